Source: an optimization exercise on an open RTL-to-GDS flow (aim: small area). Production flows keep margins and buffers that such runs may drop. In this exercise RTL edits were held to simulation tests only and were not proved equivalent to the original. Order is by start time. A run may have started before the one above it ended, and the first run may already hold edits. The series may have gaps, and a smaller design here may also do less where the tests do not look. Power and IR drop assume default switching activity.

**flow/design.v**
```verilog
module reg_file_mp #(
    parameter int N    = 32,
    parameter int NREG = 16,
    parameter int NRD  = 4,
    parameter int NWR  = 4,
    parameter int AW   = 4
) (
    input  logic              clk,
    input  logic              rst,
    input  logic [NRD*AW-1:0] rd_addr,
    output logic [NRD*N-1:0]  rd_data,
    output logic [NRD-1:0]    rd_busy,
    input  logic [NWR-1:0]    wr_en,
    input  logic [NWR*AW-1:0] wr_addr,
    input  logic [NWR*N-1:0]  wr_data,
    input  logic              rsv_en,
    input  logic [AW-1:0]     rsv_addr,
    input  logic              pc_write,
    input  logic [N-1:0]      pc_update,
    output logic [N-1:0]      pc,
    input  logic              cpsr_write,
    input  logic [N-1:0]      cpsr_update,
    output logic [N-1:0]      cpsr
);
    logic [NREG-1:0][N-1:0] regs;
    logic [NREG-1:0][N-1:0] nxt_regs;
    logic [NREG-1:0] busy, nxt_busy;
    function automatic logic ok(input logic [AW-1:0] a);
        ok = ({1'b0, a} < (AW+1)'(NREG));
    endfunction
    always_comb begin
        nxt_regs = regs;
        nxt_busy = busy;
        for (int j = 0; j < NWR; j++) begin
            if (wr_en[j] && ok(wr_addr[j*AW +: AW])) begin
                nxt_regs[wr_addr[j*AW +: AW]] = wr_data[j*N +: N];
                nxt_busy[wr_addr[j*AW +: AW]] = 1'b0;
            end
        end
        if (pc_write) begin
            nxt_regs[NREG-1] = pc_update;
            nxt_busy[NREG-1] = 1'b0;
        end
        if (rsv_en && ok(rsv_addr))
            nxt_busy[rsv_addr] = 1'b1;
    end
    always_ff @(posedge clk or posedge rst) begin
        if (rst) begin
            regs    <= '0;
            busy    <= '0;
            cpsr    <= '0;
            rd_data <= '0;
            rd_busy <= '0;
        end else begin
            regs <= nxt_regs;
            busy <= nxt_busy;
            if (cpsr_write)
                cpsr <= cpsr_update;
            for (int i = 0; i < NRD; i++) begin
                rd_data[i*N +: N] <= ok(rd_addr[i*AW +: AW]) ? nxt_regs[rd_addr[i*AW +: AW]] : '0;
                rd_busy[i]        <= ok(rd_addr[i*AW +: AW]) && nxt_busy[rd_addr[i*AW +: AW]];
            end
        end
    end
    assign pc = regs[NREG-1];
endmodule
```
**flow/run.sh**
```bash
#!/bin/bash
# synth_recipe.tcl (not shown) runs the flow's synth.tcl, then flattens the netlist and writes it again
# the make line also repeats each setting of config.mk as NAME=value (left out here)
make -C /OpenROAD-flow-scripts/flow DESIGN_CONFIG=/design/flow/config.mk WORK_HOME=/design/flow/orfs CLKGATE_MAP_FILE= SYNTH_SCRIPT=/design/flow/synth_recipe.tcl finish
```
**flow/config.mk**
```make
export PLATFORM = sky130hd
export DESIGN_NAME = reg_file_mp
export DESIGN_NICKNAME = reg_file_mp
export VERILOG_FILES = /design/flow/design.v
export SDC_FILE = /design/flow/constraint.sdc
export NUM_CORES = 4
export LEC_CHECK = 0
export CAP_MARGIN = 20
export CORE_MARGIN = 2
export CORE_UTILIZATION = 20
export PLACE_DENSITY = 0.3
export SLEW_MARGIN = 20
```
**flow/constraint.sdc**
```tcl
create_clock -name core_clock -period 6.0 [get_ports {clk}]
set_input_delay 1.2000 -clock core_clock [delete_from_list [all_inputs] [get_ports {clk}]]
set_output_delay 1.2000 -clock core_clock [all_outputs]
set_load 0.01 [all_outputs]
```
==> summary.txt, run 1 <==
* Register bit count reported by yosys: 692
* Top fanout value on the critical path: 8
* Family with the most delay on the worst path: compound AO/OA/AOI/OAI gates
- Library cell used as clock root buffer: clkbuf_16
- Buffer depth of the longest clock path: 4
* Site row count: between 150 and 200
- The first detailed-routing pass ran for 9 iterations.
- Data arrival, critical path: 6.59 ns
- Most used routing layer in global routing: met2
- PortBufs: ~430
- STA classifies the critical path startpoint as an input pin.
* DR DRC count: 0
- On the critical path, the stage with the largest delay is an instance of o211ai_1.
- The most used flip-flop cell after synthesis is dfrtp_1.
- Reg2reg setup slack: 2.82 ns
* Post-CTS resize count: 0
- Maximum number of pins on one net before global-route repair: 130
- Aggregate routed wire length: 750800 um
* Final critical delay including setup and external delays: 5.811 ns
- End of the worst register-to-register path: rd_data[88]$_DFF_PP0_
* VDD IR-drop max: roughly 290 uV
- Outcome: no timing/DRC/antenna violations
- For this run, the share of the core covered by cells in the final layout is 0.2902.
- The mapped netlist covers 0.05801 mm^2.
- Worst slack at placement: -0.3469 ns
- CTS built an H-tree with a depth of 3.
- Initial antenna violation count: 123
- STA classifies the critical path endpoint as a register.
- X dimension of the die: 542.5 um
- Yosys mapped a number of flops with a built-in enable equal to 0.
- At the pin with the least slew margin, the transition time is 1.433 ns.
* Die extent in y: between 500 and 600 um
- Number of non-filler instances in the completed layout: 12620
- Share of synthesized registers carrying an async set or reset: 1.000
- From synthesis to final layout, the design area changed by 44.29%.
* Cell count after synthesis: about 7200
- Buffers inserted during clock tree synthesis total 111.
* Met3 usage in global routing: 0.2679
- Of the cells placed in the final design, the portion with a size suffix greater than 1 is 0.2605.
* Post-DP HPWL: 601700 um
- Across the run, the number of max-cap violations was 0.
- Setup violations remaining at the end of the flow were counted as 0.
- Counting instances, the worst hold path has a depth of 1.
* Final worst-path setup slack: about 0.19 ns
* Average vias per placed instance: 6.574
- The first routing iteration left 15810 violations.
- Peak clock frequency supported by timing: 172.1 MHz
* Number of warnings printed during yosys synthesis: 1
* Initial core utilization: 0.2011
- Headroom to the max-slew limit came out at 0.04457.
- Path type of the worst min-delay path: reg2reg
* Final Hold Fails: 0
- Largest stage delay, worst path: 1.00 ns
* Count of unique library cells instantiated by Yosys: 110
- For the final database, setup skew stands at 0.08342 ns.
- Most used cell along the critical path: buf_4
- Worst hold start: cpsr[31]$_DFFE_PP0P_
- The analysis attributes to cell leakage a power of 35.38 nW.
- In this run the power density over the cells is a little over 400 mW/mm^2.
- In the global route stage, met2 resource usage came out at 0.6518.
- Wire length of the first global-routing pass: 922200 um
* All-Layer GR Usage: 0.4915
* Floorplan core area: between 0.2 and 0.3 mm^2
- Summing over every cut layer, the via total after detailed routing is 82950.
- Remaining global-route overflow: 0
- Of the synthesized area, sequential elements account for 0.2985.
* Overall power after layout: 0.03434 W
* Post-route setup TNS: 0 ns
- The signal on the critical path passes through clkdlybuf4s50_1 -> inv_1 -> ha_1 -> buf_4 -> and3b_1 -> o211ai_1 -> buf_4 -> o21ai_0 -> buf_4 -> a21boi_0 -> o2111ai_1 -> buf_4 -> and4_1 -> a31oi_1.
- GP Congestion: 1.107
- Total buffers and inverters traversed by the critical path: 6
* Via count of the first global-routing pass: 75180
- The count of nets left with antenna violations once routing finished came out at 0.
- Number of cells in the design after placement: 12340
- When the netlist entered floorplanning its net count stood at 7483.
- The worst setup path is of the in2reg kind.
* Layout Nets: 8935
- Final Slew Violations: 0
- Clock edge transition at the registers on the reported setup and hold paths: 0.06 ns
* WL/cell: 59.50 um
- The worst hold path terminates at cpsr[31]$_DFFE_PP0P_.
* Clock tree from TritonCTS: built
- After filler insertion, the fill cell instance count of the layout stands at 31060.
- Setup repair after global routing left no endpoint under its margin.
* R2R depth: 8
* Ports: 433
* Post-Syn Area per Cell: 8.032 um^2
- Source-to-sink clock delay at the later pin of the worst-skew pair: 0.91 ns
- The clock net in this run drives a total of 692 sinks.
* Die area: 0.2944 mm^2
* Global Route met1 Usage: 0.6032
- CTS hold repair buffers: 0
* Startpoint of the most critical register-to-register path: regs[56]$_DFF_PP0_
- Required time of the worst setup path: roughly 6.8 ns
- Post-CTS Setup Inserts: 0
- Dividing the final minimum period by the clock period gives 0.9685.
sequential cells by signal, indices dropped and copies added, names as in the netlist:
| register | flops |
|---|---|
| rd_busy | 4 |
| busy | 16 |
| rd_data | 128 |
| regs | 512 |
| cpsr | 32 |
metrics by stage:
stage,area (um^2),hold WS [ns]
after floorplan,58010,0.5392
after CTS,83500,0.5085
after global placement,79340,0.4884
final,83700,0.5043
after global routing,83540,0.5286
after detailed placement,79410,0.4945
logic make-up after synthesis:
| family | share of synthesized area |
|---|---|
| mux | 0.1082 |
| compound gates | 0.3598 |
| simple gates | 0.1517 |
| fa+ha+maj | 0.005177 |
| flops | 0.2985 |
| xor+xnor | 0.001618 |
| buf+inv | 0.07491 |
per-layer routing:
metal / up-vias / part of all wire
met1: 43030 / 0.39
met4: 38 / 0.080
met3: 1731 / 0.15
met5: - / 0.00034
met2: 7322 / 0.38
li1: 30840 / -
area by class of cell:
class                   instances  area (um^2)  share of cell area
clock buffers                 146         3161             0.03776
diodes                         72        180.2            0.002153
well taps                    3781         4731             0.05652
inverters                     285         1075             0.01284
clock inverters                58        927.1             0.01108
flip-flops and latches        692        17320              0.2069
multi-input cells            5472        37130              0.4436
repair buffers               2112        19180              0.2291
synth_stat cells (32+ instances only):
cell type / instances / area share
buf_4: 47 / 0.0061
a21oi_1: 488 / 0.042
a31oi_1: 73 / 0.0079
nor3_1: 142 / 0.012
a211oi_1: 229 / 0.030
clkbuf_1: 545 / 0.035
nand2_1: 640 / 0.041
o211ai_1: 121 / 0.016
o22a_1: 46 / 0.0069
and2_1: 35 / 0.0038
a221oi_1: 187 / 0.028
o22ai_1: 325 / 0.035
a22oi_1: 266 / 0.034
o2111ai_1: 33 / 0.0050
a22o_1: 58 / 0.0088
buf_2: 115 / 0.0099
o221ai_1: 112 / 0.017
nor2b_1: 34 / 0.0037
a211o_1: 72 / 0.011
nand4_1: 32 / 0.0035
a222oi_1: 44 / 0.0076
nor2_1: 731 / 0.047
o21ai_0: 376 / 0.032
a221o_1: 99 / 0.017
mux4_2: 70 / 0.027
inv_1: 276 / 0.018
and3_1: 37 / 0.0040
mux2i_1: 365 / 0.063
dfrtp_1: 692 / 0.30
buf_1: 60 / 0.0039
o21ai_1: 47 / 0.0041
nand3_1: 150 / 0.013
mux2_2: 91 / 0.018
worst max path at each step:
stage | startpoint | endpoint | slack (ns) | cells after the start
after floorplan | rst | busy[0]$_DFF_PP0_ | -4.67 | 1
after global routing | wr_addr[13] | rd_data[100]$_DFF_PP0_ | 0.33 | 17
after detailed placement | wr_addr[13] | rd_data[4]$_DFF_PP0_ | -0.35 | 17
after CTS | wr_addr[13] | rd_data[4]$_DFF_PP0_ | 0.56 | 17
final | wr_addr[13] | rd_data[84]$_DFF_PP0_ | 0.19 | 14
after global placement | wr_addr[13] | rd_data[93]$_DFF_PP0_ | -0.59 | 13
power by group:
group          leakage (nW)  total (W)  internal [W]  switching [W]
Clock                  2.00    0.00781       0.00467        0.00313
Sequential             8.41    0.00691       0.00616       0.000756
Combinational          25.0     0.0196       0.00626         0.0134
cells in the final DEF (no fill, tap or decap), types with 27 or more instances in the layout:
cell             count
diode_2             72
buf_12             186
nand4_1             32
a221oi_1           187
o32ai_1             27
clkbuf_16          112
o22a_1              46
a21oi_1            478
o21ai_1             41
clkdlybuf4s50_1    405
a22o_1              58
and3_1              36
mux2_2              91
inv_1              268
a211oi_1           219
dfrtp_1            692
nand2b_1            31
nand3_1            146
a222oi_1            44
a32oi_1             29
nor2b_1             32
a31oi_1             72
a211o_1             71
nor2_2              32
o2111ai_1           30
o21ai_0            370
o211ai_1           121
a22oi_1            266
o22ai_1            316
mux4_2              70
a221o_1             99
mux2i_1            365
buf_4             1501
and2_1              35
o221ai_1           112
nand2_1            635
nor2_1             692
nor3_1             139
==> inputs of run 2 (changes only) <==
==> flow/design.v (replaced) <==
module reg_file_mp #(
    parameter int N    = 32,
    parameter int NREG = 16,
    parameter int NRD  = 4,
    parameter int NWR  = 4,
    parameter int AW   = 4
) (
    input  logic              clk,
    input  logic              rst,
    input  logic [NRD*AW-1:0] rd_addr,
    output logic [NRD*N-1:0]  rd_data,
    output logic [NRD-1:0]    rd_busy,
    input  logic [NWR-1:0]    wr_en,
    input  logic [NWR*AW-1:0] wr_addr,
    input  logic [NWR*N-1:0]  wr_data,
    input  logic              rsv_en,
    input  logic [AW-1:0]     rsv_addr,
    input  logic              pc_write,
    input  logic [N-1:0]      pc_update,
    output logic [N-1:0]      pc,
    input  logic              cpsr_write,
    input  logic [N-1:0]      cpsr_update,
    output logic [N-1:0]      cpsr
);
    logic [NREG-2:0][N-1:0]   regs;
    logic [N-1:0]             r15;
    logic [NREG-1:0][N-1:0]   cur, nxt;
    logic [NREG-2:0]          valid;
    logic [NREG-1:0]          busy, nxt_busy, hold, vmask;
    logic [NREG-1:0][NWR-1:0] win;
    logic [NRD*AW-1:0]        rd_addr_q;
    logic [NRD-1:0][NREG-1:0] rsel;
    logic [N-1:0]             nxt_cpsr;
    assign cur = {r15, regs};
    always_comb begin
        for (int r = 0; r < NREG; r++) begin
            logic [NWR-1:0] hit;
            logic           p;
            for (int j = 0; j < NWR; j++)
                hit[j] = wr_en[j] && (wr_addr[j*AW +: AW] == AW'(r));
            p = (r == NREG-1) && pc_write;
            for (int j = 0; j < NWR; j++) begin
                win[r][j] = hit[j] && !p;
                for (int k = j + 1; k < NWR; k++)
                    if (hit[k]) win[r][j] = 1'b0;
            end
            hold[r]     = !(|hit) && !p;
            nxt_busy[r] = (busy[r] && hold[r]) || (rsv_en && rsv_addr == AW'(r));
        end
    end
    for (genvar r = 0; r < NREG; r++) begin : g_w
        for (genvar b = 0; b < N; b++) begin : g_b
            if (r == NREG-1) begin : g_pc
                rf_wsel6 u (.q(cur[r][b]), .hold(hold[r]), .w(win[r]), .p(pc_write),
                            .d({wr_data[3*N+b], wr_data[2*N+b], wr_data[N+b], wr_data[b]}),
                            .pd(pc_update[b]), .y(nxt[r][b]));
            end else begin : g_n
                rf_wsel5 u (.q(cur[r][b]), .hold(hold[r]), .w(win[r]),
                            .d({wr_data[3*N+b], wr_data[2*N+b], wr_data[N+b], wr_data[b]}),
                            .y(nxt[r][b]));
            end
        end
    end
    for (genvar b = 0; b < N; b++) begin : g_c
        rf_mux2 u (.s(cpsr_write), .a(cpsr[b]), .b(cpsr_update[b]), .y(nxt_cpsr[b]));
    end
    always_ff @(posedge clk) begin
        regs      <= nxt[NREG-2:0];
        rd_addr_q <= rd_addr;
    end
    always_ff @(posedge clk or posedge rst) begin
        if (rst) begin
            r15   <= '0;
            valid <= '0;
            busy  <= '0;
            cpsr  <= '0;
        end else begin
            r15   <= nxt[NREG-1];
            valid <= valid | ~hold[NREG-2:0];
            busy  <= nxt_busy;
            cpsr  <= nxt_cpsr;
        end
    end
    assign vmask = {1'b1, valid};
    always_comb begin
        for (int i = 0; i < NRD; i++) begin
            for (int r = 0; r < NREG; r++)
                rsel[i][r] = (rd_addr_q[i*AW +: AW] == AW'(r)) && vmask[r];
            rd_busy[i] = busy[rd_addr_q[i*AW +: AW]];
        end
    end
    for (genvar i = 0; i < NRD; i++) begin : g_r
        for (genvar b = 0; b < N; b++) begin : g_b
            logic [NREG-1:0] col;
            for (genvar r = 0; r < NREG; r++) begin : g_c
                assign col[r] = cur[r][b];
            end
            rf_rsel16 u (.s(rsel[i]), .d(col), .y(rd_data[i*N+b]));
        end
    end
    assign pc = r15;
endmodule
module rf_wsel5 (
    input  logic       q,
    input  logic       hold,
    input  logic [3:0] w,
    input  logic [3:0] d,
    output logic       y
);
    assign y = (hold & q) | (w[0] & d[0]) | (w[1] & d[1]) | (w[2] & d[2]) | (w[3] & d[3]);
endmodule
module rf_wsel6 (
    input  logic       q,
    input  logic       hold,
    input  logic [3:0] w,
    input  logic       p,
    input  logic [3:0] d,
    input  logic       pd,
    output logic       y
);
    logic n0, n1;
    rf_ao222n u0 (.a({hold, w[0], w[1]}), .b({q, d[0], d[1]}), .y(n0));
    rf_ao222n u1 (.a({w[2], w[3], p}), .b({d[2], d[3], pd}), .y(n1));
    rf_nand2  u2 (.a(n0), .b(n1), .y(y));
endmodule
module rf_rsel16 (
    input  logic [15:0] s,
    input  logic [15:0] d,
    output logic        y
);
    logic [5:0] n;
    logic       o0, o1;
    for (genvar k = 0; k < 5; k++) begin : g_k
        rf_ao222n u (.a(s[3*k +: 3]), .b(d[3*k +: 3]), .y(n[k]));
    end
    rf_nand2 u5 (.a(s[15]), .b(d[15]), .y(n[5]));
    rf_nand3 u6 (.a(n[2:0]), .y(o0));
    rf_nand3 u7 (.a(n[5:3]), .y(o1));
    rf_or2   u8 (.a(o0), .b(o1), .y(y));
endmodule
module rf_ao222n (
    input  logic [2:0] a,
    input  logic [2:0] b,
    output logic       y
);
    assign y = ~|(a & b);
endmodule
module rf_nand2 (
    input  logic a,
    input  logic b,
    output logic y
);
    assign y = ~(a & b);
endmodule
module rf_nand3 (
    input  logic [2:0] a,
    output logic       y
);
    assign y = ~&a;
endmodule
module rf_or2 (
    input  logic a,
    input  logic b,
    output logic y
);
    assign y = a | b;
endmodule
module rf_mux2 (
    input  logic s,
    input  logic a,
    input  logic b,
    output logic y
);
    assign y = s ? b : a;
endmodule
--- a/flow/config.mk
+++ b/flow/config.mk
@@ -10,3 +10,5 @@
 export CORE_UTILIZATION = 20
 export PLACE_DENSITY = 0.3
 export SLEW_MARGIN = 20
+export SYNTH_HIERARCHICAL = 1
+export SYNTH_MINIMUM_KEEP_SIZE = 0
==> run 2 against run 1 <==
  * Synthesized area shrank 39%
  * Clock skew fell by 0.083 ns
  * Sequential power is about 10% lower
  * Synthesized cell count decreased by 49%
  * Flip-flop and latch count decreased by 101
  * Still clean on timing, DRC and antenna
  * Clock power down about 30%
  * Count of clock-buffer cells in the layout fell by 5
==> summary.txt, run 2 <==
- The run finished with no timing, DRC or antenna violations.
* CTS H-tree lvls: 3 (unchanged)
* Remaining global-route overflow: 0 (unchanged)
- Power per standard cell area: 338.5 mW/mm^2 (-17%)
- Aggregate routed wire length: 354700 um (-53%)
- Clock sink count: 591 (-15%)
- The vertical die dimension came to 424.3 um (-22%).
- Via count of the first global-routing pass: 47650 (-37%)
- Share of synthesized registers carrying an async set or reset: 0.1607 (-0.8393)
* WS Path Type: reg2out
* # setup viols final: 0 (unchanged)
* Final critical delay including setup and external delays: 5.518 ns (-0.2930 ns)
* Adder and majority gate portion of the synthesized area: 0 (-0.005177)
* Data arrival, critical path: 4.32 ns (-2.27 ns)
- Starting DRC count in detailed routing: 14100 (-11%)
- The measured slew at the worst slew-check pin is 1.297 ns (-0.1358 ns).
- The worst register-to-register path ends at r15[21]$_DFF_PP0_.
- Post-route setup TNS: 0 ns (unchanged)
- The tree is rooted in a clkbuf_16.
- Post-DP HPWL: 191100 um (-68%)
- After synthesis, the cell types taking the most area are a222oi_1, dfxtp_1, a22oi_1, nand2_1, dfrtp_1.
* Most numerous cell types in the synthesized netlist: a222oi_1, nand2_1, dfxtp_1
- The mux cell area share after synthesis was 0.02437 (-0.08385).
- Tracing the worst setup path back leads to its startpoint at rd_addr_q[0]$_DFF_P_.
* Chain of cells forming the critical path: nor2b_1 -> and4_2 -> a222oi_1 -> nand3_1 -> or2_1 -> clkdlybuf4s50_1
- Layout Nets: 4556 (-49%)
* Synthesis-to-layout area growth: 33.07%
* Leak Pwr: 17.02 nW (-52%)
- Top cell type's share of synthesized area: 0.3355 (+0.03696)
- Leaving out fill and tap cells, the most frequent cell in the layout is a222oi_1.
* WL/cell: 52.61 um (-12%)
- Library cell with the highest instance count after synthesis: a222oi_1
- Largest Register: regs
* DR DRC count: 0 (unchanged)
* Post-CTS Setup Inserts: 0 (unchanged)
- The count of port buffers added during placement was 432 (unchanged).
* Area share of xor/xnor cells in the synthesized design: 0 (-0.001618)
- The width of the chip was 424.3 um (-22%).
* VDD IR-drop max: 214.3 uV (-26%)
* Die area: 0.1800 mm^2 (-39%)
- Site row count: 154 (-22%)
* Layout cell share with drive strength beyond 1: 0.1101 (-0.1504)
- The final weighted congestion of routability-driven global placement came to 0.8770 (-21%).
- The simple logic cell fraction of the synthesized area was 0.1692 (+0.01746).
- Unrepaired setup endpoints after global routing: false
* Floorplan core area: 0.1757 mm^2 (-39%)
* Required time of the worst setup path: 4.80 ns (-1.98 ns)
* Flip-flop cell with the highest count after synthesis: dfxtp_1
- Number of buffers created by CTS: 86 (-23%)
- The register-to-register setup slack was 4.79 ns (+1.97 ns).
- R2R depth: 2 (-6)
* Register bit count reported by yosys: 591 (-15%)
* Startpoint of the most critical register-to-register path: r15[21]$_DFF_PP0_
* Top fanout value on the critical path: 19 (+11)
- Final Hold Fails: 0 (unchanged)
* Buffer depth of the longest clock path: 3 (-1)
- The highest achievable clock rate came to 181.2 MHz (+5.3%).
- Largest area contributor in the netlist: a222oi_1
- The hold-fix buffer count after cts was 0 (unchanged).
- Largest register FFs: 480 (-6.3%)
- The global-route wire length before repair is 459700 um (-50%).
- The relative slew slack was 0.1351 (+0.09052).
- Fill cell instance count of the final layout: 18780 (-40%)
* Average vias per placed instance: 7.493 (+14%)
* Netlist area before placement: 0.03533 mm^2 (-39%)
- The later-pin clock latency in the skew report is 0.72 ns (-0.19 ns).
* Clock tree from TritonCTS: built
* Post-Syn Area per Cell: 9.542 um^2 (+19%)
- Final worst-path setup slack: 0.4818 ns (+0.2930 ns)
- Registers with the most flip-flops: regs: 480 flops, cpsr: 32 flops, r15: 32 flops
* End-of-flow core utilization: 0.2675 (-0.02273)
- Setup crit end kind: output port
* Number of enable flip-flop cells after synthesis: 0 (unchanged)
- Post-CTS resize count: 0 (unchanged)
- Most frequent cells in the layout: a222oi_1, nand2_1, dfxtp_1
- Maximum number of pins on one net before global-route repair: 65 (-50%)
- Complex-gate fraction of the synthesized area: 0.4471 (+0.08726)
- The clock skew was 0 ns (-0.08342 ns).
- The number of vias after detailed routing is 50520 (-39%).
- The Yosys warning count came to 7 (+6).
- Cell count after synthesis: 3702 (-49%)
* Capture point of the critical path: rd_data[21]
- Final Slew Violations: 0 (unchanged)
- Syn_nets: 3939 (-47%)
- CP Launch Type: register
* Count of unique library cells instantiated by Yosys: 44 (-60%)
- The post-route antenna net violation count was 0 (unchanged).
- The first-pass detailed-route iteration total came to 19 (+10).
- Initial core utilization: 0.2010 (about the same)
- The largest individual stage delay along the critical path comes from the cell a222oi_1.
* Path type of the worst min-delay path: reg2reg
- Post-synthesis sequential area ratio: 0.3484 (+0.04985)
- Dominant combinational cell family by area after synthesis: compound AO/OA/AOI/OAI gates
- Largest stage delay, worst path: 0.92 ns (-0.08 ns)
- The minimum setup slack after placement was 1.247 ns (+1.594 ns).
* Ports: 433 (unchanged)
- The part of the cycle the worst path needs came to 0.9197 (-0.04883).
- Clock edge transition at the registers on the reported setup and hold paths: 0.06 ns (about the same)
- The global-route usage over all layers was 0.3735 (-0.1180).
- The total of max-cap violations is 0 (unchanged).
* Initial antenna violation count: 28 (-77%)
==> run 2: worst max-delay path, delay by kind of cell, from the launching register on <==
kind	cells	cell delay, ns
buffers and inverters	1	0.52
AND/OR/NAND/NOR	4	1.44
flip-flops	1	0.64
AO/OA/AOI/OAI	1	0.92
==> run 2: report_power, final <==
group / total (W) / leakage (nW) / internal, W / switching, W
clock: 0.00543 / 1.40 / 0.00315 / 0.00228
combinational: 0.00430 / 10.3 / 0.00194 / 0.00235
sequential: 0.00619 / 5.27 / 0.00484 / 0.00135
total: 0.0159 / 17.0 / 0.00994 / 0.00598
==> run 2: worst min path at each step <==
stage                             from                 end  depth (start not counted)
floorplan           valid[0]$_DFF_PP0_  valid[0]$_DFF_PP0_                          1
global placement     cpsr[0]$_DFF_PP0_   cpsr[0]$_DFF_PP0_                          1
detailed placement   cpsr[8]$_DFF_PP0_   cpsr[8]$_DFF_PP0_                          1
CTS                 cpsr[20]$_DFF_PP0_  cpsr[20]$_DFF_PP0_                          1
global route        cpsr[28]$_DFF_PP0_  cpsr[28]$_DFF_PP0_                          1
finish              cpsr[28]$_DFF_PP0_  cpsr[28]$_DFF_PP0_                          1
==> run 2: logic make-up (layout without fill, tap and decap cells) <==
group | count (synthesis) | count (layout)
AO/OA/AOI/OAI | 1708 | 1708
buffers and inverters | 62 | 747
flip-flops | 591 | 591
multiplexers | 50 | 50
other | 0 | 16
AND/OR/NAND/NOR | 1291 | 1291
==> run 2: layout make-up <==
| class | instances | area [um^2] | share of cell area |
|---|---|---|---|
| Antenna cell | 16 | 40.04 | 0.0008517 |
| Clock buffer | 141 | 2673 | 0.05685 |
| Clock inverter | 15 | 176.4 | 0.003753 |
| Inverter | 4 | 20.02 | 0.0004259 |
| Multi-Input combinational cell | 3049 | 23300 | 0.4956 |
| Sequential cell | 591 | 12310 | 0.2618 |
| Tap cell | 2340 | 2928 | 0.06228 |
| Timing Repair Buffer | 587 | 5565 | 0.1184 |
==> run 2: per-module statistics from Yosys, one instance, submodules excluded, a selection <==
module,area [um^2],cells
reg_file_mp,14910,982
rf_ao222n,10.01,1
rf_mux2,15.01,1
rf_nand2,3.754,1
rf_nand3,5.005,1
rf_or2,6.256,1
rf_wsel5,21.27,3
==> run 2: per-layer routing <==
metal,global-route usage,vias to the layer above,routed length (um)
met5,0,-,94
met4,0.2461,14,26360
met3,0.1247,1294,44020
met2,0.5515,4738,149900
met1,0.4608,25700,134400
li1,-,18780,-
==> run 2: stage by stage <==
step / instance area (um^2) / hold slack, ns / power (W) / instances
6_report: 47010 / 0.5048 / 0.01591 / 6743
5_1_grt: 46970 / 0.5168 / 0.01636 / 6728
4_1_cts: 46970 / 0.5084 / 0.01576 / 6727
3_5_place_dp: 44120 / 0.4903 / 0.01036 / 6571
3_3_place_gp: 44120 / 0.4915 / 0.01037 / 6571
2_1_floorplan: 35330 / 0.4682 / 0.007819 / 3702
==> inputs of run 3 (changes only) <==
--- a/flow/design.v
+++ b/flow/design.v
@@ -61,9 +61,7 @@
             end
         end
     end
-    for (genvar b = 0; b < N; b++) begin : g_c
-        rf_mux2 u (.s(cpsr_write), .a(cpsr[b]), .b(cpsr_update[b]), .y(nxt_cpsr[b]));
-    end
+    assign nxt_cpsr = cpsr_write ? cpsr_update : cpsr;
     always_ff @(posedge clk) begin
         regs      <= nxt[NREG-2:0];
         rd_addr_q <= rd_addr;
@@ -129,14 +127,13 @@
     output logic        y
 );
     logic [5:0] n;
-    logic       o0, o1;
+    logic       o0;
     for (genvar k = 0; k < 5; k++) begin : g_k
         rf_ao222n u (.a(s[3*k +: 3]), .b(d[3*k +: 3]), .y(n[k]));
     end
     rf_nand2 u5 (.a(s[15]), .b(d[15]), .y(n[5]));
-    rf_nand3 u6 (.a(n[2:0]), .y(o0));
-    rf_nand3 u7 (.a(n[5:3]), .y(o1));
-    rf_or2   u8 (.a(o0), .b(o1), .y(y));
+    rf_and3  u6 (.a(n[2:0]), .y(o0));
+    rf_nand4 u7 (.a({o0, n[5:3]}), .y(y));
 endmodule
 module rf_ao222n (
     input  logic [2:0] a,
@@ -152,24 +149,15 @@
 );
     assign y = ~(a & b);
 endmodule
-module rf_nand3 (
+module rf_and3 (
     input  logic [2:0] a,
+    output logic       y
+);
+    assign y = &a;
+endmodule
+module rf_nand4 (
+    input  logic [3:0] a,
     output logic       y
 );
     assign y = ~&a;
 endmodule
-module rf_or2 (
-    input  logic a,
-    input  logic b,
-    output logic y
-);
-    assign y = a | b;
-endmodule
-module rf_mux2 (
-    input  logic s,
-    input  logic a,
-    input  logic b,
-    output logic y
-);
-    assign y = s ? b : a;
-endmodule
==> flow/flow/run.sh (new file) <==
#!/bin/bash
# The standard layout, with the smallest buffer on the ports instead of the
# delay cell buffer_ports would pick by default.
set -o pipefail
export BUFFER_PORTS_ARGS="-buffer_cell sky130_fd_sc_hd__buf_1"
bash standard.sh > standard.log 2>&1
==> flow/standard.sh (new file) <==
#!/bin/bash
# synth_recipe.tcl (not shown) runs the flow's synth.tcl, then flattens the netlist and writes it again
# the make line also repeats each setting of config.mk as NAME=value (left out here)
make -C /OpenROAD-flow-scripts/flow DESIGN_CONFIG=/design/flow/config.mk WORK_HOME=/design/flow/orfs CLKGATE_MAP_FILE= SYNTH_SCRIPT=/design/flow/synth_recipe.tcl "${@:-finish}"
--- a/flow/config.mk
+++ b/flow/config.mk
@@ -7,8 +7,11 @@
 export LEC_CHECK = 0
 export CAP_MARGIN = 20
 export CORE_MARGIN = 2
-export CORE_UTILIZATION = 20
-export PLACE_DENSITY = 0.3
+export CORE_UTILIZATION = 25
+export CTS_BUF_LIST = sky130_fd_sc_hd__clkbuf_4 sky130_fd_sc_hd__clkbuf_8
+export CTS_CLUSTER_DIAMETER = 60
+export CTS_CLUSTER_SIZE = 16
+export PLACE_DENSITY = 0.35
 export SLEW_MARGIN = 20
 export SYNTH_HIERARCHICAL = 1
 export SYNTH_MINIMUM_KEEP_SIZE = 0
removed: flow/run.sh
==> run 3 against run 2 <==
  * Clock skew is the same
  * Wire length is 12% lower
  * Synthesized area down 1.7%
  * Power decreased by 9.0%
  * Die area down 21%
  * Clock power is 14% lower
  * Non-clock buffer count increased by 8
  * Worst setup slack improved by 0.30 ns
  * Flip-flop and latch count is the same
  * Sequential share of layout area increased by 2.8 points
  * Count of clock-buffer cells in the layout down 20
  * Worst hold slack lost 0.079 ns
  * Critical endpoint is now rd_data[122]
==> summary.txt, run 3 <==
- Relative to the synthesized area, the layout overhead comes to 22.33%.
* Simple-gate area share of the yosys netlist: 0.1582 (-0.01092)
- The maximum fanout encountered on the critical timing path came to 22 (+3).
- Cell count after synthesis: 3577 (-3.4%)
- In the post-synthesis netlist, the biggest area contributors are a222oi_1, dfxtp_1, a22oi_1, nand2_1, dfrtp_1.
- DR DRC count: 0 (unchanged)
* Site row count: 136 (-12%)
- Via count of the first global-routing pass: 45890 (-3.7%)
- The final standard cell count with taps included and fillers excluded was 6108 (-9.4%).
* Post-synthesis sequential area ratio: 0.3544 (+0.006000)
* Startpoint of the most critical register-to-register path: r15[10]$_DFF_PP0_
- In the post-synthesis netlist, the cell with the most instances is a222oi_1.
- The setup TNS after final layout was 0 ns (unchanged).
* Cell area after layout: 0.04248 mm^2 (-9.6%)
* Path type of the worst min-delay path: in2reg
- The adder-cell share of the synthesized area came to 0 (unchanged).
* Most frequent cells in the layout: a222oi_1, nand2_1, dfxtp_1
- The number of hold-slack violations in the final timing report is 0 (unchanged).
- Register bit count reported by yosys: 591 (unchanged)
- The clock-pin slew on the worst setup and hold paths came to 0.09 ns (+0.03 ns).
* All-Layer GR Usage: 0.4157 (+0.04220)
- Most common cell after layout, fill and taps aside: a222oi_1
* Outcome: no timing/DRC/antenna violations
- The share of flip-flops with an asynchronous set or reset after synthesis came to 0.1607 (unchanged).
- VDD IR-drop max: 150.9 uV (-30%)
- Unrepaired setup endpoints after global routing: false
* Maximum number of pins on one net before global-route repair: 52 (-20%)
- Total vias in the final route: 49940 (-1.2%)
- Largest Register: regs
* Detailed-routing iteration count for the pre-antenna-repair pass: 19 (unchanged)
- Buffer depth of the longest clock path: 3 (unchanged)
- Post-DRT Antenna Nets: 0 (unchanged)
- CTS H-tree lvls: 3 (unchanged)
* WS Path Type: reg2out
* Fill cell instance count of the final layout: 14540 (-23%)
- Among all flip-flop cells after synthesis, the most frequent one is dfxtp_1.
* GP Congestion: 0.9365 (+6.8%)
- The die area was 0.1419 mm^2 (-21%).
- Clock sink count: 591 (unchanged)
- Final Slew Violations: 0 (unchanged)
- Layout cell share with drive strength beyond 1: 0.1250 (+0.01490)
* Largest area contributor in the netlist: a222oi_1
- The areal power density over the cells was 340.8 mW/mm^2 (+0.66%).
* Proportion of synthesized area in mux cells: 0.02104 (-0.003327)
* Overall power after layout: 0.01448 W (-9.0%)
- The flip-flop count of the largest register after layout came to 480 (unchanged).
- Syn_nets: 3814 (-3.2%)
- The HPWL after detailed placement came to 177200 um (-7.3%).
- The post-synthesis xor/xnor area fraction was 0 (unchanged).
* CTS hold repair buffers: 0 (unchanged)
* End of the worst hold path: rd_addr_q[15]$_DFF_P_
- The post-detailed-placement cell area was 0.04002 mm^2 (-9.3%).
- The net total in the final layout is 4447 (-2.4%).
* Peak clock frequency supported by timing: 191.6 MHz (+5.7%)
- Count of unique library cells instantiated by Yosys: 48 (+9.1%)
* End of the worst register-to-register path: r15[10]$_DFF_PP0_
- Most numerous cell types in the synthesized netlist: a222oi_1, nand2_1, dfxtp_1
* # setup viols final: 0 (unchanged)
* CP Launch Type: register
- The wire length per cell is 51.07 um (-2.9%).
- Complex-gate fraction of the synthesized area: 0.4549 (+0.007772)
* Required time of the worst setup path: 4.80 ns (about the same)
- X dimension of the die: 376.7 um (-11%)
- The global-route wire length before repair is 411000 um (-11%).
* Remaining max-slew budget at the tightest pin: 0.1071 (-0.02802)
- The depth of the worst hold-timing path is 1 (unchanged).
- Data arrival, critical path: 4.02 ns (-0.30 ns)
* Initial antenna violation count: 26 (-7.1%)
- Dominant combinational cell family by area after synthesis: compound AO/OA/AOI/OAI gates
- The worst setup path is captured at an output port.
- The register-to-register setup slack is 4.87 ns (+0.08 ns).
- Post-Syn Area per Cell: 9.708 um^2 (+1.7%)
- PortBufs: 432 (unchanged)
- The routed wire length was 311900 um (-12%).
- The final core utilization is 0.3086 (+0.04109).
- The total of max-cap violations is 0 (unchanged).
- Remaining global-route overflow: 0 (unchanged)
- The clock skew is 0 ns (unchanged).
* Worst hold start: rd_addr[15]
- The top cell type's share of synthesized area is 0.3413 (+0.005778).
* R2R depth: 2 (unchanged)
- The post-route minimum period was 5.221 ns (-0.2977 ns).
* Number of cells in the design after placement: 5904 (-10%)
- The number of top-level pins is 433 (unchanged).
- Period utilization: 0.8701 (-0.04961)
* Number of buffers created by CTS: 98 (+14%)
- The Yosys warning count is 7 (unchanged).
- The detailed-route vias per instance was 8.176 (+9.1%).
- The initial cell density of the core is 0.2523 (+0.05124).
* Source-to-sink clock delay at the later pin of the worst-skew pair: 0.86 ns (+0.14 ns)
* Library cell used as clock root buffer: clkbuf_8
* Number of enable flip-flop cells after synthesis: 0 (unchanged)
- Starting DRC count in detailed routing: 14440 (+2.4%)
- Netlist area before placement: 0.03473 mm^2 (-1.7%)
- Clock tree from TritonCTS: built
- The measured slew at the worst slew-check pin was 1.339 ns (+0.04202 ns).
- Floorplan core area: 0.1377 mm^2 (-22%)
* Post-CTS resize count: 0 (unchanged)
- Post-CTS Setup Inserts: 0 (unchanged)
* Leak Pwr: 14.45 nW (-15%)
* Die extent in y: 376.7 um (-11%)
* Registers with the most flip-flops: regs: 480 flops, cpsr: 32 flops, r15: 32 flops
## run 3: cell types whose count changed in the layout (fill, tap and decap cells not counted), moves of 27 or more
cell             before  now
clkbuf_16            89    0
and3_1                0  128
mux2_4               32    0
or2_1               129    2
clkbuf_8             25  110
clkdlybuf4s50_1     430    0
clkbuf_1             27    0
nand4_1               0  128
and3_2               30   57
nand3_1             261    5
buf_1                 0  430
and3_4               28    1
## run 3: through the flow
stage | setup slack [ns] | hold slack [ns]
finish | 0.7795 | 0.4257
global route | 0.8152 | 0.4088
CTS | 0.9995 | 0.3871
detailed placement | 1.921 | 0.4728
global placement | 1.881 | 0.4695
floorplan | 0.8890 | 0.4682
## run 3: Yosys stat by module, one instance, submodules excluded, excerpt
| module | flops+latches | times used | area [um^2] |
|---|---|---|---|
| rf_and3 | 0 | 128 | 6.256 |
| rf_ao222n | 0 | 704 | 10.01 |
| rf_nand4 | 0 | 128 | 6.256 |
| rf_wsel5 | 0 | 480 | 21.27 |
| reg_file_mp | 591 | 1 | 15270 |
| rf_nand2 | 0 | 160 | 3.754 |
## run 3: how the worst max path moves through the flow
| stage | cells after the start | startpoint | slack, ns | endpoint |
|---|---|---|---|---|
| 2_1_floorplan | 6 | rd_addr_q[1]$_DFF_P_ | 0.89 | rd_data[0] |
| 6_report | 7 | rd_addr_q[13]$_DFF_P_ | 0.78 | rd_data[122] |
| 5_1_grt | 7 | rd_addr_q[15]$_DFF_P_ | 0.82 | rd_data[122] |
| 4_1_cts | 7 | rd_addr_q[8]$_DFF_P_ | 1.0 | rd_data[93] |
| 3_5_place_dp | 7 | wr_addr[12] | 1.92 | regs[409]$_DFF_P_ |
| 3_3_place_gp | 7 | wr_addr[12] | 1.88 | regs[409]$_DFF_P_ |
## run 3: critical path: stages, from the launching register on
cell and delay, ns:
dfxtp_1 0.55, nor2b_1 0.31, and3_2 1.06, buf_4 0.41
a222oi_1 0.17, and3_1 0.25, nand4_1 0.18, buf_1 0.19
## run 3: logic make-up after synthesis
kind of cell,Yosys count
buffers and inverters,66
and+or+nand+nor,1163
DFF,591
muxes,49
AOI/OAI and AO/OA,1708
## run 3: per-layer routing
layer,up-vias,wire length [um],track usage
met3,1284,44670,0.1677
li1,18550,-,-
met2,5012,126400,0.5930
met4,22,22350,0.2466
met1,25070,118300,0.5214
met5,-,140,0.006518
## run 3: where the power goes
group | switching [W] | internal (W)
clock network | 0.00223 | 0.00246
registers | 0.00132 | 0.00484
logic | 0.00220 | 0.00143
total | 0.00576 | 0.00872
## run 3: layout make-up
class                   count  area [um^2]  share of cell area
well taps                1794         2245             0.05284
clock buffers             121         1597             0.03758
flip-flops and latches    591        12310              0.2897
inverters                   4        20.02           0.0004713
diodes                     18        45.04            0.001060
repair buffers            595         2860             0.06733
multi-input cells        2920        22600              0.5319
clock inverters            65        812.0             0.01912
==> inputs of run 4 (changes only) <==
==> flow/config.mk (replaced) <==
export PLATFORM = sky130hd
export DESIGN_NAME = reg_file_mp
export DESIGN_NICKNAME = reg_file_mp
export VERILOG_FILES = /design/flow/design.v
export SDC_FILE = /design/flow/constraint.sdc
export NUM_CORES = 4
export LEC_CHECK = 0
export CAP_MARGIN = 20
export CELL_PAD_IN_SITES_DETAIL_PLACEMENT = 1
export CELL_PAD_IN_SITES_GLOBAL_PLACEMENT = 2
export CORE_MARGIN = 2
export CORE_UTILIZATION = 20
export CTS_BUF_LIST = sky130_fd_sc_hd__clkbuf_4
export CTS_CLUSTER_DIAMETER = 50
export CTS_CLUSTER_SIZE = 12
export GPL_ROUTABILITY_DRIVEN = 1
export PLACE_DENSITY = 0.3
export SLEW_MARGIN = 20
export SYNTH_HIERARCHICAL = 1
export SYNTH_MINIMUM_KEEP_SIZE = 0
==> run 4 against run 3 <==
  * Highest routed layer unchanged
  * Cell area increased by 1.4%
  * Global-route usage decreased by 1.9 points
  * Non-clock buffer count decreased by 4
  * Register-to-register slack got worse by 0.18 ns
  * Synthesized cell count unchanged
  * Largest power group unchanged
  * First-iteration DRC count decreased by 8.1%
  * Flip-flop and latch count unchanged
==> summary.txt, run 4 <==
* Top fanout value on the critical path: 24 (+9.1%)
* Data arrival, critical path: 4.37 ns (+0.35 ns)
- All-Layer GR Usage: 0.3962 (-0.01948)
* GP Congestion: 0.8789 (-6.2%)
* Library cell with the highest instance count after synthesis: a222oi_1
- In the final layout, the registers with the most flip-flops are regs: 480 flops, cpsr: 32 flops, r15: 32 flops.
- Largest register FFs: 480 (unchanged)
- Initial antenna violation count: 26 (unchanged)
* Final Slew Violations: 0 (unchanged)
* Synthesis-to-layout area growth: 24.04%
* Layout Nets: 4480 (+0.74%)
- The post-synthesis register bit count came to 591 (unchanged).
* Final critical delay including setup and external delays: 5.572 ns (+0.3510 ns)
* Worst clock skew: 0 ns (unchanged)
* CTS H-tree lvls: 4 (+1)
- Final Hold Fails: 0 (unchanged)
* Top cell type's share of synthesized area: 0.3413 (unchanged)
- Area taken by multi-input logic gates: 0.02280 mm^2 (+0.92%)
- Leak Pwr: 14.33 nW (-0.79%)
- Cell count after synthesis: 3577 (unchanged)
- Number of buffers created by CTS: 135 (+38%)
* Total vias in the final route: 51160 (+2.4%)
* Number of maximum-capacitance constraint violations: 0 (unchanged)
- The post-synthesis cell type count was 48 (unchanged).
- The share of flip-flops with an asynchronous set or reset after synthesis is 0.1607 (unchanged).
* Via count of the first global-routing pass: 49420 (+7.7%)
* Hold Path Stages: 1 (unchanged)
- Site row count: 152 (+12%)
- VDD IR-drop max: 209.0 uV (+38%)
- Top area cells in the synthesized netlist: a222oi_1, dfxtp_1, a22oi_1, nand2_1, dfrtp_1
* Worst hold start: rd_addr[13]
- The post-route antenna net violation count is 0 (unchanged).
- The number of buffers inserted to repair setup after CTS came to 0 (unchanged).
- X dimension of the die: 420.7 um (+12%)
- The detailed-route vias per instance was 7.647 (-6.5%).
- Die area: 0.1770 mm^2 (+25%)
- Wire length of the first global-routing pass: 474400 um (+15%)
* End of the worst hold path: rd_addr_q[13]$_DFF_P_
- Number of non-filler instances in the completed layout: 6690 (+9.5%)
- The routed wire length was 365200 um (+17%).
- Unrepaired setup endpoints after global routing: false
- The top cell types in the final layout, fill and taps aside, are a222oi_1, nand2_1, dfxtp_1.
- The worst register-to-register path begins at r15[0]$_DFF_PP0_.
- Die extent in y: 420.7 um (+12%)
* Largest Register: regs
- Number of enable flip-flop cells after synthesis: 0 (unchanged)
* R2R depth: 2 (unchanged)
- Post-Syn Area per Cell: 9.708 um^2 (unchanged)
- Post-route setup TNS: 0 ns (unchanged)
- Netlist area before placement: 0.03473 mm^2 (unchanged)
- Total placed instance area: 0.04079 mm^2 (+1.9%)
* Cell area after layout: 0.04307 mm^2 (+1.4%)
- The endpoint identified for the worst register-to-register timing path is r15[0]$_DFF_PP0_.
- Buffer depth of the longest clock path: 3 (unchanged)
* Ports: 433 (unchanged)
- The clock-pin slew on the worst setup and hold paths came to 0.12 ns (+0.03 ns).
- In the synthesized netlist the dominant register cell turns out to be dfxtp_1.
* Setup crit end kind: output port
- TritonCTS built the clock tree.
* Layout cell share with drive strength beyond 1: 0.1309 (+0.005884)
* Initial core utilization: 0.2018 (-0.05050)
* Most common cell after layout, fill and taps aside: a222oi_1
- The highest achievable clock rate was 179.5 MHz (-6.3%).
- The synthesized net count is 3814 (unchanged).
* Most numerous cell types in the synthesized netlist: a222oi_1, nand2_1, dfxtp_1
* Remaining max-slew budget at the tightest pin: 0.1534 (+0.04632)
* Register area: 0.01231 mm^2 (unchanged)
- Fill cell instance count of the final layout: 19970 (+37%)
- The Yosys warning count is 7 (unchanged).
- The share of synthesized area occupied by flip-flops and latches was 0.3544 (unchanged).
- The worst setup path is launched from a register.
* Required time of the worst setup path: 4.80 ns (about the same)
* Reg2reg setup slack: 4.69 ns (-0.18 ns)
* Starting DRC count in detailed routing: 13270 (-8.1%)
* Largest area contributor in the netlist: a222oi_1
* Power per standard cell area: 330.0 mW/mm^2 (-3.2%)
- In this run the worst hold path is classified as in2reg.
- WS Path Type: reg2out
* Period utilization: 0.9286 (+0.05850)
* Maximum number of pins on one net before global-route repair: 46 (-12%)
* Source-to-sink clock delay at the later pin of the worst-skew pair: 1.22 ns (+0.36 ns)
* Clock sink count: 591 (unchanged)
* Remaining global-route overflow: 0 (unchanged)
- DR DRC count: 0 (unchanged)
- Detailed-routing iteration count for the pre-antenna-repair pass: 15 (-4)
- # setup viols final: 0 (unchanged)
- Floorplan core area: 0.1721 mm^2 (+25%)
* PortBufs: 432 (unchanged)
- The wire length per cell is 54.59 um (+6.9%).
* Library cell used as clock root buffer: clkbuf_4
* Outcome: no timing/DRC/antenna violations
- The measured slew at the worst slew-check pin came to 1.270 ns (-0.06948 ns).
* Post-DP HPWL: 202900 um (+15%)
* Number of cells in the design after placement: 6403 (+8.5%)
## run 4: area by class of cell
| cell class | instances | share of cell area |
|---|---|---|
| flip-flops and latches | 591 | 0.2857 |
| clock buffers | 160 | 0.02789 |
| well taps | 2310 | 0.06710 |
| clock inverters | 89 | 0.02054 |
| inverters | 4 | 0.0004648 |
| diodes | 25 | 0.001452 |
| repair buffers | 591 | 0.06742 |
| multi-input cells | 2920 | 0.5294 |
## run 4: cells by family (layout without fill, tap and decap cells)
| group | Yosys count | after routing | share of synthesized area |
|---|---|---|---|
| compound gates | 1708 | 1708 | 0.4549 |
| simple gates | 1163 | 1163 | 0.1582 |
| flops | 591 | 591 | 0.3544 |
| buf+inv | 66 | 844 | 0.01146 |
| mux | 49 | 49 | 0.02104 |
| other cells | 0 | 25 | 0 |
## run 4: metal layers
layer	routed length [um]	part of all wire	up-vias	GRT usage
met4	27660	0.076	8	0.2788
met2	157600	0.43	4716	0.5973
met5	59	0.00016	-	0
li1	-	-	18680	-
met3	42540	0.12	1252	0.1208
met1	137300	0.38	26500	0.4783
## run 4: how the worst max path moves through the flow
stage | cells past startpoint | slack, ns | to | start
5_1_grt | 7 | 0.43 | rd_data[4] | rd_addr_q[3]$_DFF_P_
2_1_floorplan | 6 | 0.89 | rd_data[0] | rd_addr_q[1]$_DFF_P_
6_report | 7 | 0.43 | rd_data[4] | rd_addr_q[3]$_DFF_P_
3_3_place_gp | 7 | 1.99 | rd_data[12] | rd_addr_q[3]$_DFF_P_
4_1_cts | 6 | 0.53 | rd_data[17] | rd_addr_q[0]$_DFF_P_
3_5_place_dp | 6 | 1.95 | rd_data[17] | rd_addr_q[0]$_DFF_P_
## run 4: Yosys stat by module, one instance, submodules excluded, a selection
module | copies in the design | area [um^2] | cells inside
reg_file_mp | 1 | 15270 | 1017
rf_wsel5 | 480 | 21.27 | 3
rf_ao222n | 704 | 10.01 | 1
rf_and3 | 128 | 6.256 | 1
rf_nand4 | 128 | 6.256 | 1
rf_nand2 | 160 | 3.754 | 1
## run 4: worst max-delay path: stages (launching register included)
cell and delay, ns:
dfxtp_1 0.62, nor2b_1 0.38, and3_4 0.71, buf_4 0.41, a222oi_1 0.14, and3_1 0.34, nand4_1 0.17, buf_1 0.17
## run 4: through the flow
| stage | power (W) | hold slack, ns | worst slack (ns) | utilization |
|---|---|---|---|---|
| final | 0.01422 | 0.1422 | 0.4285 | 0.2503 |
| after global routing | 0.01474 | 0.03464 | 0.4323 | 0.2501 |
| after CTS | 0.01413 | 0.002549 | 0.5315 | 0.2498 |
| after detailed placement | 0.009820 | 0.4776 | 1.949 | 0.2370 |
| after global placement | 0.009655 | 0.4709 | 1.995 | 0.2365 |
| after floorplan | 0.007759 | 0.4682 | 0.8890 | - |
## run 4: power by group
group	switching, W	internal, W	leakage [nW]
combinational	0.00236	0.00144	7.90
clock	0.00227	0.00203	1.17
sequential	0.00128	0.00484	5.27
## run 4: repair_timing
action,CTS,global route
hold buffers,12,0
gates resized for setup,0,0
endpoints found under the hold margin,42,0
==> inputs of run 5 (changes only) <==
==> flow/flow/run.sh (replaced) <==
#!/bin/bash
# The standard layout (standard.sh) with two changes made through ORFS's own variables:
# - the ports get the smallest buffer, sky130_fd_sc_hd__buf_1, instead of buffer_ports' default;
# - clock tree synthesis uses clkbuf_4 in sink clusters of up to 8 and inserts no dummy loads.
set -o pipefail
export BUFFER_PORTS_ARGS="-buffer_cell sky130_fd_sc_hd__buf_1"
export CTS_ARGS="-sink_clustering_enable -repair_clock_nets -dont_use_dummy_load -buf_list sky130_fd_sc_hd__clkbuf_4 -sink_clustering_size 8 -sink_clustering_max_diameter 40"
bash standard.sh > standard.log 2>&1
--- a/flow/config.mk
+++ b/flow/config.mk
@@ -11,8 +11,8 @@
 export CORE_MARGIN = 2
 export CORE_UTILIZATION = 20
 export CTS_BUF_LIST = sky130_fd_sc_hd__clkbuf_4
-export CTS_CLUSTER_DIAMETER = 50
-export CTS_CLUSTER_SIZE = 12
+export CTS_CLUSTER_DIAMETER = 40
+export CTS_CLUSTER_SIZE = 8
 export GPL_ROUTABILITY_DRIVEN = 1
 export PLACE_DENSITY = 0.3
 export SLEW_MARGIN = 20
==> run 5 against run 4 <==
  * Still clean on timing, DRC and antenna
  * Power decreased by 7.3%
  * Fmax increased by 1.3%
  * Clock power decreased by 24%
  * First-iteration DRC count increased by 7.6%
  * Critical path depth unchanged
  * Critical endpoint unchanged
  * Highest routed layer unchanged
==> summary.txt, run 5 <==
* Hold Path Stages: 1 (unchanged)
- The pin count of the biggest net entering global routing was 46 (unchanged).
- Number of enable flip-flop cells after synthesis: 0 (unchanged)
* WS Path Type: reg2out
- Library cell used as clock root buffer: clkbuf_4
- The netlist area before placement is 0.03473 mm^2 (unchanged).
- Detailed-routing iteration count for the pre-antenna-repair pass: 15 (unchanged)
- The global-route usage over all layers was 0.3965 (about the same).
- After synthesis, the largest family of logic cells by area is compound AO/OA/AOI/OAI gates.
* Tightest Pin Transition: 1.255 ns (-0.01504 ns)
- X dimension of the die: 420.7 um (unchanged)
- Data arrival, critical path: 4.30 ns (-0.07 ns)
- Required time of the worst setup path: 4.80 ns (about the same)
- The HPWL after detailed placement is 202900 um (unchanged).
- The initial antenna violation count came to 34 (+31%).
* Switching pwr: 0.005608 W (-5.2%)
- The core area was 0.1721 mm^2 (unchanged).
- The number of top-level pins was 433 (unchanged).
- The commonest cells after synthesis are a222oi_1, nand2_1, dfxtp_1.
* Unrepaired setup endpoints after global routing: false
- The wire length per cell was 55.40 um (+1.5%).
* Library cell with the highest instance count after synthesis: a222oi_1
- Top cell type's share of synthesized area: 0.3413 (unchanged)
- DR DRC count: 0 (unchanged)
- The adder-cell share of the synthesized area came to 0 (unchanged).
- The cell count after synthesis came to 3577 (unchanged).
- Wire length of the first global-routing pass: 474900 um (+0.11%)
* Post-Syn Area per Cell: 9.708 um^2 (unchanged)
- Largest area contributor in the netlist: a222oi_1
- The total congestion overflow was 0 (unchanged).
- Clock tree from TritonCTS: built
* Part of the power in registers: 0.465 (+0.035)
- Worst hold slack: 0.1030 ns (-0.03920 ns)
* CP Launch Type: register
- The share of synthesized area occupied by flip-flops and latches was 0.3544 (unchanged).
- The post-route antenna net violation count is 0 (unchanged).
* Cell area after layout: 0.04223 mm^2 (-2.0%)
- Total vias in the final route: 51360 (+0.39%)
- The buffer levels on the longest clock path is 3 (unchanged).
- Die extent in y: 420.7 um (unchanged)
- Area share of xor/xnor cells in the synthesized design: 0 (unchanged)
- Aggregate routed wire length: 365900 um (+0.19%)
- Met2 demand-to-capacity share in global routing: 0.5979 (about the same)
* Final Hold Fails: 0 (unchanged)
- Clock sink count: 591 (unchanged)
- Period utilization: 0.9170 (-0.01157)
- Count of unique library cells instantiated by Yosys: 48 (unchanged)
- PortBufs: 432 (unchanged)
- Synthesis-to-layout area growth: 21.61%
- Complex-gate fraction of the synthesized area: 0.4549 (unchanged)
* Registers with the most flip-flops: regs: 480 flops, cpsr: 32 flops, r15: 32 flops
* Clock edge transition at the registers on the reported setup and hold paths: 0.07 ns (-0.05 ns)
- GP Congestion: 0.8789 (unchanged)
- The net total in the final layout is 4514 (+0.76%).
- The worst reg2reg path depth came to 2 (unchanged).
- Proportion of synthesized area in mux cells: 0.02104 (unchanged)
* Met3 usage in global routing: 0.1137 (-0.007155)
- Clock power share: 0.247 (-0.056)
* Top area cells in the synthesized netlist: a222oi_1, dfxtp_1, a22oi_1, nand2_1, dfrtp_1
* Global Route met1 Usage: 0.4824 (+0.004100)
- Worst clock skew: 0 ns (unchanged)
* CTS hold repair buffers: 10 (-2)
- Number of buffers created by CTS: 172 (+27%)
- Number of warnings printed during yosys synthesis: 7 (unchanged)
- The initial cell density of the core was 0.2018 (unchanged).
- The run finished with no timing, DRC or antenna violations.
* VDD IR-drop max: 213.2 uV (+2.0%)
* Post-CTS Setup Inserts: 0 (unchanged)
- The layer flagged by global routing as most heavily used is met2.
* Peak clock frequency supported by timing: 181.7 MHz (+1.3%)
* Most common cell after layout, fill and taps aside: a222oi_1
- Remaining max-slew budget at the tightest pin: 0.1634 (+0.01003)
* Combinational power share: 0.288 (+0.021)
- Starting DRC count in detailed routing: 14280 (+7.6%)
- More flip-flops sit in one register than any other, and that register is regs.
- The share of flip-flops with an asynchronous set or reset after synthesis is 0.1607 (unchanged).
* Via count of the first global-routing pass: 49680 (+0.53%)
* Average vias per placed instance: 7.776 (+1.7%)
- The number of placement rows came to 152 (unchanged).
- The total of max-cap violations came to 0 (unchanged).
- Final Slew Violations: 0 (unchanged)
- The share of layout cells above drive strength 1 is 0.1198 (-0.01112).
- Register bit count reported by yosys: 591 (unchanged)
- Internal power: 0.007564 W (-8.9%)
- The post-route minimum period is 5.502 ns (-0.06944 ns).
* Setup crit end kind: output port
* Leak Pwr: 13.95 nW (-2.7%)
- Fraction of power spent switching nets: 0.4258 (+0.009769)
* # setup viols final: 0 (unchanged)
- The die area was 0.1770 mm^2 (unchanged).
* Simple-gate area share of the yosys netlist: 0.1582 (unchanged)
- The areal power density over the cells came to 311.9 mW/mm^2 (-5.5%).
- The synthesized net count was 3814 (unchanged).
- Flip-flop cell with the highest count after synthesis: dfxtp_1
* Top fanout value on the critical path: 23 (-4.2%)
* Most frequent cells in the layout: a222oi_1, nand2_1, dfxtp_1
- Path type of the worst min-delay path: in2reg
* CTS H-tree lvls: 4 (unchanged)
- Total placed instance area: 0.04079 mm^2 (unchanged)
- Source-to-sink clock delay at the later pin of the worst-skew pair: 1.23 ns (about the same)
* Post-CTS resize count: 0 (unchanged)
* Largest register FFs: 480 (unchanged)
- The setup TNS after final layout was 0 ns (unchanged).
## run 5: cell types whose count changed in the layout (fill, tap and decap cells not counted), sizes merged
| cell | change |
|---|---|
| clkinv | -52 |
| bufinv | -16 |
| clkbuf | +13 |
| clkinvlp | -11 |
| inv | -10 |
| diode | -5 |
| buf | -2 |
| dlygate4sd3 | -2 |
## run 5: stage by stage
stage	util	std cells	setup WS (ns)	power (W)
3_5_place_dp	0.2370	6403	1.949	0.009820
2_1_floorplan	-	3577	0.8890	0.007759
3_3_place_gp	0.2365	6398	1.995	0.009655
6_report	0.2454	6605	0.4979	0.01317
5_1_grt	0.2452	6592	0.3854	0.01370
4_1_cts	0.2451	6585	0.5529	0.01310
## run 5: cell families after synthesis
group                  Yosys count
AOI/OAI and AO/OA             1708
buffers and inverters           66
DFF                            591
muxes                           49
and+or+nand+nor               1163
## run 5: power groups by stage
stage	Sequential, W	Clock [W]	Combinational (W)
2_1_floorplan	0.00571	0	0.00204
3_3_place_gp	0.00604	0	0.00361
3_5_place_dp	0.00613	0	0.00369
4_1_cts	0.00605	0.00335	0.00371
5_1_grt	0.00624	0.00350	0.00396
6_report	0.00613	0.00325	0.00379
## run 5: path summary, 6_finish.rpt
check / start / slack [ns] / to
setup / recovery: rd_addr_q[3]$_DFF_P_ / 0.50 / rd_data[4]
hold / removal: rd_addr[11] / 0.10 / rd_addr_q[11]$_DFF_P_
setup reg to reg: r15[24]$_DFF_PP0_ / 4.70 / r15[24]$_DFF_PP0_
hold reg to reg: cpsr[3]$_DFFE_PP0P_ / 0.49 / cpsr[3]$_DFFE_PP0P_
max in group asynchronous: rst / 4.32 / r15[27]$_DFF_PP0_
min in group asynchronous: rst / 0.56 / valid[2]$_DFF_PP0_
## run 5: layer usage
metal	wire, um	up-vias	part of all wire
met3	43520	1317	0.12
met5	132	-	0.00036
li1	-	18630	-
met1	136800	26570	0.37
met4	28230	20	0.077
met2	157300	4816	0.43
## run 5: final cells by class
type / count / area (um^2)
diodes: 20 / 50.05
clock buffers: 172 / 1291
fillers: 20010 / 129900
inverters: 4 / 20.02
multi-input cells: 2920 / 22800
flip-flops and latches: 591 / 12310
well taps: 2310 / 2890
repair buffers: 588 / 2874
## run 5: worst max-delay path, stage by stage, from the launching register on
cell and delay [ns]:
dfxtp_1 0.60, nor2b_1 0.37, and3_4 0.82, buf_4 0.40, a222oi_1 0.15, and3_1 0.34
nand4_1 0.16, buf_1 0.17
## run 5: modules after synthesis, one instance, submodules excluded, a selection
module       flops+latches  area (um^2)  cells
rf_nand4                 0        6.256      1
reg_file_mp            591        15270   1017
rf_and3                  0        6.256      1
rf_nand2                 0        3.754      1
rf_ao222n                0        10.01      1
rf_wsel5                 0        21.27      3
==> inputs of run 6 (changes only) <==
==> flow/flow/run.sh (replaced) <==
#!/bin/bash
# The standard layout (standard.sh) with two changes made through ORFS's own variables:
# - the ports get the smallest buffer, sky130_fd_sc_hd__buf_1, instead of buffer_ports' default;
# - clock tree synthesis uses clkbuf_4 in sink clusters of up to 10 and inserts no dummy loads.
set -o pipefail
export BUFFER_PORTS_ARGS="-buffer_cell sky130_fd_sc_hd__buf_1"
export CTS_ARGS="-sink_clustering_enable -repair_clock_nets -dont_use_dummy_load -buf_list sky130_fd_sc_hd__clkbuf_4 -sink_clustering_size 10 -sink_clustering_max_diameter 50"
bash standard.sh > standard.log 2>&1
==> flow/config.mk (replaced) <==
export PLATFORM = sky130hd
export DESIGN_NAME = reg_file_mp
export DESIGN_NICKNAME = reg_file_mp
export VERILOG_FILES = /design/flow/design.v
export SDC_FILE = /design/flow/constraint.sdc
export NUM_CORES = 4
export LEC_CHECK = 0
export CAP_MARGIN = 10
export CELL_PAD_IN_SITES_DETAIL_PLACEMENT = 1
export CELL_PAD_IN_SITES_GLOBAL_PLACEMENT = 2
export CORE_MARGIN = 2
export CORE_UTILIZATION = 25
export CTS_BUF_LIST = sky130_fd_sc_hd__clkbuf_4
export CTS_CLUSTER_DIAMETER = 50
export CTS_CLUSTER_SIZE = 10
export GPL_ROUTABILITY_DRIVEN = 1
export PLACE_DENSITY = 0.35
export SLEW_MARGIN = 10
export SYNTH_HIERARCHICAL = 1
export SYNTH_MINIMUM_KEEP_SIZE = 0
==> run 6 against run 5 <==
  * Worst setup slack got worse by 0.0035 ns
  * Critical path depth unchanged
  * Largest power group unchanged
  * Highest routed layer unchanged
  * Global-route usage is 5.1 points higher
  * Die area fell by 20%
  * Synthesized area is the same
==> summary.txt, run 6 <==
- Largest area contributor in the netlist: a222oi_1
- PortBufs: 432 (unchanged)
- Outcome: no timing/DRC/antenna violations
- The measured slew at the worst slew-check pin came to 1.358 ns (+0.1031 ns).
- Ports: 433 (unchanged)
* All-Layer GR Usage: 0.4472 (+0.05068)
* Data arrival, critical path: 4.31 ns (about the same)
* End-of-flow core utilization: 0.2971 (+0.05175)
* Register bit count reported by yosys: 591 (unchanged)
- The post-route minimum period is 5.506 ns (+0.003517 ns).
- The per-instance average area after synthesis came to 9.708 um^2 (unchanged).
- Remaining max-slew budget at the tightest pin: 0.09468 (-0.06874)
* Worst slack at placement: 1.912 ns (-0.03752 ns)
- CP Launch Type: register
* Flip-flop cell with the highest count after synthesis: dfxtp_1
* Remaining global-route overflow: 0 (unchanged)
* Synthesis-to-layout area growth: 17.78%
* Clock tree from TritonCTS: built
- Number of warnings printed during yosys synthesis: 7 (unchanged)
- The number of setup violations in the final report was 0 (unchanged).
* Post-DRT Antenna Nets: 0 (unchanged)
- Switching pwr: 0.005420 W (-3.4%)
- The portion of total power attributed to combinational logic was 0.292 (+0.004).
* X dimension of the die: 376.7 um (-10%)
- Number of enable flip-flop cells after synthesis: 0 (unchanged)
- The later-pin clock latency in the skew report is 1.21 ns (-0.02 ns).
- Syn_nets: 3814 (unchanged)
* Registers with the most flip-flops: regs: 480 flops, cpsr: 32 flops, r15: 32 flops
* Clock power share: 0.225 (-0.022)
* DR DRC count: 0 (unchanged)
* Library cell with the highest instance count after synthesis: a222oi_1
- Leaving out fill and tap cells, the most frequent cell in the layout is a222oi_1.
- Share of synthesized registers carrying an async set or reset: 0.1607 (unchanged)
* Number of buffers created by CTS: 131 (-24%)
* CTS hold repair buffers: 0 (-10)
- The endpoint required time on the critical path was 4.80 ns (about the same).
* Path type of the worst min-delay path: in2reg
- STA classifies the critical path endpoint as an output port.
- Leak Pwr: 13.58 nW (-2.7%)
- Site row count: 136 (-11%)
- Cell count after synthesis: 3577 (unchanged)
- Aggregate routed wire length: 333800 um (-8.8%)
- The critical path in this run is classified as reg2out.
- Library cell used as clock root buffer: clkbuf_4
- WL/cell: 55.58 um (+0.33%)
* Peak clock frequency supported by timing: 181.6 MHz (about the same)
- The netlist area before placement came to 0.03473 mm^2 (unchanged).
- The HPWL after detailed placement was 173700 um (-14%).
- Layout Nets: 4437 (-1.7%)
* Top area cells in the synthesized netlist: a222oi_1, dfxtp_1, a22oi_1, nand2_1, dfrtp_1
* Period utilization: 0.9176 (about the same)
* Layout cell share with drive strength beyond 1: 0.1046 (-0.01519)
- Die area: 0.1419 mm^2 (-20%)
- Maximum number of pins on one net before global-route repair: 63 (+37%)
* Final Hold Fails: 0 (unchanged)
- Count of unique library cells instantiated by Yosys: 48 (unchanged)
- Largest Register: regs
- The areal power density over the cells was 309.9 mW/mm^2 (-0.65%).
- Clock edge transition at the registers on the reported setup and hold paths: 0.11 ns (+0.04 ns)
- The share of synthesized area occupied by flip-flops and latches was 0.3544 (unchanged).
- Part of the power in registers: 0.482 (+0.017)
- Post-CTS Setup Inserts: 0 (unchanged)
- Buffer depth of the longest clock path: 3 (unchanged)
- Floorplan core area: 0.1377 mm^2 (-20%)
- Detailed-routing iteration count for the pre-antenna-repair pass: 17 (+2)
* Fraction of power spent switching nets: 0.4276 (+0.001829)
* Clock sink count: 591 (unchanged)
- The via count of the first global-routing pass came to 49600 (-0.16%).
- Post-CTS resize count: 0 (unchanged)
- The setup TNS after final layout came to 0 ns (unchanged).
- The setup slack of the critical path after layout was 0.4944 ns (-0.003517 ns).
* Number of maximum-capacitance constraint violations: 0 (unchanged)
- The total power was 0.01267 W (-3.8%).
* Total vias in the final route: 51410 (+0.10%)
- The clock skew came to 0 ns (unchanged).
- The number of DRC markers after the initial detailed-route iteration was 14670 (+2.7%).
- The worst supply voltage drop on vdd was 155.1 uV (-27%).
- CTS H-tree lvls: 4 (unchanged)
* Initial core utilization: 0.2523 (+0.05050)
- The top cell type's share of synthesized area came to 0.3413 (unchanged).
* Largest register FFs: 480 (unchanged)
- The final hold slack came to 0.07277 ns (-0.03018 ns).
* Die extent in y: 376.7 um (-10%)
* Internal power: 0.007255 W (-4.1%)
* Unrepaired setup endpoints after global routing: false
- Average vias per placed instance: 8.560 (+10%)
- Top fanout value on the critical path: 22 (-4.3%)
* Most frequent cells in the layout: a222oi_1, nand2_1, dfxtp_1
* Initial antenna violation count: 28 (-18%)
- Most numerous cell types in the synthesized netlist: a222oi_1, nand2_1, dfxtp_1
* Wire length of the first global-routing pass: 439800 um (-7.4%)
* Final Slew Violations: 0 (unchanged)
* GP Congestion: 0.9019 (+2.6%)
run 6: changes by cell type in the layout (fill, tap and decap cells not counted), sizes merged:
| cell | delta |
|---|---|
| clkbuf | -41 |
| buf | -26 |
| dlygate4sd3 | -10 |
| diode | -6 |
run 6: through the flow:
stage	std cells	instance area, um^2
after floorplan	3577	34730
after global placement	5861	39880
after detailed placement	5861	39880
after CTS	5992	40870
after global routing	5998	40880
final	6006	40900
run 6: logic make-up (layout without fill, tap and decap cells):
group                  count (synthesis)  in the layout  share of synthesized area
AND/OR/NAND/NOR                     1163           1163                     0.1582
flip-flops                           591            591                     0.3544
AO/OA/AOI/OAI                       1708           1708                     0.4549
other                                  0             14                          0
multiplexers                          49             49                    0.02104
buffers and inverters                 66            687                    0.01146
run 6: area by class of cell:
type | count | area [um^2]
multi-input cells | 2920 | 22760
inverters | 4 | 20.02
diodes | 14 | 35.03
clock buffers | 131 | 983.4
fillers | 15900 | 96760
repair buffers | 552 | 2550
flip-flops and latches | 591 | 12310
well taps | 1794 | 2245
run 6: power groups by stage:
| stage | registers (W) | clock network (W) | logic [W] |
|---|---|---|---|
| final | 0.00611 | 0.00285 | 0.00371 |
| after global routing | 0.00622 | 0.00303 | 0.00385 |
| after CTS | 0.00602 | 0.00288 | 0.00357 |
| after detailed placement | 0.00611 | 0 | 0.00356 |
| after global placement | 0.00602 | 0 | 0.00346 |
| after floorplan | 0.00571 | 0 | 0.00204 |
run 6: routing by layer:
metal | part of all wire | GRT usage
met5 | 0.00085 | 0.004117
met4 | 0.080 | 0.2980
met3 | 0.14 | 0.1657
met2 | 0.41 | 0.6540
met1 | 0.36 | 0.5452
run 6: path summary, 6_finish.rpt:
path | end | start | slack, ns | cells after the start
setup reg to reg | r15[0]$_DFF_PP0_ | r15[0]$_DFF_PP0_ | 4.84 | 2
min in group asynchronous | r15[15]$_DFF_PP0_ | rst | 0.16 | 2
hold / removal | rd_addr_q[9]$_DFF_P_ | rd_addr[9] | 0.07 | 1
setup / recovery | rd_data[6] | rd_addr_q[0]$_DFF_P_ | 0.49 | 7
max in group asynchronous | r15[22]$_DFF_PP0_ | rst | 4.60 | 3
hold reg to reg | cpsr[2]$_DFFE_PP0P_ | cpsr[2]$_DFFE_PP0P_ | 0.50 | 1
run 6: worst max-delay path: stages, from the launching register on:
cell and delay (ns):
dfxtp_1 0.69, nor2_1 0.18, and3_2 0.43, buf_4 0.35, a222oi_1 0.70, and3_1 0.34, nand4_1 0.13, buf_1 0.18
run 6: per-module statistics from Yosys (local to each module, per instance), excerpt:
| module | times used | flip-flops and latches |
|---|---|---|
| rf_nand4 | 128 | 0 |
| rf_nand2 | 160 | 0 |
| rf_ao222n | 704 | 0 |
| rf_and3 | 128 | 0 |
| rf_wsel5 | 480 | 0 |
| reg_file_mp | 1 | 591 |
==> inputs of run 7 (changes only) <==
==> flow/flow/run.sh (replaced) <==
#!/bin/bash
# The standard layout (standard.sh) with two changes made through ORFS's own variables:
# - the ports get the smallest buffer, sky130_fd_sc_hd__buf_1, instead of buffer_ports' default;
# - clock tree synthesis uses clkbuf_4 in sink clusters of up to 8 and inserts no dummy loads.
set -o pipefail
export BUFFER_PORTS_ARGS="-buffer_cell sky130_fd_sc_hd__buf_1"
export CTS_ARGS="-sink_clustering_enable -repair_clock_nets -dont_use_dummy_load -buf_list sky130_fd_sc_hd__clkbuf_4 -sink_clustering_size 8 -sink_clustering_max_diameter 40"
bash standard.sh > standard.log 2>&1
--- a/flow/config.mk
+++ b/flow/config.mk
@@ -11,8 +11,8 @@
 export CORE_MARGIN = 2
 export CORE_UTILIZATION = 25
 export CTS_BUF_LIST = sky130_fd_sc_hd__clkbuf_4
-export CTS_CLUSTER_DIAMETER = 50
-export CTS_CLUSTER_SIZE = 10
+export CTS_CLUSTER_DIAMETER = 40
+export CTS_CLUSTER_SIZE = 8
 export GPL_ROUTABILITY_DRIVEN = 1
 export PLACE_DENSITY = 0.35
 export SLEW_MARGIN = 10
==> run 7 against run 6 <==
  * Sequential share of layout area decreased by 0.19 points
  * Largest cell class unchanged
  * Synthesized cell count stayed put
  * Critical endpoint unchanged
  * Utilization is 0.19 points higher
  * Clock power increased by 8.4%
  * Largest power group unchanged
  * Critical path type unchanged
  * Still clean on timing, DRC and antenna
  * First-iteration DRC count fell by 4.0%
==> summary.txt, run 7 <==
* Family with the most delay on the worst path: simple AND/OR/NAND/NOR gates
* VDD IR-drop max: 179.0 uV (+15%)
- Registers with the most flip-flops: regs: 480 flops, cpsr: 32 flops, r15: 32 flops
- Library cell with the highest instance count after synthesis: a222oi_1
- Setup repair after global routing left no endpoint under its margin.
- Post-route setup TNS: 0 ns (unchanged)
- The count of port buffers added during placement came to 432 (unchanged).
- Floorplan core area: 0.1377 mm^2 (unchanged)
- The total of max-cap violations is 0 (unchanged).
- The via count of the first global-routing pass is 49780 (+0.36%).
- The most used flip-flop cell after synthesis is dfxtp_1.
- The first-pass detailed-route iteration total was 15 (-2).
- Wire length of the first global-routing pass: 439800 um (about the same)
- The initial cell density of the core is 0.2523 (unchanged).
- The internal power consumption was 0.007472 W (+3.0%).
- Die area: 0.1419 mm^2 (unchanged)
- The area growth from synthesis to layout is 18.54%.
- The number of DRC markers after the initial detailed-route iteration is 14080 (-4.0%).
- The number of enable-type register cells in the synthesized netlist came to 0 (unchanged).
- Largest Register: regs
* Power per standard cell area: 313.7 mW/mm^2 (+1.2%)
- Library cell used as clock root buffer: clkbuf_4
* Switching pwr: 0.005441 W (+0.40%)
- Final critical delay including setup and external delays: 5.452 ns (-0.05319 ns)
- Total buffers and inverters traversed by the critical path: 2 (unchanged)
- The standby leakage power came to 13.72 nW (+1.1%).
- The final core utilization is 0.2990 (+0.001909).
- Top area cells in the synthesized netlist: a222oi_1, dfxtp_1, a22oi_1, nand2_1, dfrtp_1
- The fill cell total of the finished layout is 15920 (+0.13%).
- The mux cell area share after synthesis is 0.02104 (unchanged).
- Outcome: no timing/DRC/antenna violations
- Post-DRT Antenna Nets: 0 (unchanged)
* Remaining global-route overflow: 0 (unchanged)
- The pin count of the biggest net entering global routing is 63 (unchanged).
* WL/cell: 55.20 um (-0.69%)
- Met3 usage in global routing: 0.1685 (+0.002781)
* Area share of xor/xnor cells in the synthesized design: 0 (unchanged)
* Register bit count reported by yosys: 591 (unchanged)
- The number of placement rows was 136 (unchanged).
- The highest achievable clock rate came to 183.4 MHz (+0.98%).
- The endpoint required time on the critical path came to 4.80 ns (about the same).
- TritonCTS built the clock tree.
- The per-instance average area after synthesis was 9.708 um^2 (unchanged).
- The number of buffers inserted to repair setup after CTS came to 0 (unchanged).
- # setup viols final: 0 (unchanged)
- Post-DP HPWL: 173700 um (unchanged)
- The minimum setup slack after placement is 1.912 ns (unchanged).
- The commonest cells after synthesis are a222oi_1, nand2_1, dfxtp_1.
* Met2 demand-to-capacity share in global routing: 0.6531 (-0.0009018)
- Tightest Pin Transition: 1.344 ns (-0.01400 ns)
- After synthesis, the largest family of logic cells by area is compound AO/OA/AOI/OAI gates.
* Clock sink count: 591 (unchanged)
* Chain of cells forming the critical path: nor2_1 -> and3_2 -> buf_4 -> a222oi_1 -> and3_1 -> nand4_1 -> buf_1
* Share of synthesized registers carrying an async set or reset: 0.1607 (unchanged)
* Clock edge transition at the registers on the reported setup and hold paths: 0.09 ns (-0.02 ns)
- The top cell type's share of synthesized area came to 0.3413 (unchanged).
- Data arrival, critical path: 4.25 ns (-0.06 ns)
- Total vias in the final route: 51840 (+0.83%)
- Top fanout value on the critical path: 22 (unchanged)
- Fraction of power spent switching nets: 0.4214 (-0.006213)
- GP Congestion: 0.9019 (unchanged)
* Count of unique library cells instantiated by Yosys: 48 (unchanged)
* Combinational power share: 0.287 (-0.005)
- Worst hold slack: 0.08526 ns (+0.01249 ns)
- Largest register FFs: 480 (unchanged)
* CTS H-tree lvls: 4 (unchanged)
- Remaining max-slew budget at the tightest pin: 0.1040 (+0.009333)
* CP max stage cell: a222oi_1
* Final Hold Fails: 0 (unchanged)
- The number of top-level pins came to 433 (unchanged).
- The post-cts gate resize count came to 0 (unchanged).
* Worst clock skew: 0 ns (unchanged)
* Netlist area before placement: 0.03473 mm^2 (unchanged)
- The buffer levels on the longest clock path was 3 (unchanged).
- Syn_nets: 3814 (unchanged)
- The width of the chip came to 376.7 um (unchanged).
- Average vias per placed instance: 8.575 (+0.18%)
- Final Slew Violations: 0 (unchanged)
- Global Route met1 Usage: 0.5396 (-0.005656)
* Most used routing layer in global routing: met2
- All-Layer GR Usage: 0.4472 (about the same)
* Most frequent cells in the layout: a222oi_1, nand2_1, dfxtp_1
- The share of synthesized area occupied by flip-flops and latches came to 0.3544 (unchanged).
- The net total in the final layout is 4469 (+0.72%).
* Aggregate routed wire length: 333700 um (about the same)
* Final worst-path setup slack: 0.5476 ns (+0.05319 ns)
- Path type of the worst min-delay path: in2reg
- Adder and majority gate portion of the synthesized area: 0 (unchanged)
- The initial antenna violation count is 24 (-14%).
* DR DRC count: 0 (unchanged)
* WS Path Type: reg2out
* Part of the power in registers: 0.473 (-0.009)
- The share of layout cells above drive strength 1 came to 0.1109 (+0.006301).
- Number of warnings printed during yosys synthesis: 7 (unchanged)
* Simple-gate area share of the yosys netlist: 0.1582 (unchanged)
* Setup crit end kind: output port
- The biggest cell delay along the critical path came to 0.71 ns (about the same).
- The number of buffers created by CTS came to 161 (+23%).
- The part of the cycle the worst path needs was 0.9087 (-0.008865).
- Source-to-sink clock delay at the later pin of the worst-skew pair: 1.21 ns (about the same)
- The vertical die dimension is 376.7 um (unchanged).
* Overall power after layout: 0.01291 W (+1.9%)
* Clock power share: 0.239 (+0.014)
- Leaving out fill and tap cells, the most frequent cell in the layout is a222oi_1.
- The synthesized-area fraction occupied by ao, oa, aoi and oai cells is 0.4549 (unchanged).
- The cell count after synthesis is 3577 (unchanged).
* Largest area contributor in the netlist: a222oi_1
- CP Launch Type: register
run 7: cell count changes in the layout (fill, tap and decap cells not counted):
cell,change
diode_2,+7
dlygate4sd3_1,+2
clkbuf_4,+30
run 7: routing by layer:
layer	vias to the layer above	share of wire
met5	-	0.00048
met2	5444	0.41
met4	16	0.080
met1	26260	0.36
met3	1579	0.14
li1	18540	-
run 7: final cells by class:
| type | count | area (um^2) | area share |
|---|---|---|---|
| Multi-Input combinational cell | 2920 | 22760 | 0.5530 |
| Tap cell | 1794 | 2245 | 0.05453 |
| Inverter | 4 | 20.02 | 0.0004863 |
| Timing Repair Buffer | 554 | 2570 | 0.06243 |
| Sequential cell | 591 | 12310 | 0.2990 |
| Antenna cell | 21 | 52.55 | 0.001277 |
| Clock buffer | 161 | 1209 | 0.02936 |
run 7: what timing repair did:
action | 4_1_cts | 5_1_grt
hold buffers | 2 | 0
endpoints found under the setup margin | 0 | 0
endpoints found under the hold margin | 2 | 0
run 7: kinds of logic after synthesis:
family / count (synthesis)
flip-flops: 591
AND/OR/NAND/NOR: 1163
AO/OA/AOI/OAI: 1708
multiplexers: 49
buffers and inverters: 66
run 7: modules after synthesis (local to each module, per instance), excerpt:
| module | copies in the design | area, um^2 |
|---|---|---|
| reg_file_mp | 1 | 15270 |
| rf_and3 | 128 | 6.256 |
| rf_nand2 | 160 | 3.754 |
| rf_wsel5 | 480 | 21.27 |
| rf_ao222n | 704 | 10.01 |
| rf_nand4 | 128 | 6.256 |
run 7: worst paths after layout:
| kind | startpoint | end | slack (ns) | cells after the start |
|---|---|---|---|---|
| hold / removal | rd_addr[2] | rd_addr_q[2]$_DFF_P_ | 0.09 | 1 |
| setup reg to reg | r15[0]$_DFF_PP0_ | r15[0]$_DFF_PP0_ | 4.82 | 2 |
| setup / recovery | rd_addr_q[0]$_DFF_P_ | rd_data[6] | 0.55 | 7 |
| min in group asynchronous | rst | r15[1]$_DFF_PP0_ | 0.16 | 2 |
| hold reg to reg | cpsr[6]$_DFFE_PP0P_ | cpsr[6]$_DFFE_PP0P_ | 0.49 | 1 |
| max in group asynchronous | rst | r15[26]$_DFF_PP0_ | 4.59 | 3 |
run 7: stage by stage:
step | area [um^2] | instances
after floorplan | 34730 | 3577
after global placement | 39880 | 5861
after detailed placement | 39880 | 5861
after CTS | 41110 | 6024
after global routing | 41130 | 6032
final | 41170 | 6045
run 7: power by group through the flow:
stage | combinational (W) | sequential (W) | clock [W]
after CTS | 0.00357 | 0.00602 | 0.00312
after floorplan | 0.00204 | 0.00571 | 0
after detailed placement | 0.00356 | 0.00611 | 0
after global placement | 0.00346 | 0.00602 | 0
final | 0.00371 | 0.00611 | 0.00309
after global routing | 0.00385 | 0.00622 | 0.00328
==> inputs of run 8 (changes only) <==
--- a/flow/config.mk
+++ b/flow/config.mk
@@ -9,12 +9,12 @@
 export CELL_PAD_IN_SITES_DETAIL_PLACEMENT = 1
 export CELL_PAD_IN_SITES_GLOBAL_PLACEMENT = 2
 export CORE_MARGIN = 2
-export CORE_UTILIZATION = 25
+export CORE_UTILIZATION = 30
 export CTS_BUF_LIST = sky130_fd_sc_hd__clkbuf_4
 export CTS_CLUSTER_DIAMETER = 40
 export CTS_CLUSTER_SIZE = 8
 export GPL_ROUTABILITY_DRIVEN = 1
-export PLACE_DENSITY = 0.35
+export PLACE_DENSITY = 0.4
 export SLEW_MARGIN = 10
 export SYNTH_HIERARCHICAL = 1
 export SYNTH_MINIMUM_KEEP_SIZE = 0
==> run 8 against run 7 <==
  * Synthesized cell count unchanged
  * Wire length fell by 6.1%
  * Utilization is 5.8 points higher
  * Count of clock-buffer cells in the layout down 16
  * Combinational power about the same
  * First-iteration DRC count is 1.4% higher
  * Final cell count shrank 4.0%
  * Worst hold slack better by 0.063 ns
  * Sequential share of layout area increased by 0.20 points
  * Register-to-register slack worse by 0.15 ns
==> summary.txt, run 8 <==
- Total vias in the final route: 52050 (+0.41%)
- Leaving out fill and tap cells, the most frequent cell in the layout is a222oi_1.
- Largest stage delay, worst path: 1.06 ns (+0.35 ns)
- For hold timing, the worst endpoint is rd_addr_q[13]$_DFF_P_.
- Wire length of the first global-routing pass: 419500 um (-4.6%)
- The clock skew was 0 ns (unchanged).
- The number of hold-slack violations in the final timing report was 0 (unchanged).
- The die area was 0.1185 mm^2 (-16%).
* Power per standard cell area: 313.0 mW/mm^2 (-0.22%)
* Floorplan core area: 0.1145 mm^2 (-17%)
- The share of synthesized area occupied by flip-flops and latches is 0.3544 (unchanged).
- The startpoint identified for the worst hold timing path is rd_addr[13].
- End of the worst register-to-register path: r15[19]$_DFF_PP0_
- Register area: 0.01231 mm^2 (unchanged)
* Maximum number of pins on one net before global-route repair: 68 (+7.9%)
- Layout cell share with drive strength beyond 1: 0.1191 (+0.008178)
- Reg2reg setup slack: 4.67 ns (-0.15 ns)
- In the layout the commonest cells are a222oi_1, nand2_1, dfxtp_1.
- X dimension of the die: 344.2 um (-8.6%)
- The wire length per cell is 54.00 um (-2.2%).
* Post-Syn Area per Cell: 9.708 um^2 (unchanged)
- The netlist area before placement was 0.03473 mm^2 (unchanged).
* Site row count: 124 (-8.8%)
- The part of the cycle the worst path needs came to 0.9361 (+0.02736).
- CP Launch Type: register
- Buffer depth of the longest clock path: 3 (unchanged)
- The largest registers in the layout are regs: 480 flops, cpsr: 32 flops, r15: 32 flops.
- The share of flip-flops with an asynchronous set or reset after synthesis is 0.1607 (unchanged).
- The setup TNS after final layout is 0 ns (unchanged).
* Count of unique library cells instantiated by Yosys: 48 (unchanged)
- R2R depth: 2 (unchanged)
- The standby leakage power came to 13.98 nW (+1.9%).
* Library cell with the highest instance count after synthesis: a222oi_1
- Ports: 433 (unchanged)
- The maximum fanout encountered on the critical timing path was 22 (unchanged).
* Clock sink count: 591 (unchanged)
* Remaining global-route overflow: 0 (unchanged)
- The signal on the critical path passes through nor2b_1 -> and3_2 -> buf_4 -> a222oi_1 -> and3_1 -> nand4_1 -> buf_1.
- Remaining max-slew budget at the tightest pin: 0.08506 (-0.01895)
* Largest Register: regs
- Area taken by multi-input logic gates: 0.02259 mm^2 (-0.78%)
- Setup crit end kind: output port
- The clock-pin slew on the worst setup and hold paths was 0.09 ns (about the same).
- Startpoint of the most critical register-to-register path: r15[19]$_DFF_PP0_
- Syn_nets: 3814 (unchanged)
- DR DRC count: 0 (unchanged)
- Starting DRC count in detailed routing: 14270 (+1.4%)
- Number of cells in the design after placement: 5634 (-3.9%)
* Peak clock frequency supported by timing: 178.0 MHz (-2.9%)
- Final critical delay including setup and external delays: 5.617 ns (+0.1642 ns)
* Synthesis-to-layout area growth: 17.77%
* # setup viols final: 0 (unchanged)
- VDD IR-drop max: 179.2 uV (+0.12%)
- The flow ran to the end and the layout has no timing, DRC or antenna violations.
- Layout Nets: 4506 (+0.83%)
- WS Path Type: reg2out
- The initial antenna violation count came to 17 (-29%).
* PortBufs: 432 (unchanged)
- Aggregate routed wire length: 313300 um (-6.1%)
* Number of non-filler instances in the completed layout: 5801 (-4.0%)
- Final Slew Violations: 0 (unchanged)
* GP Congestion: 0.9995 (+11%)
* Clock tree from TritonCTS: built
* Fill cell instance count of the final layout: 13230 (-17%)
- In this run the worst hold path is classified as in2reg.
* Cell count after synthesis: 3577 (unchanged)
* Register bit count reported by yosys: 591 (unchanged)
- All-Layer GR Usage: 0.5063 (+0.05911)
* Initial core utilization: 0.3033 (+0.05103)
* Hold Path Stages: 1 (unchanged)
- Library cell used as clock root buffer: clkbuf_4
* CP max stage cell: and3_2
* Post-CTS Setup Inserts: 0 (unchanged)
- Number of buffers created by CTS: 145 (-9.9%)
* Largest register FFs: 480 (unchanged)
* Source-to-sink clock delay at the later pin of the worst-skew pair: 1.17 ns (-0.04 ns)
- The detailed-route vias per instance is 8.973 (+4.6%).
- The biggest area contributor in the post-synthesis netlist is a222oi_1.
- Post-CTS resize count: 0 (unchanged)
- The total power came to 0.01280 W (-0.87%).
* Die extent in y: 344.2 um (-8.6%)
- Top area cells in the synthesized netlist: a222oi_1, dfxtp_1, a22oi_1, nand2_1, dfrtp_1
- Tightest Pin Transition: 1.369 ns (+0.02518 ns)
* Unrepaired setup endpoints after global routing: false
- Most numerous cell types in the synthesized netlist: a222oi_1, nand2_1, dfxtp_1
- Worst setup path startpoint: rd_addr_q[3]$_DFF_P_
* Number of warnings printed during yosys synthesis: 7 (unchanged)
- The HPWL after detailed placement is 179500 um (+3.4%).
- The post-route antenna net violation count is 0 (unchanged).
- Flip-flop cell with the highest count after synthesis: dfxtp_1
- CTS hold repair buffers: 0 (-2)
- Top cell type's share of synthesized area: 0.3413 (unchanged)
* CTS H-tree lvls: 4 (unchanged)
* Number of enable flip-flop cells after synthesis: 0 (unchanged)
* Number of maximum-capacitance constraint violations: 0 (unchanged)
* Detailed-routing iteration count for the pre-antenna-repair pass: 22 (+7)
- Via count of the first global-routing pass: 50520 (+1.5%)
- Data arrival, critical path: 4.42 ns (+0.17 ns)
- Required time of the worst setup path: 4.80 ns (about the same)
==> run 8: cell count changes in the layout (fill, tap and decap cells not counted), sizes merged <==
| cell | previous run | this run |
|---|---|---|
| buf | 550 | 605 |
| diode | 21 | 22 |
| dlygate4sd3 | 2 | 0 |
| clkbuf | 163 | 147 |
==> run 8: how the worst max path moves through the flow <==
| stage | endpoint | slack [ns] |
|---|---|---|
| CTS | rd_data[14] | 0.67 |
| global route | rd_data[22] | 0.48 |
| global placement | regs[399]$_DFF_P_ | 1.89 |
| finish | rd_data[22] | 0.38 |
| floorplan | rd_data[0] | 0.89 |
| detailed placement | regs[476]$_DFF_P_ | 1.85 |
==> run 8: cells by family (layout without fill, tap and decap cells) <==
logic type             after synthesis  count (layout)  synth area share
other                                0              22                 0
AOI/OAI and AO/OA                 1708            1708            0.4549
buffers and inverters               66             756           0.01146
muxes                               49              49           0.02104
DFF                                591             591            0.3544
and+or+nand+nor                   1163            1163            0.1582
==> run 8: through the flow <==
stage               setup slack, ns  hold slack [ns]  instance area (um^2)  utilization
global placement              1.893           0.4661                 39750       0.3472
CTS                          0.6672           0.1076                 40840       0.3567
global route                 0.4798           0.1317                 40860       0.3568
floorplan                    0.8890           0.4682                 34730            -
finish                       0.3834           0.1481                 40900       0.3572
detailed placement            1.853           0.4767                 39750       0.3472
==> run 8: layer usage <==
metal | part of all wire | global-route usage | vias up | wire length, um
met1 | 0.34 | 0.5905 | 25780 | 105900
met3 | 0.17 | 0.2465 | 1808 | 52990
met2 | 0.40 | 0.7057 | 5837 | 124800
li1 | - | - | 18610 | -
met4 | 0.094 | 0.3915 | 18 | 29330
met5 | 0.00055 | 0.003606 | - | 173
==> run 8: cell type report <==
type / instances / share of cell area
diodes: 22 / 0.001346
clock buffers: 145 / 0.02662
inverters: 4 / 0.0004895
flip-flops and latches: 591 / 0.3009
repair buffers: 607 / 0.07214
multi-input cells: 2920 / 0.5522
well taps: 1512 / 0.04626
==> run 8: critical path: cells and delay by family, from the launching register on <==
| family | cells | cell delay (ns) |
|---|---|---|
| flip-flops | 1 | 0.56 |
| buffers and inverters | 2 | 0.62 |
| AND/OR/NAND/NOR | 4 | 1.94 |
| AO/OA/AOI/OAI | 1 | 0.12 |
==> run 8: power by group <==
group / total (W) / switching, W / internal (W)
sequential: 0.00622 / 0.00138 / 0.00484
combinational: 0.00369 / 0.00226 / 0.00143
clock: 0.00289 / 0.00180 / 0.00109
total: 0.0128 / 0.00544 / 0.00736
==> run 8: Yosys stat by module (local to each module, per instance), a selection <==
module	cell area, um^2	cells inside
rf_wsel5	21.27	3
rf_ao222n	10.01	1
rf_nand2	3.754	1
rf_and3	6.256	1
rf_nand4	6.256	1
reg_file_mp	15270	1017

afterwards: timing with drivers on the ports:
How much do the figures lean on ideal ports? The routed layouts below were timed once more, with nothing changed but the port constraints.
Step 1 (the two cells are an assumption about what drives the block):
set clk [get_ports {clk}]
set_driving_cell -lib_cell sky130_fd_sc_hd__clkbuf_16 $clk
set_driving_cell -lib_cell sky130_fd_sc_hd__buf_2 [delete_from_list [all_inputs] $clk]
Step 2, shift: input delay + t, output delay - t, t = (earliest + latest rising clock arrival at the registers) / 2. This alone moves slack from input paths to output paths.
Three values: no drivers, after step 1, after step 2; two values: the first two.
| run | shift t [ns] | slack for setup (ns) | hold WS [ns] | worst setup path at the end | pins driven straight from the clock port |
|---|---|---|---|---|---|
| run 1 | 0.988 | 0.189 / 0.267 / -0.721 | 0.504 / 0.504 / 0.504 | input to register | 1 |
| run 2 | 0.793 | 0.482 / 0.398 / 1.192 | 0.505 / 0.505 / 0.505 | register to output | 1 |
| run 3 | 0.922 | 0.779 / 0.699 / 1.622 | 0.426 / 0.379 / 0.488 | register to output | 1 |
| run 4 | 1.294 | 0.428 / 0.350 / 1.644 | 0.142 / 0.096 / 0.492 | register to output | 1 |
| run 5 | 1.369 | 0.498 / 0.421 / 1.682 | 0.103 / 0.073 / 0.489 | input to register | 1 |
| run 6 | 1.245 | 0.494 / 0.413 / 1.658 | 0.073 / 0.019 / 0.497 | register to output | 1 |
| run 7 | 1.265 | 0.548 / 0.461 / 1.727 | 0.085 / 0.027 / 0.492 | register to output | 1 |
| run 8 | 1.230 | 0.383 / 0.308 / 1.538 | 0.148 / 0.099 / 0.488 | register to output | 1 |
Met with ideal ports but missed after step 2: setup timing in run 1. For run 1, which loses most, drivers alone change the setup slack by +0.078 ns; drivers and shift together by -0.910 ns.
